From an optimization exercise on the open Yosys and OpenROAD flow, aimed at small area; shortcuts taken in it are not production practice. In this exercise RTL edits were held to simulation tests only and were not proved equivalent to the original. Order is by start time. A run may have started before the one above it ended, and the first run may already hold edits. Some runs may be left out. An edit can pass the tests and still lose a function that they never use. No driver is modelled on the clock port, so clocking that relies on it looks cheaper here than on a real chip. Power figures rest on the tool's default switching activity, not on a simulated workload.

==> flow/design.v <==
package nco_pkg;
  localparam int acc_width    = 32;    
  localparam int sample_width = 16;    
  localparam int level_width  = 16;    
  localparam logic [1:0] wave_off    = 2'd0;
  localparam logic [1:0] wave_saw    = 2'd1;
  localparam logic [1:0] wave_square = 2'd2;
  localparam logic [1:0] wave_tri    = 2'd3;
  localparam int cfg_width = 26;
  localparam int cfg_note  = 22;    
  localparam int cfg_oct   = 18;    
  localparam int cfg_wave  = 16;
  localparam int cfg_level = 0;
  localparam logic [2:0] st_idle  = 3'd0;
  localparam logic [2:0] st_load  = 3'd1;
  localparam logic [2:0] st_step  = 3'd2;
  localparam logic [2:0] st_shape = 3'd3;
  localparam logic [2:0] st_store = 3'd4;
  function automatic logic [23:0] note_base(input logic [3:0] note);
    case (note)
      4'd0:    note_base = 24'd1463107;
      4'd1:    note_base = 24'd1550108;
      4'd2:    note_base = 24'd1642280;
      4'd3:    note_base = 24'd1739936;
      4'd4:    note_base = 24'd1843398;
      4'd5:    note_base = 24'd1953015;
      4'd6:    note_base = 24'd2069148;
      4'd7:    note_base = 24'd2192180;
      4'd8:    note_base = 24'd2322531;
      4'd9:    note_base = 24'd2460658;
      4'd10:   note_base = 24'd2606975;
      4'd11:   note_base = 24'd2761997;
      default: note_base = 24'd0;
    endcase
  endfunction
  localparam logic [7:0] addr_note_oct = 8'h00;    
  localparam logic [7:0] addr_wave     = 8'h04;
  localparam logic [7:0] addr_level    = 8'h08;
  localparam logic [7:0] voice_stride  = 8'h10;    
endpackage
`timescale 1ns/100ps
module voice_regs #(
  parameter int num_voices = 4
) (
  input  logic                                     clk50mhz,
  input  logic                                     rst_n,
  input  logic                                     psel,
  input  logic                                     penable,
  input  logic                                     pwrite,
  input  logic [7:0]                               paddr,
  input  logic [31:0]                              pwdata,
  output logic [31:0]                              prdata,
  output logic                                     pready,
  output logic                                     pslverr,
  output logic [num_voices*nco_pkg::cfg_width-1:0] cfg_all
);
  localparam int sel_width = $clog2(num_voices);
  logic [7:0]           voice_idx;    
  logic [7:0]           field_off;    
  logic [sel_width-1:0] vsel;
  logic                 field_ok;
  logic                 hit;          
  logic                 access;       
  logic [3:0]           note_q  [num_voices];    
  logic [3:0]           oct_q   [num_voices];
  logic [1:0]           wave_q  [num_voices];
  logic [nco_pkg::level_width-1:0] level_q [num_voices];
  for (genvar g = 0; g < num_voices; g++) begin : g_cfg
    assign cfg_all[g*nco_pkg::cfg_width +: nco_pkg::cfg_width] =
      {note_q[g], oct_q[g], wave_q[g], level_q[g]};
  end
  assign voice_idx = paddr / nco_pkg::voice_stride;
  assign field_off = paddr % nco_pkg::voice_stride;
  assign vsel      = sel_width'(voice_idx);
  assign field_ok  = (field_off == nco_pkg::addr_note_oct) || (field_off == nco_pkg::addr_wave) ||
                     (field_off == nco_pkg::addr_level);
  assign hit       = field_ok && (voice_idx < num_voices);
  assign access    = psel && penable;
  assign pready  = 1'b1;
  assign pslverr = access && !hit;
  always_comb begin
    prdata = '0;
    if (hit) begin
      case (field_off)
        nco_pkg::addr_note_oct: prdata = {24'd0, oct_q[vsel], note_q[vsel]};
        nco_pkg::addr_wave:     prdata = {30'd0, wave_q[vsel]};
        nco_pkg::addr_level:    prdata = {16'd0, level_q[vsel]};
        default:                prdata = '0;
      endcase
    end
  end
  always_ff @(posedge clk50mhz) begin
    if (!rst_n) begin
      for (int i = 0; i < num_voices; i++) begin    
        note_q[i]  <= '0;
        oct_q[i]   <= '0;
        wave_q[i]  <= '0;
        level_q[i] <= '0;
      end
    end else if (access && pwrite && hit) begin
      case (field_off)
        nco_pkg::addr_note_oct: begin
          note_q[vsel] <= pwdata[3:0];
          oct_q[vsel]  <= pwdata[7:4];
        end
        nco_pkg::addr_wave:  wave_q[vsel]  <= pwdata[1:0];
        nco_pkg::addr_level: level_q[vsel] <= pwdata[nco_pkg::level_width-1:0];
        default: ;
      endcase
    end
  end
endmodule
`timescale 1ns/100ps
module nco_sequencer #(
  parameter int num_voices = 4
) (
  input  logic                          clk50mhz,
  input  logic                          rst_n,
  input  logic                          sample_strobe,
  output logic [$clog2(num_voices)-1:0] voice_sel,
  output logic                          load_en,
  output logic                          step_en,
  output logic                          shape_en,
  output logic                          store_en,
  output logic                          frame_done
);
  localparam int sel_width = $clog2(num_voices);
  logic [2:0]           state;
  logic [sel_width-1:0] voice_cnt;    
  logic                 last_voice;
  assign last_voice = (voice_cnt == sel_width'(num_voices - 1));
  always_ff @(posedge clk50mhz) begin
    if (!rst_n) begin
      state      <= nco_pkg::st_idle;
      voice_cnt  <= '0;
      frame_done <= 1'b0;
    end else begin
      frame_done <= 1'b0;    
      case (state)
        nco_pkg::st_idle: begin
          voice_cnt <= '0;
          if (sample_strobe && !frame_done) state <= nco_pkg::st_load;    
        end
        nco_pkg::st_load:  state <= nco_pkg::st_step;     
        nco_pkg::st_step:  state <= nco_pkg::st_shape;    
        nco_pkg::st_shape: state <= nco_pkg::st_store;    
        nco_pkg::st_store: begin
          if (last_voice) begin
            state      <= nco_pkg::st_idle;
            voice_cnt  <= '0;
            frame_done <= 1'b1;         
          end else begin
            state     <= nco_pkg::st_load;
            voice_cnt <= voice_cnt + 1'b1;
          end
        end
        default: state <= nco_pkg::st_idle;
      endcase
    end
  end
  assign load_en   = (state == nco_pkg::st_load);
  assign step_en   = (state == nco_pkg::st_step);
  assign shape_en  = (state == nco_pkg::st_shape);
  assign store_en  = (state == nco_pkg::st_store);
  assign voice_sel = voice_cnt;
endmodule
`timescale 1ns/100ps
module pitch_table (
  input  logic                          clk50mhz,
  input  logic                          rst_n,
  input  logic                          load_en,
  input  logic [nco_pkg::cfg_width-1:0] cfg,
  output logic [nco_pkg::acc_width-1:0] increment
);
  logic [23:0]          base;        
  logic [nco_pkg::acc_width-1:0] base_ext;
  logic [nco_pkg::acc_width-1:0] shifted;
  logic [3:0]           note;
  logic [3:0]           octave;
  assign note   = cfg[nco_pkg::cfg_note +: 4];
  assign octave = cfg[nco_pkg::cfg_oct +: 4];
  always_comb begin
    base = '0;
    if (note < 4'd12) begin
      base = nco_pkg::note_base(note);
    end
  end
  assign base_ext = nco_pkg::acc_width'(base);
  assign shifted  = base_ext << octave;
  always_ff @(posedge clk50mhz) begin
    if (!rst_n) begin
      increment <= '0;
    end else if (load_en) begin
      increment <= shifted;    
    end
  end
endmodule
`timescale 1ns/100ps
module phase_accum_bank #(
  parameter int num_voices = 4
) (
  input  logic                          clk50mhz,
  input  logic                          rst_n,
  input  logic                          step_en,
  input  logic [$clog2(num_voices)-1:0] voice_sel,
  input  logic [nco_pkg::acc_width-1:0] increment,
  output logic [nco_pkg::acc_width-1:0] phase
);
  logic [nco_pkg::acc_width-1:0] acc [num_voices];    
  logic [nco_pkg::acc_width-1:0] next_phase;
  assign next_phase = acc[voice_sel] + increment;    
  always_ff @(posedge clk50mhz) begin
    if (!rst_n) begin
      for (int i = 0; i < num_voices; i++) begin
        acc[i] <= '0;
      end
      phase <= '0;
    end else if (step_en) begin
      acc[voice_sel] <= next_phase;
      phase          <= next_phase;    
    end
  end
endmodule
`timescale 1ns/100ps
module wave_level (
  input  logic                                    clk50mhz,
  input  logic                                    rst_n,
  input  logic                                    shape_en,
  input  logic [nco_pkg::acc_width-1:0]           phase,
  input  logic [1:0]                              wave,
  input  logic [nco_pkg::level_width-1:0]         level,
  output logic signed [nco_pkg::sample_width-1:0] sample
);
  localparam int msb = nco_pkg::acc_width - 1;
  logic                           ph_msb;
  logic [nco_pkg::sample_width-1:0]        tri_fold;    
  logic signed [nco_pkg::sample_width-1:0] wave_val;
  logic signed [nco_pkg::sample_width+nco_pkg::level_width:0] prod;
  assign ph_msb   = phase[msb];
  assign tri_fold = ph_msb ? ~phase[msb-1:msb-16] : phase[msb-1:msb-16];
  always_comb begin
    case (wave)
      nco_pkg::wave_saw:    wave_val = {~ph_msb, phase[msb-1:msb-15]};
      nco_pkg::wave_square: wave_val = ph_msb ? -16'sd32767 : 16'sd32767;
      nco_pkg::wave_tri:    wave_val = {~tri_fold[15], tri_fold[14:0]};
      default:     wave_val = '0;    
    endcase
  end
  assign prod = wave_val * $signed({1'b0, level});
  always_ff @(posedge clk50mhz) begin
    if (!rst_n) begin
      sample <= '0;
    end else if (shape_en) begin
      sample <= prod[nco_pkg::sample_width+nco_pkg::level_width-1:nco_pkg::level_width];    
    end
  end
endmodule
`timescale 1ns/100ps
module voice_mixer #(
  parameter  int num_voices = 4,
  localparam int mix_width  = nco_pkg::sample_width + $clog2(num_voices)
) (
  input  logic                                    clk50mhz,
  input  logic                                    rst_n,
  input  logic                                    store_en,
  input  logic                                    frame_done,
  input  logic [$clog2(num_voices)-1:0]           voice_sel,
  input  logic signed [nco_pkg::sample_width-1:0] sample,
  output logic signed [mix_width-1:0]             mix_out,
  output logic                                    sample_valid
);
  logic signed [nco_pkg::sample_width-1:0] slot [num_voices];    
  logic signed [mix_width-1:0]    mix_sum;
  always_ff @(posedge clk50mhz) begin
    if (!rst_n) begin
      for (int i = 0; i < num_voices; i++) begin
        slot[i] <= '0;
      end
    end else if (store_en) begin
      slot[voice_sel] <= sample;
    end
  end
  always_comb begin
    mix_sum = '0;
    for (int i = 0; i < num_voices; i++) begin
      mix_sum = mix_sum + slot[i];    
    end
  end
  always_ff @(posedge clk50mhz) begin
    if (!rst_n) begin
      mix_out      <= '0;
      sample_valid <= 1'b0;
    end else begin
      sample_valid <= frame_done;            
      if (frame_done) mix_out <= mix_sum;    
    end
  end
endmodule
`timescale 1ns/100ps
module nco_multi_top #(
  parameter  int num_voices = 4,
  localparam int mix_width  = nco_pkg::sample_width + $clog2(num_voices)
) (
  input  logic                        clk50mhz,
  input  logic                        rst_n,
  input  logic                        psel,
  input  logic                        penable,
  input  logic                        pwrite,
  input  logic [7:0]                  paddr,
  input  logic [31:0]                 pwdata,
  output logic [31:0]                 prdata,
  output logic                        pready,
  output logic                        pslverr,
  input  logic                        sample_strobe,
  output logic signed [mix_width-1:0] mix_out,
  output logic                        sample_valid
);
  localparam int sel_width = $clog2(num_voices);
  logic [num_voices*nco_pkg::cfg_width-1:0] cfg_all;
  logic [nco_pkg::cfg_width-1:0]   cur_cfg;      
  logic [sel_width-1:0]           voice_sel;
  logic                           load_en;
  logic                           step_en;
  logic                           shape_en;
  logic                           store_en;
  logic                           frame_done;
  logic [nco_pkg::acc_width-1:0]  increment;
  logic [nco_pkg::acc_width-1:0]  phase;
  logic signed [nco_pkg::sample_width-1:0] sample;
  assign cur_cfg = cfg_all[voice_sel*nco_pkg::cfg_width +: nco_pkg::cfg_width];
  voice_regs #(.num_voices(num_voices)) u_regs (
    .clk50mhz(clk50mhz), .rst_n(rst_n),
    .psel(psel), .penable(penable), .pwrite(pwrite), .paddr(paddr), .pwdata(pwdata),
    .prdata(prdata), .pready(pready), .pslverr(pslverr), .cfg_all(cfg_all)
  );
  nco_sequencer #(.num_voices(num_voices)) u_seq (
    .clk50mhz(clk50mhz), .rst_n(rst_n), .sample_strobe(sample_strobe),
    .voice_sel(voice_sel), .load_en(load_en), .step_en(step_en),
    .shape_en(shape_en), .store_en(store_en), .frame_done(frame_done)
  );
  pitch_table u_pitch (
    .clk50mhz(clk50mhz), .rst_n(rst_n), .load_en(load_en),
    .cfg(cur_cfg), .increment(increment)
  );
  phase_accum_bank #(.num_voices(num_voices)) u_accum (
    .clk50mhz(clk50mhz), .rst_n(rst_n), .step_en(step_en),
    .voice_sel(voice_sel), .increment(increment), .phase(phase)
  );
  wave_level u_wave (
    .clk50mhz(clk50mhz), .rst_n(rst_n), .shape_en(shape_en), .phase(phase),
    .wave(cur_cfg[nco_pkg::cfg_wave +: 2]), .level(cur_cfg[nco_pkg::cfg_level +: nco_pkg::level_width]),
    .sample(sample)
  );
  voice_mixer #(.num_voices(num_voices)) u_mix (
    .clk50mhz(clk50mhz), .rst_n(rst_n), .store_en(store_en),
    .frame_done(frame_done), .voice_sel(voice_sel), .sample(sample),
    .mix_out(mix_out), .sample_valid(sample_valid)
  );
endmodule
==> flow/run.sh <==
#!/bin/bash
# synth_recipe.tcl (not shown) runs the flow's synth.tcl, then flattens the netlist and writes it again
# the make line also repeats each setting of config.mk as NAME=value (left out here)
make -C /OpenROAD-flow-scripts/flow DESIGN_CONFIG=/design/flow/config.mk WORK_HOME=/design/flow/orfs CLKGATE_MAP_FILE= SYNTH_SCRIPT=/design/flow/synth_recipe.tcl finish
==> flow/config.mk <==
export PLATFORM = sky130hd
export DESIGN_NAME = nco_multi_top
export DESIGN_NICKNAME = nco_multi_top
export VERILOG_FILES = /design/flow/design.v
export SDC_FILE = /design/flow/constraint.sdc
export NUM_CORES = 4
export LEC_CHECK = 0
export CAP_MARGIN = 20
export CORE_MARGIN = 2
export CORE_UTILIZATION = 40
export SLEW_MARGIN = 20
==> flow/constraint.sdc <==
create_clock -name core_clock -period 20.0 [get_ports {clk50mhz}]
set_input_delay 4.0000 -clock core_clock [delete_from_list [all_inputs] [get_ports {clk50mhz}]]
set_output_delay 4.0000 -clock core_clock [all_outputs]
set_load 0.01 [all_outputs]
==> flow_metrics.env, run 1 <==
export IMPL_grt_max_degree=57
export IMPL_tns_ps=0
export IMPL_fin_ws_ps=9570
export IMPL_dp_worst_setup_slack_ps=9590
export IMPL_synth_edff_count=296
export IMPL_synth_simple_area_share_pct=15.1
export IMPL_vias=20700
export IMPL_cp_max_fo=8
export IMPL_portBuffers=65
export IMPL_synthToLayoutAreaGrowth_pct=10.6
export IMPL_cts_buffer_depth=3
export IMPL_worst_slew_pin_slew_ps=1090
export IMPL_postRouteAntennaNets=0
export IMPL_ys_ff_latch=388
export IMPL_ff2ff_setup_slack_ps=10510
export IMPL_drt_iter0_drc=1496
export IMPL_layout_drive_gt1_share_pct=8.06
export IMPL_fin_worst_skew_ps=37.1
export IMPL_grt_overflow=0
export IMPL_cts_resized=0
export IMPL_synth_top_area_share_pct=30.1
export IMPL_async_flop_share_pct=0
export IMPL_cts_hold_buffers=0
export IMPL_yosys_warnings=6
export IMPL_p_leak_nw=13.8
export IMPL_critPathLaunchType="input port"
export IMPL_cts_tree="built"
export IMPL_crit_arrival_ps=6430
export IMPL_via_per_inst=5.32
export IMPL_synthXorXnorAreaFrac_pct=2.46
export IMPL_cts_buffers_inserted=43
export IMPL_cts_root_buf="clkbuf_16"
export IMPL_synthesis_area_um2=29600
export IMPL_finalSetupViolCount=0
export IMPL_yosysSeqAreaShare_pct=36.3
export IMPL_cp_required_ps=16000
export IMPL_p_total_mw=3.40
export IMPL_ir_worst_vdd_mv=0.0983
export IMPL_place_congestion=0.908
export IMPL_syn_inst=2882
export IMPL_grt_pass1_vias=21500
export IMPL_clk_latency_ps=600
export IMPL_synth_comb_area_leader="adder cells"
export IMPL_synth_mux_area_share_pct=8.38
export IMPL_die_w_um=276
export IMPL_hp_class="flip-flop to flip-flop"
export IMPL_grt_pass1_wl_um=117000
export IMPL_clk_pin_slew_ps=60
export IMPL_power_density_nw_per_um2=104
export IMPL_h_tree_depth=2
export IMPL_synthAdderAreaFrac_pct=22.3
export IMPL_synthFlopType="edfxtp_1"
export IMPL_dp_cells=3809
export IMPL_fmax_mhz=95.9
export IMPL_synth_compound_area_share_pct=8.83
export IMPL_wl_per_cell_um=18.8
export IMPL_min_period_ps=10430
export IMPL_crit_type="input port to primary output"
export IMPL_antenna_cells=0
export IMPL_yosys_top_cells_area="edfxtp_1 (30%), fa_1 (14%), ha_1 (7.9%), dfxtp_1 (6.2%), mux4_2 (5.4%)"
export IMPL_rsz0062_at_grt="no"
export IMPL_core_area_um2=73100
export IMPL_end_kind="primary output"
export IMPL_dr_pass1_iters=17
export IMPL_slew_violations=0
export IMPL_ios=99
export IMPL_synth_cell_type_count=71
export IMPL_instances_no_fill=3888
export IMPL_finalCritPeriodShare_pct=52.2
export IMPL_num_rows=99
export IMPL_dpl_hpwl_um=52400
export IMPL_nNetsFinal=3340
export IMPL_antenna_found_initial=1
export IMPL_maxSlewHeadroom_pct=27.1
export IMPL_cts_sinks=388
export IMPL_synth_area_leader_cell="edfxtp_1"
export IMPL_synth_avg_cell_area_um2=10.3
export IMPL_drcViolationCount=0
export IMPL_status="finished clean"
export IMPL_max_cap_viol_count=0
export IMPL_track_usage_pct=19.6
export IMPL_fp_dieArea_um2=76100
export IMPL_finalHoldViolations=0
export IMPL_start_util_pct=40.4
export IMPL_cts_setup_buffers=0
export IMPL_wl_um=73000
export IMPL_die_h_um=276
cell usage in the layout (no fill, tap or decap), drive strengths merged, types with 29 or more instances in the layout:
| cell | synthesis | routed |
|---|---|---|
| buf | 51 | 44 |
| and2 | 169 | 169 |
| clkbuf | 103 | 54 |
| a21oi | 115 | 115 |
| nand2b | 38 | 38 |
| ha | 186 | 186 |
| dfxtp | 92 | 92 |
| nand3 | 40 | 40 |
| mux2i | 63 | 63 |
| nor2b | 44 | 44 |
| o21ai | 95 | 95 |
| inv | 342 | 346 |
| nor2 | 348 | 348 |
| xor2 | 30 | 30 |
| nor3 | 34 | 34 |
| edfxtp | 296 | 296 |
| and3 | 29 | 29 |
| mux4 | 71 | 71 |
| nand2 | 223 | 223 |
| clkdlybuf4s50 | 0 | 63 |
| fa | 213 | 213 |
| a21o | 43 | 43 |
| xnor2 | 53 | 53 |
cell families after synthesis:
logic type      count (synthesis)
other cells                     2
flops                         388
compound gates                404
buf+inv                       497
fa+ha+maj                     399
simple gates                  953
xor+xnor                       83
mux                           156
metrics by stage:
| step | hold slack (ps) | area (µm²) | util, % |
|---|---|---|---|
| after detailed placement | 460 | 31200 | 42.6 |
| after floorplan | 436 | 29600 | - |
| after global routing | 493 | 32700 | 44.7 |
| after global placement | 453 | 31200 | 42.6 |
| after CTS | 470 | 32700 | 44.7 |
| final | 466 | 32700 | 44.7 |
sequential cells by signal, summed over array words and instances (netlist names), named ones only:
signal	count
u_regs.oct_q	16
u_mix.mix_out	18
u_seq.voice_cnt	2
u_accum.acc	128
u_regs.level_q	64
u_mix.slot	64
u_regs.wave_q	8
u_seq.state	3
u_regs.note_q	16
u_mix.sample_valid	1
u_pitch.increment	32
u_wave.sample	16
u_seq.frame_done	1
u_accum.phase	17
synthesized netlist by cell type, drive strengths merged, types with 20 or more instances:
library cell / instances
nor2: 348
o21a: 20
mux2i: 63
xor2: 30
ha: 186
mux2: 22
nand3: 40
edfxtp: 296
dfxtp: 92
xnor2: 53
fa: 213
nand2: 223
clkbuf: 103
and2: 169
and3: 29
nor3: 34
mux4: 71
nand2b: 38
inv: 342
o21ai: 95
buf: 51
a21oi: 115
nor2b: 44
a21o: 43
path summary, 6_finish.rpt:
kind,start,endpoint,depth (start not counted)
setup / recovery,paddr[2],prdata[10],5
hold / removal,u_mix.mix_out[14]$_SDFFE_PN0P_,u_mix.mix_out[14]$_SDFFE_PN0P_,2
setup reg to reg,u_seq.voice_cnt[1]$_SDFFE_PN0N_,u_wave.sample[15]$_SDFFE_PN0P_,25
hold reg to reg,u_mix.mix_out[14]$_SDFFE_PN0P_,u_mix.mix_out[14]$_SDFFE_PN0P_,2
power by group:
group	leakage, nW	internal (mW)	switching (mW)
clock network	0.750	0.494	0.351
registers	3.68	0.910	0.0276
logic	9.40	0.641	0.980
worst max-delay path: stages:
cell	delay, ps
clkdlybuf4s50_1	530
nor3_1	520
nand3_1	530
nor2b_1	270
clkdlybuf4s50_1	570
layer usage:
| layer | global-route usage [%] | vias to the layer above | part of all wire [%] |
|---|---|---|---|
| li1 | - | 9736 | - |
| met1 | 25.8 | 10200 | 43 |
| met2 | 33.1 | 554 | 48 |
| met3 | 2.95 | 128 | 5.5 |
| met4 | 6.32 | 2 | 3.1 |
| met5 | 0 | - | 0.015 |
layout make-up:
class,count,area (µm²)
Tap cell,959,1200
Fill cell,6860,40400
Clock inverter,25,305
Timing Repair Buffer,107,956
Multi-Input combinational cell,2012,17000
Sequential cell,388,10700
Clock buffer,54,1220
Inverter,343,1290
==> run 2, diff against run 1 <==
==> flow/design.v (replaced) <==
package nco_pkg;
  localparam int acc_width    = 32;    
  localparam int sample_width = 16;    
  localparam int level_width  = 16;    
  localparam logic [1:0] wave_off    = 2'd0;
  localparam logic [1:0] wave_saw    = 2'd1;
  localparam logic [1:0] wave_square = 2'd2;
  localparam logic [1:0] wave_tri    = 2'd3;
  localparam int cfg_width = 26;
  localparam int cfg_note  = 22;    
  localparam int cfg_oct   = 18;    
  localparam int cfg_wave  = 16;
  localparam int cfg_level = 0;
  localparam logic [2:0] st_idle  = 3'd0;
  localparam logic [2:0] st_load  = 3'd1;
  localparam logic [2:0] st_step  = 3'd2;
  localparam logic [2:0] st_shape = 3'd3;
  localparam logic [2:0] st_store = 3'd4;
  function automatic logic [23:0] note_base(input logic [3:0] note);
    case (note)
      4'd0:    note_base = 24'd1463107;
      4'd1:    note_base = 24'd1550108;
      4'd2:    note_base = 24'd1642280;
      4'd3:    note_base = 24'd1739936;
      4'd4:    note_base = 24'd1843398;
      4'd5:    note_base = 24'd1953015;
      4'd6:    note_base = 24'd2069148;
      4'd7:    note_base = 24'd2192180;
      4'd8:    note_base = 24'd2322531;
      4'd9:    note_base = 24'd2460658;
      4'd10:   note_base = 24'd2606975;
      4'd11:   note_base = 24'd2761997;
      default: note_base = 24'd0;
    endcase
  endfunction
  localparam logic [7:0] addr_note_oct = 8'h00;    
  localparam logic [7:0] addr_wave     = 8'h04;
  localparam logic [7:0] addr_level    = 8'h08;
  localparam logic [7:0] voice_stride  = 8'h10;    
endpackage
`timescale 1ns/100ps
module nco_multi_top #(
  parameter  int num_voices = 4,
  localparam int mix_width  = nco_pkg::sample_width + $clog2(num_voices)
) (
  input  logic                        clk50mhz,
  input  logic                        rst_n,
  input  logic                        psel,
  input  logic                        penable,
  input  logic                        pwrite,
  input  logic [7:0]                  paddr,
  input  logic [31:0]                 pwdata,
  output logic [31:0]                 prdata,
  output logic                        pready,
  output logic                        pslverr,
  input  logic                        sample_strobe,
  output logic signed [mix_width-1:0] mix_out,
  output logic                        sample_valid
);
  logic [3:0]  note_q  [4];
  logic [3:0]  oct_q   [4];
  logic [1:0]  wave_q  [4];
  logic [15:0] level_q [4];
  logic       amap;
  logic [1:0] av;
  logic [1:0] af;
  assign av   = paddr[5:4];
  assign af   = paddr[3:2];
  assign amap = (paddr[7:6] == 2'd0) && (paddr[1:0] == 2'd0) && (af != 2'd3);
  assign pready  = 1'b1;
  assign pslverr = !amap;    
  always_comb begin
    prdata = '0;
    if (amap) begin
      case (af)
        2'd0:    prdata[7:0]  = {oct_q[av], note_q[av]};
        2'd1:    prdata[1:0]  = wave_q[av];
        default: prdata[15:0] = level_q[av];
      endcase
    end
  end
  logic        wr;
  logic [15:0] wd;
  assign wr = psel && penable && pwrite && amap;
  assign wd = pwdata[15:0] & {16{rst_n}};
  for (genvar g = 0; g < 4; g++) begin : g_regs
    always_ff @(posedge clk50mhz) begin
      if (!rst_n || (wr && av == g && af == 2'd0)) begin
        note_q[g] <= wd[3:0];
        oct_q[g]  <= wd[7:4];
      end
      if (!rst_n || (wr && av == g && af == 2'd1)) wave_q[g]  <= wd[1:0];
      if (!rst_n || (wr && av == g && af == 2'd2)) level_q[g] <= wd;
    end
  end
  logic [2:0] seg;
  logic [4:0] bitc;
  logic       seg_end;
  logic       last;      
  assign last    = seg[2] && bitc[4] && bitc[0];
  assign seg_end = last || (bitc == 5'd31);
  always_ff @(posedge clk50mhz) begin
    if (!rst_n) begin
      seg  <= '0;
      bitc <= '0;
    end else if (seg_end) begin
      bitc <= '0;
      seg  <= seg[2] ? 3'd0 : seg + 3'd1;
    end else begin
      bitc <= bitc + 5'd1;
    end
  end
  logic       busy;        
  logic       run;         
  logic [1:0] rot;
  logic       acc_zero;    
  always_ff @(posedge clk50mhz) begin
    if (!rst_n) begin
      busy         <= 1'b0;
      run          <= 1'b0;
      rot          <= '0;
      sample_valid <= 1'b0;
      acc_zero     <= 1'b1;
    end else begin
      sample_valid <= run && last && (rot == 2'd3);
      if (sample_strobe && !busy) busy <= 1'b1;
      else if (run && last && (rot == 2'd3)) busy <= 1'b0;
      if (last) begin
        if (run) begin
          rot <= rot + 2'd1;
          if (rot == 2'd3) run <= 1'b0;
          if (rot == 2'd0) acc_zero <= 1'b0;
        end else if (busy || sample_strobe) begin
          run <= 1'b1;
          rot <= '0;
        end
      end
    end
  end
  logic [3:0]  inc_note;
  logic [3:0]  inc_oct;
  logic [5:0]  idx;
  logic [23:0] base;
  logic        inc_bit;
  assign inc_note = note_q[seg[1:0]];
  assign inc_oct  = oct_q[seg[1:0]];
  assign idx      = {1'b0, bitc} - {2'b0, inc_oct};
  assign base     = nco_pkg::note_base(inc_note);
  assign inc_bit  = !idx[5] && !(idx[4] && idx[3]) && base[idx[4:0]];
  logic [145:0] ch;
  logic         head;
  logic         addb;
  logic         tail;
  logic         carry;
  logic [15:0]  p;
  assign head = ch[0] && !(run && (rot == 2'd0) && (seg[2] || acc_zero));
  assign addb = seg[2] ? p[0] : (run && (rot == 2'd0) && inc_bit);
  assign tail = head ^ addb ^ carry;
  always_ff @(posedge clk50mhz) begin
    ch    <= {tail, ch[145:1]};
    carry <= !seg_end && ((head && addb) || (carry && (head ^ addb)));
  end
  assign mix_out = ch[145:128];
  logic        xcur;      
  logic        xprev;     
  logic        a31;       
  logic        stepping;
  logic        shifting;
  logic        lstep;     
  logic [1:0]  wv;
  logic [15:0] lv;
  logic        x;
  logic        addl;
  logic        subl;
  logic [15:0] dv;
  logic [16:0] cy;
  logic [15:0] s;
  always_comb begin
    case (rot)
      2'd0:    xcur = ch[50];
      2'd1:    xcur = ch[82];
      2'd2:    xcur = ch[114];
      default: xcur = ch[0];
    endcase
  end
  always_ff @(posedge clk50mhz) begin
    xprev <= xcur;
    if (bitc == 5'd31 && (seg[1:0] == rot || seg[1:0] == 2'd3) && !seg[2]) a31 <= tail;
  end
  assign stepping = (seg == 3'd3) && bitc[4];
  assign shifting = seg[2];
  assign lstep    = bitc[3:0] == 4'd15;
  assign wv       = wave_q[rot];
  assign lv       = level_q[rot];
  always_comb begin
    case (wv)
      2'd0:    x = lstep;
      2'd1:    x = xcur;
      2'd2:    x = (bitc[3:0] == 4'd0) || !a31;
      default: x = xprev ^ a31;
    endcase
  end
  assign addl = stepping && !lstep && x;
  assign subl = stepping && lstep && !x;
  assign dv    = subl ? ~lv : (addl ? lv : 16'd0);
  assign cy[0] = subl;
  for (genvar k = 0; k < 16; k++) begin : g_add
    assign s[k]    = p[k] ^ dv[k] ^ cy[k];
    assign cy[k+1] = (p[k] & dv[k]) | (cy[k] & (p[k] ^ dv[k]));
  end
  always_ff @(posedge clk50mhz) begin
    p[14:0] <= s[15:1];
    p[15]   <= stepping ? (cy[16] ^ subl) : (shifting && p[15]);
  end
endmodule
==> run 2 against run 1 <==
  * Fmax is 0.10% lower
  * Final area is 62% lower
  * Non-clock buffer count is 23 lower
  * Still clean
  * Clock skew is 26 ps lower
  * Via count is 70% lower
  * Routed wire length is 71% lower
  * Final cell count is 69% lower
  * Combinational power is 94% lower
  * Sequential cell count is 105 lower
  * Global-route usage is 4.3 points lower
  * Sequential share of layout area is 21 points higher
==> flow_metrics.env, run 2 <==
export IMPL_status="finished clean"
export IMPL_finalCritPeriodShare_pct=52.2
export IMPL_synth_top_area_share_pct=33.5
export IMPL_fp_dieArea_um2=27900
export IMPL_min_period_ps=10440
export IMPL_ios=99
export IMPL_r2r_start="rot[0]$_SDFFE_PN0P_"
export IMPL_vias=6176
export IMPL_cts_resized=0
export IMPL_place_congestion=0.827
export IMPL_hold_path_cell_count=0
export IMPL_grt_pass1_vias=6197
export IMPL_final_cell_mix="dfxtp_1 (178), edfxtp_1 (105), clkdlybuf4s50_1 (64)"
export IMPL_maxSlewHeadroom_pct=33.3
export IMPL_synthesis_area_um2=10700
export IMPL_syn_inst=795
export IMPL_finalHoldViolations=0
export IMPL_dp_worst_setup_slack_ps=9550
export IMPL_cts_sinks=283
export IMPL_worst_slew_pin_slew_ps=1000
export IMPL_wl_per_cell_um=17.5
export IMPL_reg_top3="ch (146), level_q (64)"
export IMPL_cts_tree="built"
export IMPL_switchingPower_mw=0.279
export IMPL_synth_commonest_cells="dfxtp_1 (178), edfxtp_1 (105), nor2_1 (50)"
export IMPL_wl_um=21100
export IMPL_p_comb_share_pct=7.9
export IMPL_synth_cell_type_count=62
export IMPL_cp_depth=8
export IMPL_worstSetupStartpoint="paddr[4]"
export IMPL_slowest_stage="mux4_2"
export IMPL_cts_root_buf="clkbuf_16"
export IMPL_cp_required_ps=16000
export IMPL_regArea_um2=6720
export IMPL_ys_ff_latch=283
export IMPL_slew_violations=0
export IMPL_cts_buffers_inserted=28
export IMPL_p_leak_nw=4.67
export IMPL_p_total_mw=1.23
export IMPL_finalSetupViolCount=0
export IMPL_synth_avg_cell_area_um2=13.4
export IMPL_dpl_hpwl_um=13700
export IMPL_drt_iter0_drc=563
export IMPL_via_per_inst=5.11
export IMPL_ir_worst_vdd_mv=0.0817
export IMPL_whs_ps=317
export IMPL_multi_input_area_um2=3390
export IMPL_drcViolationCount=0
export IMPL_synthFlopType="dfxtp_1"
export IMPL_fin_ws_ps=9560
export IMPL_pwr_share_seq_pct=52.0
export IMPL_crit_type="input port to primary output"
export IMPL_power_density_nw_per_um2=99.3
export IMPL_cts_setup_buffers=0
export IMPL_num_rows=59
export IMPL_crit_arrival_ps=6440
export IMPL_clk_pin_slew_ps=60
export IMPL_r2r_cells=29
export IMPL_end_kind="primary output"
export IMPL_cp_top_family="buffers and inverters"
export IMPL_max_cap_viol_count=0
export IMPL_antenna_found_initial=0
export IMPL_clk_latency_ps=540
export IMPL_core_area_um2=26100
export IMPL_largest_register_ffs=146
export IMPL_async_flop_share_pct=0
export IMPL_track_usage_pct=15.3
export IMPL_swShare_pct=22.7
export IMPL_worstPathCellList="clkdlybuf4s50_1 > buf_4 > mux4_2 > mux2i_1 > nor2_1 > a21oi_1 > nor2_1 > clkdlybuf4s50_1"
export IMPL_layout_drive_gt1_share_pct=11.7
export IMPL_synth_area_leader_cell="dfxtp_1"
export IMPL_tns_ps=0
export IMPL_yosys_warnings=5
export IMPL_portBuffers=65
export IMPL_h_tree_depth=1
export IMPL_nNetsFinal=940
export IMPL_largest_register="ch"
export IMPL_grt_max_degree=41
export IMPL_grt_pass1_wl_um=33800
export IMPL_mostFrequentLayoutCell="dfxtp_1"
export IMPL_yosysSeqAreaShare_pct=63.1
export IMPL_cts_buffer_depth=3
export IMPL_yosysMostFrequentCell="dfxtp_1"
export IMPL_rsz0062_at_grt="no"
export IMPL_dr_pass1_iters=17
export IMPL_critPathLaunchType="input port"
export IMPL_hp_class="flip-flop to flip-flop"
export IMPL_path_buf_inv=3
export IMPL_nFillCells=2327
export IMPL_antenna_cells=0
export IMPL_design_area_um2=12400
export IMPL_p_int_mw=0.951
export IMPL_min_from="ch[48]$_DFF_P_"
export IMPL_slowest_delay_ps=570
export IMPL_yosys_top_cells_area="dfxtp_1 (33%), edfxtp_1 (30%), mux4_2 (5.7%), fa_1 (3.2%), ha_1 (3.1%)"
export IMPL_postRouteAntennaNets=0
export IMPL_grt_overflow=0
export IMPL_start_util_pct=40.8
export IMPL_cp_max_fo=30
export IMPL_die_h_um=167
export IMPL_fin_worst_skew_ps=11.3
export IMPL_fmax_mhz=95.8
export IMPL_cts_hold_buffers=0
export IMPL_synthToLayoutAreaGrowth_pct=16.4
export IMPL_die_w_um=167
export IMPL_place_area_um2=11500
export IMPL_p_clk_share_pct=40.1
export IMPL_synth_edff_count=105
run 2: cell types whose count changed in the layout (fill, tap and decap cells not counted), sizes merged, moves of 47 or more:
cell    change
dfxtp      +86
nor2      -298
fa        -196
edfxtp    -191
o21ai      -70
inv       -300
ha        -160
xnor2      -47
nand2     -191
and2      -151
a21oi      -78
run 2: stage by stage:
step                      cells  utilization (%)
after floorplan             810                -
after global placement     1155             43.9
after detailed placement   1155             43.9
after CTS                  1207             47.3
after global routing       1208             47.4
final                      1208             47.4
run 2: power by group through the flow:
stage	sequential, mW	clock, mW	combinational, mW
final	0.640	0.493	0.0969
after global placement	0.651	0	0.0960
after global routing	0.643	0.528	0.106
after CTS	0.640	0.507	0.0965
after floorplan	0.648	0	0.0704
after detailed placement	0.653	0	0.0959
run 2: layer usage:
metal | up-vias | GRT usage (%) | share of wire, %
met1 | 3017 | 21.7 | 46
met2 | 195 | 24.6 | 46
li1 | 2930 | - | -
met4 | 0 | 3.86 | 1.8
met3 | 34 | 2.36 | 5.9
met5 | - | 0 | 0
run 2: cell type report:
type                            instances  area share [%]
Inverter                               46            1.39
Sequential cell                       283            54.2
Timing Repair Buffer                   84            6.52
Tap cell                              335            3.38
Clock inverter                         13           0.777
Multi-Input combinational cell        408            27.4
Clock buffer                           39            6.39
run 2: final timing paths:
path,end,slack (ps)
setup / recovery,prdata[0],9560
hold / removal,ch[47]$_DFF_P_,320
setup reg to reg,p[15]$_DFF_P_,10670
hold reg to reg,ch[47]$_DFF_P_,320
run 2: cells by family after synthesis:
| logic type | synth area share (%) |
|---|---|
| flops | 63.1 |
| simple gates | 7.01 |
| compound gates | 8.60 |
| buf+inv | 5.64 |
| mux | 8.47 |
| fa+ha+maj | 6.25 |
| xor+xnor | 0.904 |
| other cells | 0.0705 |
==> run 3, diff against run 2 <==
--- a/flow/config.mk
+++ b/flow/config.mk
@@ -10,2 +10,4 @@
 export CORE_UTILIZATION = 40
+export CTS_BUF_LIST = sky130_fd_sc_hd__clkbuf_4
+export CTS_CLUSTER_SIZE = 12
 export SLEW_MARGIN = 20
==> run 3 against run 2 <==
  * Register-to-register slack got worse by 20 ps
  * Highest routed layer unchanged
  * First-iteration DRC count shrank 14%
  * Still clean
  * Fmax grew 0.12%
==> flow_metrics.env, run 3 <==
export IMPL_ys_ff_latch=283
export IMPL_synthToLayoutAreaGrowth_pct=16.4
export IMPL_vias=6412
export IMPL_async_flop_share_pct=0
export IMPL_fin_worst_skew_ps=34.7
export IMPL_worst_slew_pin_slew_ps=1010
export IMPL_synth_edff_count=105
export IMPL_synth_top_area_share_pct=33.5
export IMPL_crit_type="input port to primary output"
export IMPL_nFillCells=2384
export IMPL_regArea_um2=6720
export IMPL_layout_drive_gt1_share_pct=17.9
export IMPL_min_from="ch[51]$_DFF_P_"
export IMPL_place_area_um2=11500
export IMPL_r2r_start="rot[0]$_SDFFE_PN0P_"
export IMPL_largest_register="ch"
export IMPL_cts_buffer_depth=3
export IMPL_via_per_inst=4.99
export IMPL_yosys_top_cells_area="dfxtp_1 (33%), edfxtp_1 (30%), mux4_2 (5.7%), fa_1 (3.2%), ha_1 (3.1%)"
export IMPL_start_util_pct=40.8
export IMPL_hold_end="ch[50]$_DFF_P_"
export IMPL_grt_overflow=0
export IMPL_reg_top3="ch (146), level_q (64)"
export IMPL_finalCritPeriodShare_pct=52.2
export IMPL_wl_per_cell_um=16.8
export IMPL_finalHoldViolations=0
export IMPL_mostFrequentLayoutCell="dfxtp_1"
export IMPL_hold_path_cell_count=0
export IMPL_reg2reg_to="p[15]$_DFF_P_"
export IMPL_crit_arrival_ps=6430
export IMPL_finalSetupViolCount=0
export IMPL_core_area_um2=26100
export IMPL_nNetsFinal=983
export IMPL_end_kind="primary output"
export IMPL_postRouteAntennaNets=0
export IMPL_fmax_mhz=95.9
export IMPL_antenna_found_initial=1
export IMPL_grt_pass1_vias=6647
export IMPL_multi_input_area_um2=3390
export IMPL_grt_max_degree=41
export IMPL_die_w_um=167
export IMPL_wl_met2_um=10100
export IMPL_grt_pass1_wl_um=34800
export IMPL_clk_pin_slew_ps=70
export IMPL_drcViolationCount=0
export IMPL_wl_met3_um=1220
export IMPL_synth_cell_type_count=62
export IMPL_power_density_nw_per_um2=96.7
export IMPL_synthesis_area_um2=10700
export IMPL_cts_buffers_inserted=71
export IMPL_dpl_hpwl_um=13700
export IMPL_cts_sinks=283
export IMPL_cts_resized=0
export IMPL_tns_ps=0
export IMPL_portBuffers=65
export IMPL_synthFlopType="dfxtp_1"
export IMPL_ir_worst_vdd_mv=0.0739
export IMPL_synth_area_leader_cell="dfxtp_1"
export IMPL_ios=99
export IMPL_p_leak_nw=4.75
export IMPL_ff2ff_setup_slack_ps=10650
export IMPL_p_total_mw=1.20
export IMPL_top_layer="met4"
export IMPL_yosysSeqAreaShare_pct=63.1
export IMPL_maxSlewHeadroom_pct=32.6
export IMPL_h_tree_depth=3
export IMPL_fp_dieArea_um2=27900
export IMPL_clk_latency_ps=670
export IMPL_syn_inst=795
export IMPL_cts_hold_buffers=0
export IMPL_num_rows=59
export IMPL_slew_violations=0
export IMPL_place_congestion=0.827
export IMPL_cts_root_buf="clkbuf_4"
export IMPL_status="finished clean"
export IMPL_die_h_um=167
export IMPL_cp_required_ps=16000
export IMPL_min_period_ps=10430
export IMPL_yosys_warnings=5
export IMPL_cts_setup_buffers=0
export IMPL_yosysMostFrequentCell="dfxtp_1"
export IMPL_synth_avg_cell_area_um2=13.4
export IMPL_r2r_cells=29
export IMPL_design_area_um2=12400
export IMPL_wl_um=21600
export IMPL_whs_ps=297
export IMPL_drt_iter0_drc=482
export IMPL_rsz0062_at_grt="no"
export IMPL_cp_max_fo=30
export IMPL_dr_pass1_iters=17
export IMPL_hp_class="flip-flop to flip-flop"
export IMPL_max_cap_viol_count=0
export IMPL_final_cell_mix="dfxtp_1 (178), edfxtp_1 (105), clkbuf_4 (102)"
export IMPL_largest_register_ffs=146
export IMPL_track_usage_pct=15.9
export IMPL_critPathLaunchType="input port"
export IMPL_cts_tree="built"
export IMPL_synth_commonest_cells="dfxtp_1 (178), edfxtp_1 (105), nor2_1 (50)"
export IMPL_wl_met1_um=9790
[run 3: cell counts after synthesis]
No cell type changed its count.
[run 3: power breakdown]
group	leakage (nW)	switching, mW	total, mW	internal, mW
clock network	0.528	0.223	0.462	0.239
logic	1.76	0.0523	0.0970	0.0446
registers	2.47	0.0125	0.640	0.628
[run 3: how the worst max path moves through the flow]
stage,end,from,cells after the start
floorplan,prdata[2],paddr[5],4
global placement,prdata[15],paddr[7],6
detailed placement,prdata[0],paddr[4],8
CTS,prdata[0],paddr[4],8
global route,prdata[0],paddr[4],8
finish,prdata[0],paddr[4],8
[run 3: metrics by stage]
stage	worst slack, ps	cells	utilization (%)
floorplan	10700	810	-
global placement	9530	1155	43.9
detailed placement	9550	1155	43.9
CTS	9550	1282	47.4
global route	9440	1284	47.4
finish	9570	1284	47.4
[run 3: per-layer routing]
| metal | vias up | global-route usage (%) |
|---|---|---|
| met3 | 40 | 3.69 |
| met4 | 0 | 7.11 |
| met2 | 204 | 24.8 |
| li1 | 3077 | - |
| met1 | 3091 | 21.4 |
| met5 | - | 0 |
[run 3: worst max-delay path: stages]
cell and delay, ps:
clkdlybuf4s50_1 460, buf_4 420, mux4_2 570, mux2i_1 180, nor2_1 60, a21oi_1 120, nor2_1 90, clkdlybuf4s50_1 520
[run 3: cells by family (layout without fill, tap and decap cells)]
| kind of cell | count (synthesis) | in the layout | synth area share [%] |
|---|---|---|---|
| simple gates | 149 | 149 | 7.01 |
| flops | 283 | 283 | 63.1 |
| fa+ha+maj | 43 | 43 | 6.25 |
| buf+inv | 119 | 257 | 5.64 |
| xor+xnor | 11 | 11 | 0.904 |
| compound gates | 133 | 133 | 8.60 |
| other cells | 2 | 18 | 0.0705 |
| mux | 55 | 55 | 8.47 |
[run 3: layout make-up]
| class | instances | share of cell area (%) |
|---|---|---|
| clock buffers | 102 | 6.18 |
| clock inverters | 25 | 1.06 |
| flip-flops and latches | 283 | 54.2 |
| inverters | 46 | 1.39 |
| repair buffers | 84 | 6.46 |
| well taps | 335 | 3.38 |
| multi-input cells | 408 | 27.3 |
| diodes | 1 | 0.0202 |
==> run 4, diff against run 3 <==
--- a/flow/config.mk
+++ b/flow/config.mk
@@ -10,4 +10,4 @@
 export CORE_UTILIZATION = 40
-export CTS_BUF_LIST = sky130_fd_sc_hd__clkbuf_4
-export CTS_CLUSTER_SIZE = 12
+export CTS_BUF_LIST = sky130_fd_sc_hd__clkbuf_8
+export CTS_CLUSTER_SIZE = 20
 export SLEW_MARGIN = 20
==> run 4 against run 3 <==
  * Final area about the same
  * Routed wire length fell by 1.4%
  * Total power rose by 2.1%
  * Clock power is 5.6% higher
  * Area after synthesis unchanged
  * Die area unchanged
  * Sequential share of layout area hardly changed
  * Largest cell class unchanged
  * Largest power group unchanged
  * Highest routed layer unchanged
==> flow_metrics.env, run 4 <==
export IMPL_min_period_ps=10440
export IMPL_synth_edff_count=105
export IMPL_antenna_cells=0
export IMPL_cp_max_fo=30
export IMPL_largest_register_ffs=146
export IMPL_hp_class="flip-flop to flip-flop"
export IMPL_finalSetupViolCount=0
export IMPL_fin_util_pct=47.4
export IMPL_grt_max_degree=41
export IMPL_grt_overflow=0
export IMPL_drcViolationCount=0
export IMPL_async_flop_share_pct=0
export IMPL_postRouteAntennaNets=0
export IMPL_grt_pass1_wl_um=34100
export IMPL_synth_avg_cell_area_um2=13.4
export IMPL_end_kind="primary output"
export IMPL_ys_ff_latch=283
export IMPL_syn_inst=795
export IMPL_grt_pass1_vias=6344
export IMPL_hold_path_cell_count=0
export IMPL_wl_met1_um=9800
export IMPL_cts_tree="built"
export IMPL_p_leak_nw=4.76
export IMPL_track_usage_pct=15.5
export IMPL_cp_required_ps=16000
export IMPL_dpl_hpwl_um=13700
export IMPL_r2r_start="rot[0]$_SDFFE_PN0P_"
export IMPL_status="finished clean"
export IMPL_synthToLayoutAreaGrowth_pct=16.4
export IMPL_yosysSeqAreaShare_pct=63.1
export IMPL_crit_arrival_ps=6440
export IMPL_reg_top3="ch (146), level_q (64)"
export IMPL_fin_worst_skew_ps=12.4
export IMPL_min_from="ch[32]$_DFF_P_"
export IMPL_slew_violations=0
export IMPL_worstSetupStartpoint="paddr[4]"
export IMPL_synth_commonest_cells="dfxtp_1 (178), edfxtp_1 (105), nor2_1 (50)"
export IMPL_yosys_warnings=5
export IMPL_vias=6251
export IMPL_ir_worst_vdd_mv=0.0665
export IMPL_synth_cell_type_count=62
export IMPL_cts_buffers_inserted=44
export IMPL_critPathLaunchType="input port"
export IMPL_clk_pin_slew_ps=60
export IMPL_synthFlopType="dfxtp_1"
export IMPL_start_util_pct=40.8
export IMPL_synth_top_area_share_pct=33.5
export IMPL_dr_pass1_iters=16
export IMPL_clk_latency_ps=550
export IMPL_wl_met3_um=1190
export IMPL_nNetsFinal=955
export IMPL_r2r_cells=29
export IMPL_worstPathCellList="clkdlybuf4s50_1 > buf_4 > mux4_2 > mux2i_1 > nor2_1 > a21oi_1 > nor2_1 > clkdlybuf4s50_1"
export IMPL_wl_met2_um=9890
export IMPL_tns_ps=0
export IMPL_cts_setup_buffers=0
export IMPL_fmax_mhz=95.8
export IMPL_cts_hold_buffers=0
export IMPL_place_congestion=0.827
export IMPL_mostFrequentLayoutCell="dfxtp_1"
export IMPL_fp_dieArea_um2=27900
export IMPL_rsz0062_at_grt="no"
export IMPL_maxSlewHeadroom_pct=31.2
export IMPL_die_w_um=167
export IMPL_max_cap_viol_count=0
export IMPL_via_per_inst=5.06
export IMPL_synth_area_leader_cell="dfxtp_1"
export IMPL_synthesis_area_um2=10700
export IMPL_portBuffers=65
export IMPL_wl_per_cell_um=17.2
export IMPL_finalHoldViolations=0
export IMPL_power_density_nw_per_um2=98.8
export IMPL_h_tree_depth=2
export IMPL_crit_type="input port to primary output"
export IMPL_wl_um=21300
export IMPL_cts_sinks=283
export IMPL_ios=99
export IMPL_num_rows=59
export IMPL_final_cell_mix="dfxtp_1 (178), edfxtp_1 (105), clkdlybuf4s50_1 (64)"
export IMPL_slowest_stage="mux4_2"
export IMPL_yosys_top_cells_area="dfxtp_1 (33%), edfxtp_1 (30%), mux4_2 (5.7%), fa_1 (3.2%), ha_1 (3.1%)"
export IMPL_antenna_found_initial=0
export IMPL_cts_resized=0
export IMPL_slowest_delay_ps=570
export IMPL_worst_slew_pin_slew_ps=1030
export IMPL_top_layer="met4"
export IMPL_drt_iter0_drc=478
export IMPL_core_area_um2=26100
export IMPL_cts_buffer_depth=3
export IMPL_largest_register="ch"
export IMPL_die_h_um=167
export IMPL_finalCritPeriodShare_pct=52.2
export IMPL_yosysMostFrequentCell="dfxtp_1"
export IMPL_layout_drive_gt1_share_pct=13.0
export IMPL_cts_root_buf="clkbuf_8"
## run 4: cell counts after synthesis
No cell type changed its count.
## run 4: cell type report
| cell class | instances | area [µm²] |
|---|---|---|
| clock buffers | 50 | 688 |
| clock inverters | 31 | 230 |
| fillers | 2343 | 13700 |
| inverters | 46 | 173 |
| multi-input cells | 408 | 3390 |
| flip-flops and latches | 283 | 6720 |
| well taps | 335 | 419 |
| repair buffers | 83 | 781 |
## run 4: per-stage QoR
step / instances / power, mW / worst slack, ps / hold WS, ps / area [µm²]
after global placement: 1155 / 0.747 / 9530 / 310 / 11500
after detailed placement: 1155 / 0.748 / 9550 / 312 / 11500
after global routing: 1236 / 1.28 / 9420 / 322 / 12400
final: 1236 / 1.22 / 9560 / 320 / 12400
after floorplan: 810 / 0.719 / 10700 / 310 / 10700
after CTS: 1236 / 1.24 / 9540 / 318 / 12400
## run 4: critical path: cells and delay by family
family	cells	cell delay [ps]
buffers and inverters	3	1410
multiplexers	2	740
AND/OR/NAND/NOR	2	150
AO/OA/AOI/OAI	1	130
## run 4: power by group
group	internal, mW	total (mW)	leakage, nW	switching, mW
registers	0.628	0.640	2.47	0.0124
clock network	0.271	0.488	0.544	0.217
logic	0.0442	0.0961	1.75	0.0519
total	0.943	1.22	4.76	0.281
## run 4: path summary, 6_finish.rpt
path                            slack (ps)              to
worst max-delay path                  9560       prdata[0]
worst min-delay path                   320  ch[31]$_DFF_P_
worst max register to register       10660   p[15]$_DFF_P_
worst min register to register         320  ch[31]$_DFF_P_
## run 4: per-layer routing
metal	global-route usage [%]	up-vias
li1	-	2968
met1	21.7	3051
met2	24.6	198
met3	2.88	34
met4	5.14	0
met5	0	-
## run 4: logic make-up after synthesis
group	after synthesis	synth area share [%]
flops	283	63.1
simple gates	149	7.01
compound gates	133	8.60
buf+inv	119	5.64
mux	55	8.47
fa+ha+maj	43	6.25
xor+xnor	11	0.904
other cells	2	0.0705
==> run 5, diff against run 4 <==
--- a/flow/design.v
+++ b/flow/design.v
@@ -107,3 +107,3 @@
       bitc <= '0;
-      seg  <= seg[2] ? 3'd0 : seg + 3'd1;
+      seg  <= seg[2] ? 3'b000 : {seg[1] && !seg[0], seg[1] || seg[0], !seg[1]};
     end else begin
@@ -114,3 +114,3 @@
   logic       run;         
-  logic [1:0] rot;
+  logic [1:0] rot;         
   logic       acc_zero;    
@@ -124,9 +124,9 @@
     end else begin
-      sample_valid <= run && last && (rot == 2'd3);
+      sample_valid <= run && last && (rot == 2'd2);
       if (sample_strobe && !busy) busy <= 1'b1;
-      else if (run && last && (rot == 2'd3)) busy <= 1'b0;
+      else if (run && last && (rot == 2'd2)) busy <= 1'b0;
       if (last) begin
         if (run) begin
-          rot <= rot + 2'd1;
-          if (rot == 2'd3) run <= 1'b0;
+          rot <= {rot[0], !rot[1]};
+          if (rot == 2'd2) run <= 1'b0;
           if (rot == 2'd0) acc_zero <= 1'b0;
@@ -142,3 +142,3 @@
   logic [5:0]  idx;
-  logic [23:0] base;
+  logic [31:0] col;       
   logic        inc_bit;
@@ -147,4 +147,26 @@
   assign idx      = {1'b0, bitc} - {2'b0, inc_oct};
-  assign base     = nco_pkg::note_base(inc_note);
-  assign inc_bit  = !idx[5] && !(idx[4] && idx[3]) && base[idx[4:0]];
+  assign col[0] = (inc_note[1] && inc_note[3]) || (!inc_note[0] && !inc_note[1] && !inc_note[2]) || (inc_note[0] && !inc_note[1] && inc_note[2]);
+  assign col[1] = (!inc_note[0] && !inc_note[1]) || (!inc_note[0] && inc_note[3]) || (!inc_note[1] && inc_note[2]) || (!inc_note[1] && inc_note[3]);
+  assign col[2] = (inc_note[2]) || (inc_note[1] && inc_note[3]) || (inc_note[0] && !inc_note[1] && !inc_note[3]);
+  assign col[3] = (!inc_note[0] && inc_note[1]) || (inc_note[1] && inc_note[3]) || (inc_note[0] && !inc_note[1] && !inc_note[2] && !inc_note[3]);
+  assign col[4] = (inc_note[0] && !inc_note[1]) || (inc_note[1] && inc_note[2]) || (!inc_note[0] && inc_note[1] && inc_note[3]);
+  assign col[5] = (inc_note[0] && inc_note[2]) || (!inc_note[0] && inc_note[3]) || (inc_note[1] && !inc_note[2] && !inc_note[3]) || (!inc_note[1] && inc_note[3]);
+  assign col[6] = (!inc_note[0] && !inc_note[1]) || (!inc_note[0] && inc_note[3]) || (!inc_note[1] && inc_note[2]) || (!inc_note[1] && inc_note[3]);
+  assign col[7] = (!inc_note[0] && inc_note[2]) || (!inc_note[1] && inc_note[2]) || (inc_note[0] && !inc_note[1] && inc_note[3]) || (inc_note[0] && inc_note[1] && !inc_note[2] && !inc_note[3]);
+  assign col[8] = (inc_note[1] && inc_note[3]) || (!inc_note[1] && !inc_note[2] && !inc_note[3]) || (inc_note[0] && inc_note[3]) || (!inc_note[0] && !inc_note[2] && !inc_note[3]) || (inc_note[0] && inc_note[1] && inc_note[2]);
+  assign col[9] = (!inc_note[0] && inc_note[1]) || (!inc_note[1] && !inc_note[2] && !inc_note[3]) || (inc_note[1] && inc_note[2]) || (inc_note[0] && !inc_note[1] && !inc_note[2]);
+  assign col[10] = (inc_note[1] && !inc_note[2]) || (inc_note[0] && !inc_note[1] && !inc_note[3]);
+  assign col[11] = (inc_note[1] && !inc_note[2] && !inc_note[3]) || (inc_note[0] && !inc_note[1] && inc_note[3]) || (inc_note[0] && !inc_note[1] && inc_note[2]);
+  assign col[12] = (inc_note[1] && inc_note[2]) || (!inc_note[0] && !inc_note[1] && !inc_note[2]);
+  assign col[13] = (!inc_note[0] && !inc_note[1] && inc_note[3]) || (!inc_note[0] && !inc_note[1] && inc_note[2]) || (inc_note[0] && inc_note[1] && inc_note[3]) || (inc_note[0] && inc_note[1] && inc_note[2]) || (inc_note[0] && !inc_note[1] && !inc_note[2] && !inc_note[3]);
+  assign col[14] = (inc_note[0] && inc_note[2]) || (!inc_note[0] && inc_note[3]) || (!inc_note[0] && !inc_note[1] && !inc_note[2]);
+  assign col[15] = (inc_note[0] && !inc_note[1]) || (inc_note[0] && !inc_note[2] && !inc_note[3]) || (!inc_note[0] && inc_note[1] && inc_note[3]) || (!inc_note[0] && inc_note[1] && inc_note[2]);
+  assign col[16] = (inc_note[0] && !inc_note[1]) || (!inc_note[0] && inc_note[1]) || (inc_note[0] && inc_note[2]) || (!inc_note[0] && inc_note[3]);
+  assign col[17] = (inc_note[1] && inc_note[3]) || (!inc_note[1] && !inc_note[2] && !inc_note[3]) || (!inc_note[0] && inc_note[3]) || (inc_note[0] && inc_note[1] && !inc_note[2]) || (!inc_note[0] && inc_note[1] && inc_note[2]);
+  assign col[18] = (!inc_note[1] && !inc_note[3]) || (inc_note[0] && !inc_note[1]) || (!inc_note[0] && inc_note[2]) || (!inc_note[0] && inc_note[1] && inc_note[3]);
+  assign col[19] = (!inc_note[0] && inc_note[2]) || (inc_note[0] && inc_note[1] && !inc_note[2]) || (!inc_note[1] && inc_note[2]) || (!inc_note[0] && inc_note[1] && !inc_note[3]);
+  assign col[20] = (!inc_note[1] && !inc_note[3]) || (!inc_note[2] && !inc_note[3]) || (!inc_note[0] && inc_note[2]);
+  assign col[21] = (inc_note[3]) || (inc_note[0] && inc_note[1] && inc_note[2]);
+  assign col[31:22] = '0;
+  assign inc_bit  = !idx[5] && !(inc_note[3] && inc_note[2]) && col[idx[4:0]];
   logic [145:0] ch;
@@ -181,3 +203,3 @@
       2'd1:    xcur = ch[82];
-      2'd2:    xcur = ch[114];
+      2'd3:    xcur = ch[114];
       default: xcur = ch[0];
@@ -187,5 +209,5 @@
     xprev <= xcur;
-    if (bitc == 5'd31 && (seg[1:0] == rot || seg[1:0] == 2'd3) && !seg[2]) a31 <= tail;
-  end
-  assign stepping = (seg == 3'd3) && bitc[4];
+    if (bitc == 5'd31 && (seg[1:0] == rot || seg[1:0] == 2'd2) && !seg[2]) a31 <= tail;
+  end
+  assign stepping = (seg == 3'b010) && bitc[4];
   assign shifting = seg[2];
==> flow/flow/run.sh (new file) <==
#!/bin/bash
# Standard ORFS layout (standard.sh, standard synthesis unchanged) with two
# placement/CTS settings changed:
#  - port buffers are sky130_fd_sc_hd__buf_1 (every input and output still gets one);
#  - the clock tree uses clkbuf_8 with larger sink clusters and no dummy loads.
# make's full output goes to flow_make.log here; ORFS's per-step logs stay in orfs/logs.
set -euo pipefail
bash standard.sh \
  'BUFFER_PORTS_ARGS=-buffer_cell sky130_fd_sc_hd__buf_1' \
  'CTS_ARGS=-sink_clustering_enable -repair_clock_nets -buf_list sky130_fd_sc_hd__clkbuf_8 -sink_clustering_size 15 -sink_clustering_max_diameter 100 -sink_buffer_max_cap_derate 1.0 -dont_use_dummy_load' \
  finish > flow_make.log 2>&1
test -s out/final.def
==> flow/standard.sh (new file) <==
#!/bin/bash
# synth_recipe.tcl (not shown) runs the flow's synth.tcl, then flattens the netlist and writes it again
# the make line also repeats each setting of config.mk as NAME=value (left out here)
make -C /OpenROAD-flow-scripts/flow DESIGN_CONFIG=/design/flow/config.mk WORK_HOME=/design/flow/orfs CLKGATE_MAP_FILE= SYNTH_SCRIPT=/design/flow/synth_recipe.tcl "${@:-finish}"
--- a/flow/config.mk
+++ b/flow/config.mk
@@ -10,4 +10,2 @@
 export CORE_UTILIZATION = 40
-export CTS_BUF_LIST = sky130_fd_sc_hd__clkbuf_8
-export CTS_CLUSTER_SIZE = 20
 export SLEW_MARGIN = 20
removed: flow/run.sh
==> run 5 against run 4 <==
  * Critical endpoint unchanged
  * Total power down 21%
  * Critical path type unchanged
  * Routed wire length shrank 6.2%
  * Non-clock buffer count is 6 lower
==> flow_metrics.env, run 5 <==
export IMPL_cts_setup_buffers=0
export IMPL_cts_sinks=283
export IMPL_via_per_inst=5.09
export IMPL_finalSetupViolCount=0
export IMPL_vias=5597
export IMPL_ios=99
export IMPL_reg_top3="ch (146), level_q (64)"
export IMPL_largest_register="ch"
export IMPL_clk_latency_ps=540
export IMPL_swShare_pct=22.7
export IMPL_synth_cell_type_count=62
export IMPL_slew_violations=0
export IMPL_num_rows=59
export IMPL_dpl_hpwl_um=12700
export IMPL_design_area_um2=11300
export IMPL_cts_tree="built"
export IMPL_antenna_cells=0
export IMPL_hp_class="flip-flop to flip-flop"
export IMPL_nFillCells=2392
export IMPL_p_int_mw=0.752
export IMPL_dr_pass1_iters=5
export IMPL_cts_buffer_depth=3
export IMPL_instances_no_fill=1100
export IMPL_switchingPower_mw=0.221
export IMPL_tns_ps=0
export IMPL_syn_inst=719
export IMPL_finalCritPeriodShare_pct=49.8
export IMPL_nNetsFinal=842
export IMPL_antenna_found_initial=0
export IMPL_yosys_top_cells_area="dfxtp_1 (34%), edfxtp_1 (30%), mux4_2 (11%), fa_1 (3.2%), buf_4 (2.5%)"
export IMPL_grt_overflow=0
export IMPL_die_h_um=166
export IMPL_crit_arrival_ps=5960
export IMPL_wl_um=20000
export IMPL_h_tree_depth=1
export IMPL_synth_edff_count=105
export IMPL_cts_root_buf="clkbuf_8"
export IMPL_end_kind="primary output"
export IMPL_portBuffers=65
export IMPL_synth_area_leader_cell="dfxtp_1"
export IMPL_cts_buffers_inserted=22
export IMPL_core_area_um2=26000
export IMPL_layout_drive_gt1_share_pct=13.7
export IMPL_drt_iter0_drc=454
export IMPL_yosys_warnings=5
export IMPL_postRouteAntennaNets=0
export IMPL_grt_pass1_wl_um=31500
export IMPL_synthesis_area_um2=10600
export IMPL_cts_resized=0
export IMPL_async_flop_share_pct=0
export IMPL_yosysSeqAreaShare_pct=63.6
export IMPL_largest_register_ffs=146
export IMPL_synth_top_area_share_pct=33.8
export IMPL_p_total_mw=0.972
export IMPL_maxSlewHeadroom_pct=34.2
export IMPL_rsz0062_at_grt="no"
export IMPL_min_period_ps=9960
export IMPL_ir_worst_vdd_mv=0.0833
export IMPL_grt_pass1_vias=5554
export IMPL_synthFlopType="dfxtp_1"
export IMPL_clk_pin_slew_ps=100
export IMPL_whs_ps=318
export IMPL_finalHoldViolations=0
export IMPL_final_cell_mix="dfxtp_1 (178), edfxtp_1 (105), buf_1 (63)"
export IMPL_synth_avg_cell_area_um2=14.7
export IMPL_fmax_mhz=100
export IMPL_synth_commonest_cells="dfxtp_1 (178), edfxtp_1 (105), mux4_2 (53)"
export IMPL_mostFrequentLayoutCell="dfxtp_1"
export IMPL_grt_max_degree=41
export IMPL_cp_max_fo=30
export IMPL_start_util_pct=40.6
export IMPL_yosysMostFrequentCell="dfxtp_1"
export IMPL_fin_worst_skew_ps=31.5
export IMPL_die_w_um=166
export IMPL_pwr_share_seq_pct=64.3
export IMPL_worst_slew_pin_slew_ps=980
export IMPL_synthToLayoutAreaGrowth_pct=6.60
export IMPL_p_comb_share_pct=8.7
export IMPL_critPathLaunchType="input port"
export IMPL_dp_cells=1078
export IMPL_fp_dieArea_um2=27700
export IMPL_place_congestion=0.816
export IMPL_status="finished clean"
export IMPL_cts_hold_buffers=0
export IMPL_p_leak_nw=4.08
export IMPL_cp_required_ps=16000
export IMPL_ys_ff_latch=283
export IMPL_place_area_um2=10900
export IMPL_wl_per_cell_um=18.1
export IMPL_p_clk_share_pct=27.1
export IMPL_drcViolationCount=0
export IMPL_power_density_nw_per_um2=86.4
export IMPL_max_cap_viol_count=0
export IMPL_crit_type="input port to primary output"
export IMPL_track_usage_pct=14.4
run 5: cell types whose count changed in the layout (fill, tap and decap cells not counted), sizes merged, moves of 5 or more:
cell	previous run	this run
clkdlybuf4s50	64	0
inv	67	43
nand2	32	17
nor2	50	34
buf	19	75
a21oi	37	15
nor4	1	6
mux2i	23	17
a22oi	11	6
ha	26	12
a222oi	24	1
clkinv	7	0
clkbuf	50	24
mux4	27	54
run 5: area by class of cell:
type | instances | area (µm²) | area share [%]
clock buffers | 22 | 303 | 2.69
flip-flops and latches | 283 | 6720 | 59.7
inverters | 43 | 161 | 1.43
multi-input cells | 340 | 3310 | 29.5
repair buffers | 77 | 337 | 2.99
well taps | 335 | 419 | 3.73
run 5: path summary, 6_finish.rpt:
| path | slack (ps) | end | depth (start not counted) | startpoint |
|---|---|---|---|---|
| worst min-delay path | 320 | ch[38]$_DFF_P_ | 0 | ch[39]$_DFF_P_ |
| worst max-delay path | 10040 | prdata[0] | 7 | paddr[4] |
| worst max register to register | 10780 | p[15]$_DFF_P_ | 26 | rot[1]$_SDFFE_PN0P_ |
| worst min register to register | 320 | ch[38]$_DFF_P_ | 0 | ch[39]$_DFF_P_ |
run 5: worst max-delay path: stages:
cell and delay, ps:
clkbuf_2 700, mux4_2 610, mux2i_1 140, nor2_1 70
a21oi_1 200, nor2_1 70, buf_1 150
run 5: through the flow:
step	setup WS [ps]	util, %
finish	10040	43.3
global route	9920	43.3
CTS	10020	43.3
detailed placement	10020	42.1
global placement	10010	42.1
floorplan	10570	-
run 5: logic make-up after synthesis:
logic type	after synthesis	share of synthesized area (%)
simple gates	128	6.59
mux	79	14.0
compound gates	79	4.87
fa+ha+maj	29	4.65
buf+inv	111	5.49
flops	283	63.6
xor+xnor	8	0.664
other cells	2	0.0712
run 5: power groups by stage:
stage	registers (mW)	clock network (mW)	logic (mW)
finish	0.625	0.263	0.0841
global route	0.628	0.294	0.0917
CTS	0.625	0.277	0.0838
detailed placement	0.638	0	0.0835
global placement	0.637	0	0.0836
floorplan	0.635	0	0.0655
run 5: layer usage:
layer	wire length, µm	part of all wire, %	vias to the layer above	global-route usage [%]
met5	0	0	-	0
met4	298	1.5	0	3.34
met3	1030	5.2	23	2.16
met2	9280	47	163	23.0
met1	9340	47	2798	20.8
li1	-	-	2613	-
==> run 6, diff against run 5 <==
--- a/flow/design.v
+++ b/flow/design.v
@@ -71,10 +71,14 @@
   assign pslverr = !amap;    
+  logic [3:0] rsel_n;
+  logic [3:0] rsel_w;
+  logic [3:0] rsel_l;
   always_comb begin
     prdata = '0;
-    if (amap) begin
-      case (af)
-        2'd0:    prdata[7:0]  = {oct_q[av], note_q[av]};
-        2'd1:    prdata[1:0]  = wave_q[av];
-        default: prdata[15:0] = level_q[av];
-      endcase
+    for (int g = 0; g < 4; g++) begin
+      rsel_n[g] = amap && (av == g) && (af == 2'd0);
+      rsel_w[g] = amap && (av == g) && (af == 2'd1);
+      rsel_l[g] = amap && (av == g) && (af == 2'd2);
+      prdata[15:0] = prdata[15:0] | ({8'd0, oct_q[g], note_q[g]} & {16{rsel_n[g]}})
+                                  | ({14'd0, wave_q[g]} & {16{rsel_w[g]}})
+                                  | (level_q[g] & {16{rsel_l[g]}});
     end
==> run 6 against run 5 <==
  * First-iteration DRC count shrank 29%
  * Sequential power is essentially flat
  * Final area decreased by 1.5%
  * Clock skew decreased by 12 ps
  * Worst setup slack lost 510 ps
  * Hold slack improved by 4.1 ps
  * Area after synthesis down 1.4%
  * Critical path depth rose by 3
  * Final cell count grew 2.9%
  * Sequential share of layout area increased by 0.92 points
  * Clock-buffer cell count unchanged
  * Sequential cell count is the same
  * Critical path type unchanged
  * Highest routed layer unchanged
==> flow_metrics.env, run 6 <==
export IMPL_status="finished clean"
export IMPL_synth_commonest_cells="dfxtp_1 (178), edfxtp_1 (105), inv_1 (42)"
export IMPL_grt_max_degree=41
export IMPL_cp_max_fo=16
export IMPL_place_congestion=0.827
export IMPL_crit_type="input port to primary output"
export IMPL_synthToLayoutAreaGrowth_pct=6.47
export IMPL_min_period_ps=10470
export IMPL_die_h_um=165
export IMPL_p_total_mw=0.956
export IMPL_slew_violations=0
export IMPL_antenna_cells=0
export IMPL_ios=99
export IMPL_async_flop_share_pct=0
export IMPL_cts_root_buf="clkbuf_8"
export IMPL_cp_top_family="simple AND/OR/NAND/NOR gates"
export IMPL_layout_drive_gt1_share_pct=10.3
export IMPL_grt_pass1_wl_um=31200
export IMPL_synthesis_area_um2=10400
export IMPL_finalCritPeriodShare_pct=52.3
export IMPL_portBuffers=65
export IMPL_syn_inst=751
export IMPL_path_buf_inv=3
export IMPL_finalHoldViolations=0
export IMPL_postRouteAntennaNets=0
export IMPL_vias=5785
export IMPL_p_comb_share_pct=7.3
export IMPL_antenna_found_initial=0
export IMPL_max_cap_viol_count=0
export IMPL_wl_um=19800
export IMPL_cts_buffers_inserted=22
export IMPL_yosysMostFrequentCell="dfxtp_1"
export IMPL_cts_hold_buffers=0
export IMPL_nFillCells=2345
export IMPL_drt_iter0_drc=322
export IMPL_drcViolationCount=0
export IMPL_p_leak_nw=3.99
export IMPL_swShare_pct=22.5
export IMPL_fmax_mhz=95.5
export IMPL_ff2ff_setup_slack_ps=11020
export IMPL_synth_top_area_share_pct=34.2
export IMPL_cts_sinks=283
export IMPL_power_density_nw_per_um2=86.3
export IMPL_clk_latency_ps=530
export IMPL_grt_overflow=0
export IMPL_die_w_um=165
export IMPL_num_rows=59
export IMPL_ys_ff_latch=283
export IMPL_yosysSeqAreaShare_pct=64.5
export IMPL_dp_cells=1110
export IMPL_dp_worst_setup_slack_ps=9510
export IMPL_fin_ws_ps=9530
export IMPL_slowest_delay_ps=540
export IMPL_clk_pin_slew_ps=80
export IMPL_tns_ps=0
export IMPL_finalSetupViolCount=0
export IMPL_fin_worst_skew_ps=20.0
export IMPL_crit_arrival_ps=6470
export IMPL_cts_setup_buffers=0
export IMPL_largest_register="ch"
export IMPL_synth_area_leader_cell="dfxtp_1"
export IMPL_cts_tree="built"
export IMPL_h_tree_depth=1
export IMPL_dpl_hpwl_um=12700
export IMPL_yosys_top_cells_area="dfxtp_1 (34%), edfxtp_1 (30%), mux4_2 (5.6%), fa_1 (3.3%), buf_4 (2.7%)"
export IMPL_rsz0062_at_grt="no"
export IMPL_switchingPower_mw=0.215
export IMPL_place_area_um2=10800
export IMPL_nNetsFinal=874
export IMPL_synth_avg_cell_area_um2=13.9
export IMPL_p_clk_share_pct=27.3
export IMPL_design_area_um2=11100
export IMPL_via_per_inst=5.11
export IMPL_cts_buffer_depth=3
export IMPL_maxSlewHeadroom_pct=33.9
export IMPL_yosys_warnings=5
export IMPL_end_kind="primary output"
export IMPL_start_util_pct=40.4
export IMPL_ir_worst_vdd_mv=0.0738
export IMPL_worst_slew_pin_slew_ps=984
export IMPL_instances_no_fill=1132
export IMPL_wl_per_cell_um=17.5
export IMPL_largest_register_ffs=146
export IMPL_mostFrequentLayoutCell="dfxtp_1"
export IMPL_slowest_stage="or4_1"
export IMPL_fp_dieArea_um2=27300
export IMPL_core_area_um2=25800
export IMPL_cts_resized=0
export IMPL_pwr_share_seq_pct=65.5
export IMPL_p_int_mw=0.741
export IMPL_grt_pass1_vias=5630
export IMPL_worstPathCellList="buf_1 > or4_1 > a21oi_2 > inv_1 > or3_1 > nor2_4 > a22o_1 > a221oi_1 > o211ai_1 > buf_1"
export IMPL_track_usage_pct=14.7
export IMPL_final_cell_mix="dfxtp_1 (178), edfxtp_1 (105), buf_1 (65)"
export IMPL_synth_edff_count=105
export IMPL_critPathLaunchType="input port"
export IMPL_hp_class="flip-flop to flip-flop"
export IMPL_reg_top3="ch (146), level_q (64)"
export IMPL_synth_cell_type_count=65
export IMPL_synthFlopType="dfxtp_1"
export IMPL_path_common_cell="buf_1"
export IMPL_cp_required_ps=16000
export IMPL_dr_pass1_iters=5
-- run 6: changes by cell type after synthesis, moves of 4 or more --
| cell | before | now |
|---|---|---|
| a22o_1 | 1 | 9 |
| and3_1 | 13 | 5 |
| a221oi_1 | 2 | 11 |
| nor4_1 | 6 | 1 |
| nand3_1 | 7 | 11 |
| nand2_1 | 17 | 29 |
| mux4_2 | 53 | 26 |
| a211oi_1 | 5 | 1 |
| buf_1 | 7 | 2 |
| a22oi_1 | 6 | 34 |
-- run 6: path summary, 6_finish.rpt --
| check | start | endpoint | cells past startpoint |
|---|---|---|---|
| setup / recovery | paddr[7] | prdata[1] | 10 |
| hold / removal | ch[18]$_DFF_P_ | ch[17]$_DFF_P_ | 0 |
| setup reg to reg | rot[0]$_SDFFE_PN0P_ | p[15]$_DFF_P_ | 26 |
| hold reg to reg | ch[18]$_DFF_P_ | ch[17]$_DFF_P_ | 0 |
-- run 6: metrics by stage --
step | hold slack [ps] | utilization [%]
floorplan | 310 | -
global placement | 311 | 41.8
detailed placement | 312 | 41.8
CTS | 324 | 43.0
global route | 327 | 43.0
finish | 322 | 43.0
-- run 6: worst reg2reg max path, stage by stage, from the launching register on --
cell	delay [ps]
dfxtp_1	320
buf_4	410
mux4_2	610
mux4_2	510
nor2_1	170
and2_1	500
mux2_2	270
ha_1	120
a21oi_1	70
fa_1	410
fa_1	400
fa_1	400
fa_1	410
fa_1	400
fa_1	400
fa_1	400
fa_1	400
fa_1	390
fa_1	390
fa_1	380
fa_1	390
fa_1	370
inv_1	80
fa_1	180
fa_1	230
xor2_1	90
a22o_1	200
-- run 6: per-layer routing --
layer  share of wire, %  wire, µm  global-route usage [%]  vias up
met4                1.7       336                    3.76        0
li1                   -         -                       -     2728
met3                6.4      1260                    2.72       30
met2                 44      8770                    22.6      183
met1                 48      9390                    21.7     2844
met5                  0         0                       0        -
-- run 6: power groups by stage --
stage	registers [mW]	logic (mW)	clock network (mW)
detailed placement	0.639	0.0685	0
global route	0.628	0.0762	0.294
floorplan	0.636	0.0535	0
global placement	0.639	0.0684	0
CTS	0.626	0.0687	0.273
finish	0.626	0.0693	0.261
-- run 6: layout make-up --
class | count | area [µm²] | share of cell area (%)
timing repair buffer | 77 | 334 | 3.02
clock buffer | 22 | 303 | 2.73
inverter | 44 | 165 | 1.49
multi-input combinational | 371 | 3140 | 28.4
tap | 335 | 419 | 3.78
sequential | 283 | 6720 | 60.6
-- run 6: kinds of logic (layout without fill, tap and decap cells) --
logic type               count (synthesis)  count (layout)  synth area share, %
AO/OA/AOI/OAI                          135             135                 9.23
XOR/XNOR                                 9               9                0.757
adder cells (fa/ha/maj)                 29              29                 4.71
buffers and inverters                  112             143                 5.83
flip-flops                             283             283                 64.5
multiplexers                            51              51                 8.40
other                                    2              17               0.0722
AND/OR/NAND/NOR                        130             130                 6.44
==> run 7, diff against run 6 <==
==> flow/flow/run.sh (replaced) <==
#!/bin/bash
# Standard ORFS layout (standard.sh, standard synthesis unchanged) with these changes:
#  - after floorplan, the combinational logic is re-mapped for area with OpenROAD's
#    restructure (registers untouched), see flow/remap.tcl; it maps onto a copy of the
#    library without the platform's don't-use cells (flow/libfilter.py);
#  - port buffers are sky130_fd_sc_hd__buf_1 (every input and output still gets one);
#  - the clock tree uses clkbuf_8 with larger sink clusters and no dummy loads.
# Each tool's full output goes to a log file here; ORFS's per-step logs stay in orfs/logs.
set -euo pipefail
KNOBS=(
  'BUFFER_PORTS_ARGS=-buffer_cell sky130_fd_sc_hd__buf_1'
  'CTS_ARGS=-sink_clustering_enable -repair_clock_nets -buf_list sky130_fd_sc_hd__clkbuf_8 -sink_clustering_size 15 -sink_clustering_max_diameter 100 -sink_buffer_max_cap_derate 1.0 -dont_use_dummy_load'
)
bash standard.sh "${KNOBS[@]}" floorplan > flow_make_floorplan.log 2>&1
R=orfs/results/$FLOW_PLATFORM/nco_multi_top/base
mkdir -p remap
python3 flow/libfilter.py $FLOW_HOME/platforms/sky130hd/lib/sky130_fd_sc_hd__tt_025C_1v80.lib \
  remap/usable.lib 'sky130_fd_sc_hd__lpflow_*' 'sky130_fd_sc_hd__probe*' > flow_libfilter.log 2>&1
ODB_IN=$R/2_floorplan.odb ODB_OUT=$R/2_floorplan.odb SDC_IN=$R/2_floorplan.sdc \
  openroad -no_init -exit flow/remap.tcl > flow_remap.log 2>&1
bash standard.sh "${KNOBS[@]}" finish > flow_make_finish.log 2>&1
test -s out/final.def
==> flow/flow/libfilter.py (new file) <==
#!/usr/bin/env python3
"""Copy a liberty file without the cells that match any of the given glob patterns
(the platform's don't-use cells), so that a remapping step cannot pick them."""
import fnmatch
import re
import sys

src, dst, *patterns = sys.argv[1:]
text = open(src).read()
out = []
pos = 0
for m in re.finditer(r'\n(\s*)cell\s*\(\s*"?([\w]+)"?\s*\)\s*\{', text):
    if m.start() < pos:
        continue
    name = m.group(2)
    if not any(fnmatch.fnmatch(name, p) for p in patterns):
        continue
    depth = 0
    i = m.end() - 1
    while True:
        c = text[i]
        if c == '{':
            depth += 1
        elif c == '}':
            depth -= 1
            if depth == 0:
                break
        i += 1
    out.append(text[pos:m.start()])
    pos = i + 1
out.append(text[pos:])
open(dst, 'w').write(''.join(out))
==> flow/flow/remap.tcl (new file) <==
# Area re-mapping of the combinational logic between the registers (OpenROAD restructure).
set lib $::env(FLOW_HOME)/platforms/sky130hd/lib/sky130_fd_sc_hd__tt_025C_1v80.lib
read_db $::env(ODB_IN)
read_liberty $lib
read_sdc $::env(SDC_IN)
source $::env(FLOW_HOME)/platforms/sky130hd/setRC.tcl
remove_buffers
report_design_area
restructure -target area -liberty_file remap/usable.lib \
  -tielo_port sky130_fd_sc_hd__conb_1/LO -tiehi_port sky130_fd_sc_hd__conb_1/HI \
  -work_dir remap -abc_logfile remap/abc.log
report_design_area
report_worst_slack -max
write_db $::env(ODB_OUT)
==> run 7 against run 6 <==
  * Via count up 16%
  * Highest routed layer unchanged
  * Sequential cell count stayed put
  * Routed wire length up 9.2%
==> flow_metrics.env, run 7 <==
export IMPL_synthToLayoutAreaGrowth_pct=2.45
export IMPL_cts_root_buf="clkbuf_8"
export IMPL_antenna_found_initial=1
export IMPL_async_flop_share_pct=0
export IMPL_pwr_share_seq_pct=64.3
export IMPL_top_layer="met4"
export IMPL_grt_pass1_vias=6260
export IMPL_largest_register="ch"
export IMPL_rsz0062_at_grt="no"
export IMPL_fp_dieArea_um2=27300
export IMPL_path_common_cell="buf_1"
export IMPL_synth_cell_type_count=65
export IMPL_cts_resized=0
export IMPL_slowest_delay_ps=790
export IMPL_via_per_inst=5.45
export IMPL_whs_ps=325
export IMPL_yosys_warnings=5
export IMPL_portBuffers=65
export IMPL_ir_worst_vdd_mv=0.0709
export IMPL_dpl_hpwl_um=13800
export IMPL_vias=6717
export IMPL_reg2reg_to="p[15]$_DFF_P_"
export IMPL_fin_worst_skew_ps=38.6
export IMPL_cp_required_ps=16000
export IMPL_mostFrequentLayoutCell="dfxtp_1"
export IMPL_nNetsFinal=944
export IMPL_track_usage_pct=15.6
export IMPL_h_tree_depth=1
export IMPL_p_total_mw=1.01
export IMPL_synth_area_leader_cell="dfxtp_1"
export IMPL_wl_um=21600
export IMPL_reg_top3="ch (146), level_q (64)"
export IMPL_clk_latency_ps=530
export IMPL_wl_met1_um=9830
export IMPL_multi_input_area_um2=2740
export IMPL_largest_register_ffs=146
export IMPL_cts_tree="built"
export IMPL_nFillCells=2409
export IMPL_final_cell_mix="dfxtp_1 (178), edfxtp_1 (105), o22ai_1 (84)"
export IMPL_hold_path_cell_count=0
export IMPL_fmax_mhz=92.7
export IMPL_worstPathCellList="buf_1 > nor4_1 > o21ai_0 > nor3_1 > clkinv_1 > nor2_2 > a222oi_1 > o311ai_0 > buf_1"
export IMPL_wl_met2_um=9470
export IMPL_end_kind="primary output"
export IMPL_power_density_nw_per_um2=94.9
export IMPL_worst_slew_pin_slew_ps=1040
export IMPL_start_util_pct=40.4
export IMPL_dp_cells=1209
export IMPL_clk_pin_slew_ps=90
export IMPL_p_clk_share_pct=25.7
export IMPL_instances_no_fill=1232
export IMPL_synthesis_area_um2=10400
export IMPL_grt_overflow=0
export IMPL_cts_sinks=283
export IMPL_drt_iter0_drc=646
export IMPL_syn_inst=751
export IMPL_path_buf_inv=3
export IMPL_cts_buffers_inserted=22
export IMPL_r2r_start="rot[1]$_SDFFE_PN0P_"
export IMPL_slowest_stage="nor2_2"
export IMPL_switchingPower_mw=0.244
export IMPL_synth_avg_cell_area_um2=13.9
export IMPL_max_cap_viol_count=0
export IMPL_synthFlopType="dfxtp_1"
export IMPL_p_int_mw=0.768
export IMPL_cts_buffer_depth=3
export IMPL_core_area_um2=25800
export IMPL_wl_per_cell_um=17.5
export IMPL_crit_arrival_ps=6790
export IMPL_ff2ff_setup_slack_ps=10890
export IMPL_grt_max_degree=42
export IMPL_finalSetupViolCount=0
export IMPL_critPathLaunchType="input port"
export IMPL_synth_commonest_cells="dfxtp_1 (178), edfxtp_1 (105), inv_1 (42)"
export IMPL_ys_ff_latch=283
export IMPL_crit_type="input port to primary output"
export IMPL_hold_end="ch[124]$_DFF_P_"
export IMPL_maxSlewHeadroom_pct=30.1
export IMPL_swShare_pct=24.1
export IMPL_yosysSeqAreaShare_pct=64.5
export IMPL_ios=99
export IMPL_layout_drive_gt1_share_pct=4.46
export IMPL_synth_top_area_share_pct=34.2
export IMPL_grt_pass1_wl_um=33200
export IMPL_p_comb_share_pct=10.0
export IMPL_dr_pass1_iters=5
export IMPL_place_congestion=0.855
export IMPL_finalHoldViolations=0
export IMPL_yosys_top_cells_area="dfxtp_1 (34%), edfxtp_1 (30%), mux4_2 (5.6%), fa_1 (3.3%), buf_4 (2.7%)"
export IMPL_hp_class="flip-flop to flip-flop"
export IMPL_regArea_um2=6720
export IMPL_status="finished clean"
export IMPL_p_leak_nw=3.64
export IMPL_fin_util_pct=41.4
export IMPL_wl_met3_um=1880
export IMPL_die_w_um=165
export IMPL_num_rows=59
export IMPL_die_h_um=165
export IMPL_min_from="ch[125]$_DFF_P_"
export IMPL_finalCritPeriodShare_pct=54.0
export IMPL_r2r_cells=42
export IMPL_cts_hold_buffers=0
export IMPL_min_period_ps=10790
export IMPL_postRouteAntennaNets=0
export IMPL_tns_ps=0
export IMPL_cp_top_family="simple AND/OR/NAND/NOR gates"
export IMPL_slew_violations=0
export IMPL_cp_max_fo=16
export IMPL_yosysMostFrequentCell="dfxtp_1"
export IMPL_synth_edff_count=105
export IMPL_drcViolationCount=0
export IMPL_cts_setup_buffers=0
==> run 7: cell families after synthesis <==
group | Yosys count | share of synthesized area [%]
compound gates | 135 | 9.23
xor+xnor | 9 | 0.757
fa+ha+maj | 29 | 4.71
buf+inv | 112 | 5.83
flops | 283 | 64.5
mux | 51 | 8.40
other cells | 2 | 0.0722
simple gates | 130 | 6.44
==> run 7: cell type report <==
class / count / area share (%)
inverter: 37 / 1.30
clock buffer: 22 / 2.84
antenna: 1 / 0.0235
timing repair buffer: 78 / 3.20
tap: 335 / 3.93
sequential: 283 / 63.0
multi-input combinational: 476 / 25.7
==> run 7: how the worst max path moves through the flow <==
stage / from / endpoint / slack [ps] / cells after the start
floorplan: paddr[7] / prdata[3] / 10190 / 8
global placement: paddr[6] / prdata[2] / 9320 / 8
detailed placement: paddr[6] / prdata[2] / 9260 / 8
CTS: paddr[6] / prdata[2] / 9240 / 8
global route: paddr[6] / prdata[0] / 9100 / 9
finish: paddr[6] / prdata[0] / 9210 / 9
==> run 7: worst reg2reg max path: cells and delay by family (launching register included) <==
kind                   cells  cell delay (ps)
AO/OA/AOI/OAI             22             5570
AND/OR/NAND/NOR           17             1820
buffers and inverters      3             1290
flip-flops                 1              320
==> run 7: per-stage QoR <==
stage          instance area (µm²)  setup slack (ps)
3_3_place_gp                 10400              9320
6_report                     10700              9210
2_1_floorplan                10500             10190
4_1_cts                      10700              9240
3_5_place_dp                 10400              9260
5_1_grt                      10700              9100
==> run 7: power groups by stage <==
stage	registers (mW)	logic (mW)	clock network, mW
after floorplan	0.636	0.0535	0
after detailed placement	0.664	0.0994	0
after CTS	0.651	0.0997	0.271
final	0.651	0.101	0.260
after global routing	0.655	0.114	0.291
after global placement	0.664	0.0980	0
==> run 7: metal layers <==
metal	GRT usage, %	vias up
met5	0	-
met4	4.15	0
met3	2.67	37
met2	24.5	315
met1	22.3	3167
li1	-	3198
==> run 8, diff against run 7 <==
==> flow/flow/run.sh (replaced) <==
#!/bin/bash
# Standard ORFS layout (standard.sh) with these changes:
#  - after the standard synthesis (run unchanged), the combinational gates between the
#    registers are re-mapped for area with ABC (flow/resynth.tcl, flow/resynth.abc); the
#    registers and tie cells keep their instances, names and cell types. The mapping uses
#    a copy of the library without the platform's don't-use cells (flow/libfilter.py);
#  - port buffers are sky130_fd_sc_hd__buf_1 (every input and output still gets one);
#  - the clock tree uses clkbuf_8 with larger sink clusters and no dummy loads.
# Each tool's full output goes to a log file here; ORFS's per-step logs stay in orfs/logs.
set -euo pipefail
KNOBS=(
  'BUFFER_PORTS_ARGS=-buffer_cell sky130_fd_sc_hd__buf_1'
  'CTS_ARGS=-sink_clustering_enable -repair_clock_nets -buf_list sky130_fd_sc_hd__clkbuf_8 -sink_clustering_size 15 -sink_clustering_max_diameter 100 -sink_buffer_max_cap_derate 1.0 -dont_use_dummy_load'
)
YOSYS=${YOSYS_EXE:-$FLOW_HOME/../tools/install/yosys/bin/yosys}
bash standard.sh "${KNOBS[@]}" synth > flow_make_synth.log 2>&1
R=orfs/results/$FLOW_PLATFORM/nco_multi_top/base
mkdir -p remap
python3 flow/libfilter.py $FLOW_HOME/platforms/sky130hd/lib/sky130_fd_sc_hd__tt_025C_1v80.lib \
  remap/usable.lib 'sky130_fd_sc_hd__lpflow_*' 'sky130_fd_sc_hd__probe*' > flow_libfilter.log 2>&1
cp $R/1_2_yosys.v remap/standard_netlist.v
RESYNTH_LIB=remap/usable.lib RESYNTH_IN=remap/standard_netlist.v RESYNTH_OUT=remap/resynth.v \
  RESYNTH_ABC=flow/resynth.abc "$YOSYS" -c flow/resynth.tcl > flow_resynth.log 2>&1
cp remap/resynth.v $R/1_2_yosys.v
rm -f $R/1_synth.odb $R/1_synth.sdc
bash standard.sh "${KNOBS[@]}" finish > flow_make_finish.log 2>&1
test -s out/final.def
==> flow/flow/resynth.abc (new file) <==
&get -n
&deepsyn -T 40
&put
dch -f
&get -n
&nf -R 1000
&put
==> flow/flow/resynth.tcl (new file) <==
# Re-map the combinational logic of the standard synthesis netlist for area with ABC.
# The registers and tie cells stay as they are (same instances, names and cell types):
# their library cells are black boxes here, so only the gates between them are re-mapped.
yosys -import
set lib $::env(RESYNTH_LIB)
read_liberty -ignore_miss_func $lib
blackbox sky130_fd_sc_hd__*df* sky130_fd_sc_hd__*dl* sky130_fd_sc_hd__conb*
read_verilog $::env(RESYNTH_IN)
hierarchy -top $::env(FLOW_TOP)
flatten
hierarchy -top $::env(FLOW_TOP) -purge_lib
opt_clean -purge
techmap
opt -fast -purge
abc -liberty $lib -script $::env(RESYNTH_ABC)
opt_clean -purge
hilomap -singleton -hicell sky130_fd_sc_hd__conb_1 HI -locell sky130_fd_sc_hd__conb_1 LO
opt_clean -purge
insbuf -buf sky130_fd_sc_hd__buf_4 A X
splitnets
# flattened names such as _412_.Y become plain _N_ names
yosys rename -hide w:*.*
opt_clean -purge
stat -liberty $lib
write_verilog -noattr -noexpr -nohex -nodec $::env(RESYNTH_OUT)
removed: flow/flow/remap.tcl
==> run 8 against run 7 <==
  * Final area grew 0.11%
  * Clock skew barely moved
  * Via count is 8.4% lower
  * Global-route usage up 0.83 points
  * Critical path depth shrank 1
  * Worst setup slack gained 190 ps
  * Combinational power is 45% lower
  * Final cell count down 6.3%
  * First-iteration DRC count decreased by 28%
  * Critical path type unchanged
==> flow_metrics.env, run 8 <==
export IMPL_status="finished clean"
export IMPL_tns_ps=0
export IMPL_place_congestion=0.835
export IMPL_fin_worst_skew_ps=38.6
export IMPL_rsz0062_at_grt="no"
export IMPL_grt_max_degree=23
export IMPL_cts_sinks=283
export IMPL_die_w_um=160
export IMPL_ios=99
export IMPL_portBuffers=65
export IMPL_cts_buffers_inserted=22
export IMPL_synth_avg_cell_area_um2=13.1
export IMPL_core_area_um2=24100
export IMPL_finalCritPeriodShare_pct=53.0
export IMPL_largest_register="ch"
export IMPL_syn_inst=746
export IMPL_fin_util_pct=44.3
export IMPL_clk_latency_ps=540
export IMPL_drcViolationCount=0
export IMPL_critPathLaunchType="input port"
export IMPL_top_layer="met4"
export IMPL_synthToLayoutAreaGrowth_pct=9.46
export IMPL_grt_pass1_wl_um=32900
export IMPL_r2r_start="rot[0]$_SDFFE_PN0P_"
export IMPL_crit_type="input port to primary output"
export IMPL_cts_resized=0
export IMPL_antenna_found_initial=0
export IMPL_crit_arrival_ps=6610
export IMPL_postRouteAntennaNets=0
export IMPL_final_cell_mix="dfxtp_1 (178), edfxtp_1 (105), buf_1 (65)"
export IMPL_r2r_cells=31
export IMPL_cts_hold_buffers=0
export IMPL_cp_required_ps=16000
export IMPL_fmax_mhz=94.3
export IMPL_dpl_hpwl_um=13700
export IMPL_yosys_warnings=5
export IMPL_drt_iter0_drc=463
export IMPL_reg2reg_to="p[15]$_DFF_P_"
export IMPL_layout_drive_gt1_share_pct=6.14
export IMPL_die_h_um=160
export IMPL_slew_violations=0
export IMPL_grt_pass1_vias=5939
export IMPL_end_kind="primary output"
export IMPL_nNetsFinal=878
export IMPL_wl_met1_um=9170
export IMPL_finalHoldViolations=0
export IMPL_place_area_um2=10400
export IMPL_mostFrequentLayoutCell="dfxtp_1"
export IMPL_wl_met3_um=1490
export IMPL_wl_per_cell_um=18.3
export IMPL_clk_pin_slew_ps=100
export IMPL_power_density_nw_per_um2=88.5
export IMPL_max_cap_viol_count=0
export IMPL_wl_um=21100
export IMPL_vias=6150
export IMPL_worst_slew_pin_slew_ps=1110
export IMPL_num_rows=57
export IMPL_hold_path_cell_count=0
export IMPL_grt_overflow=0
export IMPL_cts_setup_buffers=0
export IMPL_ff2ff_setup_slack_ps=11920
export IMPL_via_per_inst=5.33
export IMPL_largest_register_ffs=146
export IMPL_wl_met2_um=9910
export IMPL_min_period_ps=10610
export IMPL_cp_max_fo=16
export IMPL_min_from="ch[7]$_DFF_P_"
export IMPL_cts_root_buf="clkbuf_8"
export IMPL_whs_ps=319
export IMPL_synthesis_area_um2=9750
export IMPL_ir_worst_vdd_mv=0.0624
export IMPL_finalSetupViolCount=0
export IMPL_hp_class="flip-flop to flip-flop"
export IMPL_maxSlewHeadroom_pct=26.2
export IMPL_h_tree_depth=1
export IMPL_p_total_mw=0.944
export IMPL_dr_pass1_iters=6
export IMPL_track_usage_pct=16.4
export IMPL_cts_tree="built"
export IMPL_hold_end="ch[6]$_DFF_P_"
export IMPL_p_leak_nw=3.71
export IMPL_fp_dieArea_um2=25600
export IMPL_start_util_pct=40.4
export IMPL_reg_top3="ch (146), level_q (64)"
export IMPL_design_area_um2=10700
export IMPL_cts_buffer_depth=3
export IMPL_antenna_cells=0
==> run 8: how the worst max path moves through the flow <==
stage	startpoint	depth (start not counted)	endpoint	slack [ps]
after floorplan	paddr[1]	6	prdata[3]	9850
final	paddr[1]	8	prdata[0]	9390
after global routing	paddr[1]	8	prdata[0]	9290
after detailed placement	paddr[1]	8	prdata[0]	9430
after global placement	paddr[1]	8	prdata[0]	9490
after CTS	paddr[1]	8	prdata[0]	9430
==> run 8: critical path, cell delays in order <==
cell and delay, ps:
buf_1 60, or4_1 550, nor2_1 140, nand2_1 280, nor2_2 930, a22oi_1 240
nand4_1 230, buf_1 170
==> run 8: where the power goes <==
group,leakage (nW),switching [mW],internal [mW]
clock network,0.158,0.163,0.0989
registers,2.44,0.00993,0.616
logic,1.11,0.0367,0.0191
total,3.71,0.210,0.734
==> run 8: layout make-up <==
class                           count  area [µm²]
Clock buffer                       22         303
Fill cell                        2269       13400
Inverter                            5        18.8
Multi-Input combinational cell    439        2870
Sequential cell                   283        6720
Tap cell                          324         405
Timing Repair Buffer               81         364
==> run 8: through the flow <==
| stage | setup WS, ps | instances |
|---|---|---|
| floorplan | 9850 | 761 |
| global placement | 9490 | 1132 |
| detailed placement | 9430 | 1132 |
| CTS | 9430 | 1154 |
| global route | 9290 | 1154 |
| finish | 9390 | 1154 |
==> run 8: routing by layer <==
layer	up-vias	global-route usage, %
li1	2896	-
met1	2974	22.1
met2	237	27.3
met3	43	2.47
met4	0	5.41
met5	-	0
==> run 9, diff against run 8 <==
==> flow/flow/run.sh (replaced) <==
#!/bin/bash
# Standard ORFS layout (standard.sh, standard synthesis unchanged) with these changes:
#  - after floorplan, the combinational logic is re-mapped for area with OpenROAD's
#    restructure, two passes (registers untouched), see flow/remap.tcl; it maps onto a copy of the
#    library without the platform's don't-use cells (flow/libfilter.py);
#  - port buffers are sky130_fd_sc_hd__buf_1 (every input and output still gets one);
#  - the clock tree uses clkbuf_8 with larger sink clusters and no dummy loads.
# Each tool's full output goes to a log file here; ORFS's per-step logs stay in orfs/logs.
set -euo pipefail
KNOBS=(
  'BUFFER_PORTS_ARGS=-buffer_cell sky130_fd_sc_hd__buf_1'
  'SKIP_REPAIR_TIE_FANOUT=1'
  'CTS_ARGS=-sink_clustering_enable -repair_clock_nets -buf_list sky130_fd_sc_hd__clkbuf_8 -sink_clustering_size 15 -sink_clustering_max_diameter 100 -sink_buffer_max_cap_derate 1.0 -dont_use_dummy_load'
)
bash standard.sh "${KNOBS[@]}" floorplan > flow_make_floorplan.log 2>&1
R=orfs/results/$FLOW_PLATFORM/nco_multi_top/base
mkdir -p remap
python3 flow/libfilter.py $FLOW_HOME/platforms/sky130hd/lib/sky130_fd_sc_hd__tt_025C_1v80.lib \
  remap/usable.lib 'sky130_fd_sc_hd__lpflow_*' 'sky130_fd_sc_hd__probe*' > flow_libfilter.log 2>&1
ODB_IN=$R/2_floorplan.odb ODB_OUT=$R/2_floorplan.odb SDC_IN=$R/2_floorplan.sdc \
  openroad -no_init -exit flow/remap.tcl > flow_remap.log 2>&1
bash standard.sh "${KNOBS[@]}" finish > flow_make_finish.log 2>&1
test -s out/final.def
==> flow/flow/remap.tcl (new file) <==
# Area re-mapping of the combinational logic between the registers (OpenROAD restructure).
set lib $::env(FLOW_HOME)/platforms/sky130hd/lib/sky130_fd_sc_hd__tt_025C_1v80.lib
read_db $::env(ODB_IN)
read_liberty $lib
read_sdc $::env(SDC_IN)
source $::env(FLOW_HOME)/platforms/sky130hd/setRC.tcl
remove_buffers
report_design_area
restructure -target area -liberty_file remap/usable.lib \
  -tielo_port sky130_fd_sc_hd__conb_1/LO -tiehi_port sky130_fd_sc_hd__conb_1/HI \
  -work_dir remap -abc_logfile remap/abc.log
report_design_area
restructure -target area -liberty_file remap/usable.lib \
  -tielo_port sky130_fd_sc_hd__conb_1/LO -tiehi_port sky130_fd_sc_hd__conb_1/HI \
  -work_dir remap -abc_logfile remap/abc2.log
report_design_area
report_worst_slack -max
write_db $::env(ODB_OUT)
removed: flow/flow/resynth.abc
removed: flow/flow/resynth.tcl
==> run 9 against run 8 <==
  * Worst setup slack lost 270 ps
  * Total power grew 7.5%
  * Highest routed layer unchanged
  * Final area shrank 0.56%
  * Fmax shrank 2.5%
==> flow_metrics.env, run 9 <==
export IMPL_die_h_um=165
export IMPL_nNetsFinal=928
export IMPL_synth_area_leader_cell="dfxtp_1"
export IMPL_place_congestion=0.866
export IMPL_postRouteAntennaNets=0
export IMPL_yosys_top_cells_area="dfxtp_1 (34%), edfxtp_1 (30%), mux4_2 (5.6%), fa_1 (3.3%), buf_4 (2.7%)"
export IMPL_start_util_pct=40.4
export IMPL_cts_tree="built"
export IMPL_p_total_mw=1.02
export IMPL_grt_pass1_vias=6130
export IMPL_layout_drive_gt1_share_pct=4.55
export IMPL_max_cap_viol_count=0
export IMPL_yosysMostFrequentCell="dfxtp_1"
export IMPL_cts_setup_buffers=0
export IMPL_slew_violations=0
export IMPL_maxSlewHeadroom_pct=25.5
export IMPL_async_flop_share_pct=0
export IMPL_finalHoldViolations=0
export IMPL_design_area_um2=10600
export IMPL_cts_buffers_inserted=22
export IMPL_synthesis_area_um2=10400
export IMPL_synthAdderAreaFrac_pct=4.71
export IMPL_antenna_found_initial=0
export IMPL_drcViolationCount=0
export IMPL_synth_commonest_cells="dfxtp_1 (178), edfxtp_1 (105), inv_1 (42)"
export IMPL_synth_compound_area_share_pct=9.23
export IMPL_num_rows=59
export IMPL_synth_simple_area_share_pct=6.44
export IMPL_tns_ps=0
export IMPL_whs_ps=300
export IMPL_power_density_nw_per_um2=95.7
export IMPL_dr_pass1_iters=5
export IMPL_synthToLayoutAreaGrowth_pct=1.98
export IMPL_synth_edff_count=105
export IMPL_ff2ff_setup_slack_ps=11250
export IMPL_reg_top3="ch (146), level_q (64)"
export IMPL_final_cell_mix="dfxtp_1 (178), edfxtp_1 (105), o22ai_1 (82)"
export IMPL_core_area_um2=25800
export IMPL_yosysSeqAreaShare_pct=64.5
export IMPL_finalSetupViolCount=0
export IMPL_slowest_stage="nor2_2"
export IMPL_critPathLaunchType="input port"
export IMPL_synthXorXnorAreaFrac_pct=0.757
export IMPL_fmax_mhz=91.9
export IMPL_finalCritPeriodShare_pct=54.4
export IMPL_drt_iter0_drc=625
export IMPL_synth_mux_area_share_pct=8.40
export IMPL_cts_buffer_depth=3
export IMPL_rsz0062_at_grt="no"
export IMPL_cts_resized=0
export IMPL_wl_per_cell_um=18.0
export IMPL_ir_worst_vdd_mv=0.0693
export IMPL_h_tree_depth=1
export IMPL_vias=6643
export IMPL_cp_top_family="simple AND/OR/NAND/NOR gates"
export IMPL_synth_top_area_share_pct=34.2
export IMPL_ios=99
export IMPL_largest_register_ffs=146
export IMPL_grt_overflow=0
export IMPL_crit_type="input port to primary output"
export IMPL_largest_register="ch"
export IMPL_cp_required_ps=16000
export IMPL_clk_pin_slew_ps=90
export IMPL_yosys_warnings=5
export IMPL_antenna_cells=0
export IMPL_synth_avg_cell_area_um2=13.9
export IMPL_portBuffers=65
export IMPL_worstPathCellList="buf_1 > clkinv_1 > nor3_1 > clkinv_1 > nor2_2 > a222oi_1 > o311ai_0 > buf_1"
export IMPL_path_buf_inv=4
export IMPL_status="finished clean"
export IMPL_mostFrequentLayoutCell="dfxtp_1"
export IMPL_worst_slew_pin_slew_ps=1110
export IMPL_cts_hold_buffers=0
export IMPL_synth_cell_type_count=65
export IMPL_fp_dieArea_um2=27300
export IMPL_ys_ff_latch=283
export IMPL_via_per_inst=5.47
export IMPL_fin_util_pct=41.2
export IMPL_clk_latency_ps=560
export IMPL_min_period_ps=10880
export IMPL_cp_max_fo=16
export IMPL_dpl_hpwl_um=13600
export IMPL_end_kind="primary output"
export IMPL_fin_worst_skew_ps=57.6
export IMPL_cts_root_buf="clkbuf_8"
export IMPL_crit_arrival_ps=6880
export IMPL_cts_sinks=283
export IMPL_p_leak_nw=3.63
export IMPL_wl_um=21800
export IMPL_synth_comb_area_leader="compound AO/OA/AOI/OAI gates"
export IMPL_die_w_um=165
export IMPL_slowest_delay_ps=840
export IMPL_hp_class="flip-flop to flip-flop"
export IMPL_track_usage_pct=16.0
export IMPL_grt_pass1_wl_um=33800
export IMPL_syn_inst=751
export IMPL_synthFlopType="dfxtp_1"
export IMPL_place_area_um2=10300
export IMPL_grt_max_degree=42
-- run 9: cell types whose count changed in the layout (fill, tap and decap cells not counted), moves of 13 or more --
cell,change
a21oi_1,+22
a22oi_1,-47
and2_0,-22
clkinv_1,+33
conb_1,-15
mux2i_1,-13
nor2_1,+26
o21ai_0,+32
o22ai_1,+73
xnor2_1,-25
-- run 9: cells by family after synthesis --
kind of cell               Yosys count
muxes                               51
DFF                                283
AOI/OAI and AO/OA                  135
xor gates and xnor gates             9
buffers and inverters              112
adders and majority gates           29
other                                2
and+or+nand+nor                    130
-- run 9: layout make-up --
class	instances	area, µm²
Tap cell	335	419
Sequential cell	283	6720
Fill cell	2409	15200
Clock buffer	22	303
Inverter	38	143
Timing Repair Buffer	79	349
Multi-Input combinational cell	458	2680
-- run 9: worst paths after layout --
kind                                   endpoint  cells past startpoint                 from
worst max-delay path                  prdata[0]                      8             paddr[4]
worst min register to register  ch[115]$_DFF_P_                      0      ch[116]$_DFF_P_
worst max register to register    p[15]$_DFF_P_                     44  rot[1]$_SDFFE_PN0P_
worst min-delay path            ch[115]$_DFF_P_                      0      ch[116]$_DFF_P_
-- run 9: where the power goes --
part           leakage, nW  total (mW)  internal, mW  switching [mW]
sequential            2.45       0.652         0.632          0.0199
combinational         1.02       0.101        0.0381          0.0626
clock                0.158       0.263        0.0989           0.164
total                 3.63        1.02         0.769           0.247
-- run 9: per-stage QoR --
| stage | worst slack (ps) | instances |
|---|---|---|
| final | 9120 | 1215 |
| after global routing | 8960 | 1215 |
| after CTS | 9240 | 1215 |
| after detailed placement | 9240 | 1193 |
| after global placement | 9330 | 1193 |
| after floorplan | 10190 | 751 |
-- run 9: metal layers --
layer	GRT usage, %	wire (µm)	vias to the layer above
li1	-	-	3187
met1	24.4	10200	3129
met2	23.7	9360	299
met3	2.75	1900	28
met4	4.27	331	0
met5	0	0	-
==> run 10, diff against run 9 <==
--- a/flow/flow/run.sh
+++ b/flow/flow/run.sh
@@ -5,2 +5,4 @@
 #    library without the platform's don't-use cells (flow/libfilter.py);
+#  - after clock tree synthesis, cells are sized down where timing allows
+#    (flow/recover.tcl);
 #  - port buffers are sky130_fd_sc_hd__buf_1 (every input and output still gets one);
@@ -21,2 +23,5 @@
   openroad -no_init -exit flow/remap.tcl > flow_remap.log 2>&1
+bash standard.sh "${KNOBS[@]}" cts > flow_make_cts.log 2>&1
+ODB_IN=$R/4_cts.odb ODB_OUT=$R/4_cts.odb SDC_IN=$R/4_cts.sdc \
+  openroad -no_init -exit flow/recover.tcl > flow_recover.log 2>&1
 bash standard.sh "${KNOBS[@]}" finish > flow_make_finish.log 2>&1
==> flow/flow/recover.tcl (new file) <==
# After clock tree synthesis: size cells down where timing allows (OpenROAD power
# recovery), which also lowers cell area. Slew, capacitance and timing limits still hold.
read_db $::env(ODB_IN)
read_liberty $::env(FLOW_HOME)/platforms/sky130hd/lib/sky130_fd_sc_hd__tt_025C_1v80.lib
read_sdc $::env(SDC_IN)
source $::env(FLOW_HOME)/platforms/sky130hd/setRC.tcl
set_propagated_clock [all_clocks]
set_dont_use [get_lib_cells {sky130_fd_sc_hd__lpflow_* sky130_fd_sc_hd__probe*}]
estimate_parasitics -placement
report_design_area
repair_timing -recover_power 100 -verbose
detailed_placement
check_placement
estimate_parasitics -placement
report_design_area
report_worst_slack -max
report_worst_slack -min
report_check_types -max_slew -max_capacitance -violators
write_db $::env(ODB_OUT)
==> run 10 against run 9 <==
  * Area after synthesis unchanged
  * Highest routed layer unchanged
  * Clock skew hardly changed
  * Via count is essentially flat
  * Critical endpoint unchanged
  * Register-to-register slack improved by 270 ps
  * Non-clock buffer count increased by 7
  * Critical path depth stayed put
==> flow_metrics.env, run 10 <==
export IMPL_fin_worst_skew_ps=57.7
export IMPL_p_leak_nw=3.67
export IMPL_synth_compound_area_share_pct=9.23
export IMPL_synth_area_leader_cell="dfxtp_1"
export IMPL_cts_tree="built"
export IMPL_antenna_cells=0
export IMPL_switchingPower_mw=0.248
export IMPL_portBuffers=65
export IMPL_place_congestion=0.866
export IMPL_via_per_inst=5.44
export IMPL_crit_arrival_ps=6780
export IMPL_core_area_um2=25800
export IMPL_cts_resized=0
export IMPL_finalCritPeriodShare_pct=53.9
export IMPL_ys_ff_latch=283
export IMPL_die_w_um=165
export IMPL_wl_um=21800
export IMPL_yosysSeqAreaShare_pct=64.5
export IMPL_synth_commonest_cells="dfxtp_1 (178), edfxtp_1 (105), inv_1 (42)"
export IMPL_finalHoldViolations=0
export IMPL_fmax_mhz=92.8
export IMPL_async_flop_share_pct=0
export IMPL_start_util_pct=40.4
export IMPL_vias=6644
export IMPL_rsz0062_at_grt="no"
export IMPL_synth_top_area_share_pct=34.2
export IMPL_antenna_found_initial=0
export IMPL_postRouteAntennaNets=0
export IMPL_cts_sinks=283
export IMPL_ir_worst_vdd_mv=0.0693
export IMPL_wl_met3_um=2050
export IMPL_clk_latency_ps=550
export IMPL_nFillCells=2406
export IMPL_synth_simple_area_share_pct=6.44
export IMPL_crit_type="input port to primary output"
export IMPL_yosys_warnings=5
export IMPL_dr_pass1_iters=5
export IMPL_cts_hold_buffers=0
export IMPL_slew_violations=0
export IMPL_drt_iter0_drc=587
export IMPL_die_h_um=165
export IMPL_cts_root_buf="clkbuf_8"
export IMPL_pwr_share_seq_pct=64.1
export IMPL_cp_required_ps=16000
export IMPL_synthFlopType="dfxtp_1"
export IMPL_num_rows=59
export IMPL_wl_per_cell_um=17.9
export IMPL_wl_met2_um=9260
export IMPL_dpl_hpwl_um=13600
export IMPL_synthXorXnorAreaFrac_pct=0.757
export IMPL_nNetsFinal=935
export IMPL_worst_slew_pin_slew_ps=1130
export IMPL_largest_register="ch"
export IMPL_largest_register_ffs=146
export IMPL_cts_buffers_inserted=22
export IMPL_finalSetupViolCount=0
export IMPL_maxSlewHeadroom_pct=23.9
export IMPL_yosys_top_cells_area="dfxtp_1 (34%), edfxtp_1 (30%), mux4_2 (5.6%), fa_1 (3.3%), buf_4 (2.7%)"
export IMPL_grt_pass1_vias=6132
export IMPL_cp_max_fo=8
export IMPL_synth_edff_count=105
export IMPL_p_clk_share_pct=25.9
export IMPL_swShare_pct=24.4
export IMPL_end_kind="primary output"
export IMPL_top_layer="met4"
export IMPL_drcViolationCount=0
export IMPL_tns_ps=0
export IMPL_synth_comb_area_leader="compound AO/OA/AOI/OAI gates"
export IMPL_wl_met1_um=10200
export IMPL_fin_ws_ps=9220
export IMPL_critPathLaunchType="input port"
export IMPL_cts_buffer_depth=3
export IMPL_mostFrequentLayoutCell="dfxtp_1"
export IMPL_yosysMostFrequentCell="dfxtp_1"
export IMPL_synthToLayoutAreaGrowth_pct=2.58
export IMPL_syn_inst=751
export IMPL_layout_drive_gt1_share_pct=5.19
export IMPL_reg_top3="ch (146), level_q (64)"
export IMPL_synth_avg_cell_area_um2=13.9
export IMPL_status="finished clean"
export IMPL_synthesis_area_um2=10400
export IMPL_p_int_mw=0.769
export IMPL_synth_cell_type_count=65
export IMPL_hp_class="flip-flop to flip-flop"
export IMPL_h_tree_depth=1
export IMPL_clk_pin_slew_ps=90
export IMPL_synth_mux_area_share_pct=8.40
export IMPL_track_usage_pct=16.0
export IMPL_power_density_nw_per_um2=95.2
export IMPL_grt_max_degree=42
export IMPL_final_cell_mix="dfxtp_1 (178), edfxtp_1 (105), o22ai_1 (82)"
export IMPL_fp_dieArea_um2=27300
export IMPL_cts_setup_buffers=0
export IMPL_grt_pass1_wl_um=33800
export IMPL_dp_worst_setup_slack_ps=9240
export IMPL_p_comb_share_pct=9.9
export IMPL_synthAdderAreaFrac_pct=4.71
export IMPL_max_cap_viol_count=0
export IMPL_grt_overflow=0
export IMPL_ios=99
export IMPL_min_period_ps=10780
[run 10: cell counts after synthesis]
Identical to the previous run, type by type.
[run 10: cells by family (layout without fill, tap and decap cells)]
kind of cell	count (synthesis)	after routing
AO/OA/AOI/OAI	135	285
XOR/XNOR	9	2
adder cells (fa/ha/maj)	29	0
buffers and inverters	112	146
flip-flops	283	283
multiplexers	51	0
other	2	2
AND/OR/NAND/NOR	130	169
[run 10: through the flow]
stage	power (mW)	cell area [µm²]	instances	utilization (%)	hold slack, ps
2_1_floorplan	0.690	10400	751	-	310
3_3_place_gp	0.762	10300	1193	40.0	311
3_5_place_dp	0.764	10300	1193	40.0	312
4_1_cts	1.03	10600	1215	41.2	278
5_1_grt	1.07	10700	1222	41.4	281
6_report	1.02	10700	1222	41.4	301
[run 10: power groups by stage]
stage	Sequential, mW	Combinational [mW]	Clock (mW)
after floorplan	0.636	0.0535	0
after global placement	0.664	0.0980	0
after detailed placement	0.664	0.0999	0
after CTS	0.651	0.0997	0.275
after global routing	0.656	0.115	0.297
final	0.652	0.101	0.264
[run 10: layout make-up]
cell class / count / area (µm²) / area share [%]
sequential: 283 / 6720 / 62.9
inverter: 38 / 143 / 1.34
multi-input combinational: 458 / 2680 / 25.1
timing repair buffer: 86 / 412 / 3.86
clock buffer: 22 / 303 / 2.84
tap: 335 / 419 / 3.93
[run 10: critical path: stages]
cell	delay [ps]
clkbuf_1	280
clkinv_1	330
nor3_1	480
clkinv_1	240
nor2_1	750
a222oi_1	290
o311ai_0	200
buf_1	210
[run 10: final timing paths]
kind                                          start  slack (ps)  cells past startpoint               to
worst min-delay path                ch[118]$_DFF_P_         300                      0  ch[117]$_DFF_P_
worst max-delay path                       paddr[4]        9220                      8        prdata[0]
worst min register to register      ch[118]$_DFF_P_         300                      0  ch[117]$_DFF_P_
worst max register to register  rot[1]$_SDFFE_PN0P_       11520                     44    p[15]$_DFF_P_
[run 10: metal layers]
metal | global-route usage (%) | vias to the layer above
li1 | - | 3193
met1 | 24.4 | 3127
met2 | 23.7 | 294
met3 | 2.75 | 30
met4 | 4.27 | 0
met5 | 0 | -

separate check: timing with driven ports:
The flow's constraints put no driver on any port. The routed layouts listed below were extracted and timed again, unchanged, in two steps.
Step 1 assumes that a clkbuf_16 drives the clock port and a buf_2 every other input.
Step 2 moves the port delays by t, midway between the first and last clock arrival at a register: inputs arrive t later, outputs are due t later. That takes back most of the time a late clock gives input paths.
Slacks: ideal / step 1 / step 2; pairs: ideal / step 1.
run	t, ns	setup WS [ns]	worst setup path after step 2	worst data-port slew with drivers (ns)	pins driven straight from the clock port
run 1	0.639	9.568 / 9.545 / 9.545	input to output	0.04	1
run 2	0.574	9.558 / 9.527 / 9.527	input to output	0.06	1
run 3	0.691	9.570 / 9.537 / 9.537	input to output	0.06	1
run 4	0.589	9.564 / 9.526 / 9.526	input to output	0.06	1
run 5	0.565	10.039 / 10.008 / 10.008	input to output	0.08	1
run 6	0.568	9.534 / 9.512 / 9.512	input to output	0.04	1
run 7	0.555	9.209 / 9.187 / 9.187	input to output	0.07	1
run 8	0.559	9.394 / 9.375 / 9.375	input to output	0.06	1
run 9	0.568	9.122 / 9.094 / 9.094	input to output	0.03	1
run 10	0.567	9.221 / 9.193 / 9.193	input to output	0.03	1
After both steps setup and hold are still met in every run listed. The setup slack of run 4, which loses most, moves by -0.038 ns with the drivers and by -0.038 ns with both steps.
